From an optimization exercise on the open Yosys and OpenROAD flow, aimed at small area and a short achievable clock period; shortcuts taken in it are not production practice. In this exercise RTL edits were held to simulation tests only and were not proved equivalent to the original. Order is by start time. A run may have started before the one above it ended, and the first run may already hold edits. Some runs may be left out. An edit can pass the tests and still lose a function that they never use. No activity file was given, so power comes from the tool's default toggle rates.

<file path="flow/run.sh">
#!/bin/bash
# synth_recipe.tcl (not shown) runs the flow's synth.tcl, then flattens the netlist and writes it again
# the make line also repeats each setting of config.mk as NAME=value (left out here)
make -C /OpenROAD-flow-scripts/flow DESIGN_CONFIG=/design/flow/config.mk WORK_HOME=/design/flow/orfs CLKGATE_MAP_FILE= SYNTH_SCRIPT=/design/flow/synth_recipe.tcl finish
</file>
<file path="flow/config.mk">
export PLATFORM = sky130hd
export DESIGN_NAME = x86_len_decoder
export DESIGN_NICKNAME = x86_len_decoder
export VERILOG_FILES = /design/flow/design.v
export SDC_FILE = /design/flow/constraint.sdc
export NUM_CORES = 4
export LEC_CHECK = 0
export CAP_MARGIN = 30
export CORE_MARGIN = 2
export CORE_UTILIZATION = 40
export SETUP_SLACK_MARGIN = 0.3
export SLEW_MARGIN = 30
</file>
<file path="flow/constraint.sdc">
create_clock -name core_clock -period 16.5 [get_ports {i_clk}]
set_input_delay 3.3000 -clock core_clock [delete_from_list [all_inputs] [get_ports {i_clk}]]
set_output_delay 3.3000 -clock core_clock [all_outputs]
set_load 0.01 [all_outputs]
</file>
<file path="flow/design.v">
package x86_decode_pkg;
    typedef enum logic [2:0] {
        GRP_NONE     = 3'd0,
        GRP_LOCK     = 3'd1,
        GRP_REP      = 3'd2,         
        GRP_SEG      = 3'd3,
        GRP_OPSIZE   = 3'd4,
        GRP_ADDRSIZE = 3'd5
    } prefix_group_e;
    typedef enum logic [1:0] {
        MN_ADD     = 2'd0,
        MN_AND     = 2'd1,
        MN_CALL    = 2'd2,
        MN_UNKNOWN = 2'd3
    } mnemonic_e;
    typedef enum logic [1:0] {
        SIZE8  = 2'b00,
        SIZE16 = 2'b01,
        SIZE32 = 2'b10
    } data_size_e;
    typedef logic [$clog2(16 + 1)-1:0] q_count_t;
    typedef struct packed {
        logic [31:0]                    addr;        
        q_count_t                       count;       
        logic [12-1:0][7:0]  bytes;       
    } byte_window_t;
    typedef struct packed {
        logic [31:0]    addr;
        logic [3:0]     length;          
        mnemonic_e      mnemonic;
        data_size_e     size;
        logic           direction;       
        logic           immediate;       
        logic [7:0]     modrm;           
        logic           opsize;          
        logic [2:0]     prefix_count;
    } instr_info_t;
endpackage
module byte_classifier (
    input  logic [7:0]                      i_byte,
    output x86_decode_pkg::prefix_group_e   o_group
);
    always_comb begin
        case (i_byte)
            8'hF0: begin
                o_group = x86_decode_pkg::GRP_LOCK;
            end
            8'hF2,
            8'hF3: begin
                o_group = x86_decode_pkg::GRP_REP;
            end
            8'h2E,
            8'h36,
            8'h3E,
            8'h26,
            8'h64,
            8'h65: begin
                o_group = x86_decode_pkg::GRP_SEG;                   
            end
            8'h66: begin
                o_group = x86_decode_pkg::GRP_OPSIZE;
            end
            8'h67: begin
                o_group = x86_decode_pkg::GRP_ADDRSIZE;              
            end
            default: begin
                o_group = x86_decode_pkg::GRP_NONE;                  
            end
        endcase
    end
endmodule
module fetch_queue (
    input  logic                            i_clk,
    input  logic                            i_reset,
    input  logic                            i_word_valid,
    input  logic [32-1:0]           i_word,
    input  logic                            i_consume,
    input  logic [3:0]                      i_consume_len,
    output x86_decode_pkg::byte_window_t    o_window,
    output logic                            o_overflow
);
    localparam int WORD_BYTES = 32 / 8;
    logic                           have_start;      
    logic [31:0]                    head_addr;
    x86_decode_pkg::q_count_t                       fill;
    logic [16-1:0][7:0]   queue;
    x86_decode_pkg::q_count_t                       fill_kept;
    logic [16-1:0][7:0]   queue_kept;
    logic [16-1:0][7:0]   queue_next;
    logic                           append;
    logic                           no_room;
    always_comb begin
        fill_kept  = fill;
        queue_kept = queue;
        if (i_consume) begin
            fill_kept  = fill - x86_decode_pkg::q_count_t'(i_consume_len);
            queue_kept = queue >> {i_consume_len, 3'b000};    
        end
    end
    assign append  = i_word_valid && have_start;
    assign no_room = (fill_kept + x86_decode_pkg::q_count_t'(WORD_BYTES)) > x86_decode_pkg::q_count_t'(16);
    always_comb begin
        queue_next = queue_kept;
        if (append && !no_room) begin
            for (int i = 0; i < WORD_BYTES; i++) begin
                queue_next[fill_kept + i] = i_word[8*i +: 8];    
            end
        end
    end
    always_ff @(posedge i_clk) begin
        if (i_reset) begin
            have_start <= 1'b0;
            fill       <= '0;
            o_overflow <= 1'b0;
        end else begin
            if (i_word_valid && !have_start) begin
                have_start <= 1'b1;
            end
            if (append && no_room) begin
                o_overflow <= 1'b1;                  
                fill       <= fill_kept;
            end else if (append) begin
                fill <= fill_kept + x86_decode_pkg::q_count_t'(WORD_BYTES);
            end else begin
                fill <= fill_kept;
            end
        end
    end
    always_ff @(posedge i_clk) begin
        if (i_word_valid && !have_start) begin
            head_addr <= i_word;                     
        end else if (i_consume) begin
            head_addr <= head_addr + 32'(i_consume_len);
        end
        queue <= queue_next;
    end
    assign o_window.addr  = head_addr;
    assign o_window.count = fill;
    assign o_window.bytes = queue[12-1:0];
endmodule
module instr_assembler (
    input  logic                                                i_clk,
    input  logic                                                i_reset,
    input  x86_decode_pkg::byte_window_t                        i_window,
    input  x86_decode_pkg::prefix_group_e [6-1:0]    i_groups,
    output logic                                                o_consume,
    output logic [3:0]                                          o_consume_len,
    output logic                                                o_instr_valid,
    output x86_decode_pkg::instr_info_t                         o_instr
);
    localparam int IDX_BITS = $clog2(12);
    localparam int NUM_PFX  = 6 - 1;
    localparam logic [3*NUM_PFX-1:0] PFX_ORDER = {
        x86_decode_pkg::GRP_ADDRSIZE, x86_decode_pkg::GRP_OPSIZE, x86_decode_pkg::GRP_SEG,
        x86_decode_pkg::GRP_REP, x86_decode_pkg::GRP_LOCK
    };
    logic [2:0]             pfx_count;
    logic                   opsize;
    logic [7:0]             opcode;
    logic [IDX_BITS-1:0]    modrm_idx;
    logic [7:0]             modrm;
    x86_decode_pkg::mnemonic_e              mnemonic;
    x86_decode_pkg::data_size_e             size;
    logic                   has_modrm;
    logic [4:0]             need_len;                
    x86_decode_pkg::instr_info_t            record;
    function automatic logic [3:0] operand_bytes(
        input logic [7:0]   rm_byte,
        input x86_decode_pkg::data_size_e   op_size,
        input logic         dir,
        input logic         imm
    );
        logic [3:0] n;
        n = 4'd0;
        case (rm_byte[7:6])
            2'b00: begin
                if (rm_byte[2:0] == 3'b100) begin
                    n = 4'd5;                        
                end else if (rm_byte[2:0] == 3'b101) begin
                    n = 4'd4;
                end
            end
            2'b01: begin
                if (rm_byte[2:0] == 3'b100) begin
                    n = 4'd2;                        
                end else if (rm_byte[2:0] == 3'b101) begin
                    n = 4'd1;
                end
            end
            2'b10: begin
                n = 4'd4;
            end
            default: begin
                if (imm) begin
                    if (op_size == x86_decode_pkg::SIZE8 || dir) begin
                        n = 4'd1;
                    end else if (op_size == x86_decode_pkg::SIZE16) begin
                        n = 4'd2;
                    end else begin
                        n = 4'd4;
                    end
                end
            end
        endcase
        operand_bytes = n;
    endfunction
    always_comb begin
        pfx_count = 3'd0;
        opsize    = 1'b0;
        for (int k = 0; k < NUM_PFX; k++) begin
            if ((pfx_count < i_window.count) && (i_groups[pfx_count] == PFX_ORDER[3*k +: 3])) begin
                if (PFX_ORDER[3*k +: 3] == x86_decode_pkg::GRP_OPSIZE) begin
                    opsize = 1'b1;
                end
                pfx_count = pfx_count + 3'd1;
            end
        end
    end
    assign opcode    = i_window.bytes[pfx_count];
    assign modrm_idx = IDX_BITS'(pfx_count) + 1'b1;
    assign modrm     = i_window.bytes[modrm_idx];
    always_comb begin
        if ((opcode <= 8'h05) || (opcode == 8'h80) || (opcode == 8'h81) || (opcode == 8'h83)) begin
            mnemonic = x86_decode_pkg::MN_ADD;
        end else if ((opcode >= 8'h20) && (opcode <= 8'h25)) begin
            mnemonic = x86_decode_pkg::MN_AND;
        end else if ((opcode == 8'hE8) || (opcode == 8'hFF) || (opcode == 8'h9A)) begin
            mnemonic = x86_decode_pkg::MN_CALL;
        end else begin
            mnemonic = x86_decode_pkg::MN_UNKNOWN;                   
        end
    end
    assign has_modrm = (mnemonic != x86_decode_pkg::MN_UNKNOWN) && (opcode != 8'hE8);
    assign size      = !opcode[0] ? x86_decode_pkg::SIZE8 : (opsize ? x86_decode_pkg::SIZE16 : x86_decode_pkg::SIZE32);
    always_comb begin
        if (mnemonic == x86_decode_pkg::MN_UNKNOWN) begin
            need_len = 5'(pfx_count) + 5'd1;         
        end else if (!has_modrm) begin
            need_len = 5'(pfx_count) + 5'd5;         
        end else begin
            need_len = 5'(pfx_count) + 5'd2
                     + 5'(operand_bytes(modrm, size, opcode[1], opcode[7]));
        end
    end
    always_comb begin
        o_consume = 1'b0;
        if (pfx_count < i_window.count) begin
            if (!has_modrm || (5'(pfx_count) + 5'd1 < i_window.count)) begin
                if (need_len <= i_window.count) begin
                    o_consume = 1'b1;
                end
            end
        end
    end
    assign o_consume_len = need_len[3:0];
    always_comb begin
        record.addr         = i_window.addr;
        record.length       = need_len[3:0];
        record.mnemonic     = mnemonic;
        record.size         = size;
        record.direction    = opcode[1];
        record.immediate    = opcode[7];
        record.modrm        = has_modrm ? modrm : 8'h00;
        record.opsize       = opsize;
        record.prefix_count = pfx_count;
    end
    always_ff @(posedge i_clk) begin
        if (i_reset) begin
            o_instr_valid <= 1'b0;
        end else begin
            o_instr_valid <= o_consume;
        end
    end
    always_ff @(posedge i_clk) begin
        if (o_consume) begin
            o_instr <= record;
        end
    end
endmodule
module x86_len_decoder (
    input  logic                        i_clk,
    input  logic                        i_reset,
    input  logic                        i_word_valid,
    input  logic [32-1:0]       i_word,
    output logic                        o_instr_valid,
    output logic [53:0]                 o_instr,         
    output logic                        o_overflow
);
    x86_decode_pkg::byte_window_t                       window;
    x86_decode_pkg::prefix_group_e [6-1:0]   groups;
    logic                               consume;
    logic [3:0]                         consume_len;     
    x86_decode_pkg::instr_info_t                        instr;
    fetch_queue u_fetch_queue (
        .i_clk          (i_clk),
        .i_reset        (i_reset),
        .i_word_valid   (i_word_valid),
        .i_word         (i_word),
        .i_consume      (consume),
        .i_consume_len  (consume_len),
        .o_window       (window),
        .o_overflow     (o_overflow)
    );
    for (genvar g = 0; g < 6; g++) begin : g_class
        byte_classifier u_byte_classifier (
            .i_byte     (window.bytes[g]),
            .o_group    (groups[g])
        );
    end
    instr_assembler u_instr_assembler (
        .i_clk          (i_clk),
        .i_reset        (i_reset),
        .i_window       (window),
        .i_groups       (groups),
        .o_consume      (consume),
        .o_consume_len  (consume_len),
        .o_instr_valid  (o_instr_valid),
        .o_instr        (instr)
    );
    assign o_instr = instr;
endmodule
</file>
==> impl_metrics.py, run 1 <==
metrics = {
    "synthesis": {
        "syn_area_sq_mm": 0.0262,
        "ys_seq_elements": 222,
        "ys.flop_type": "dfxtp_1",
        "synth_nets": 3664,
        "async_flop_share": 0,
        "ys_seq_area_frac": 0.202,
        "yosys-top-cells-area": "dfxtp_1 (10%), edfxtp_1 (9.9%), nand2_1 (5.6%)",
        "synth_cell_type_count": 128,
        "syn_avg_cell_area_sq_um": 7.33,
        "synth-edff-count": 86,
        "yosysWarnings": 3,
        "synth_top_area_frac": 0.104,
        "syn_inst": 3575,
        "synth_area_leader_cell": "dfxtp_1",
    },
    "clocking": {
        "cts_tree": "done",
        "cts_sinks": 222,
        "htreeDepth": 2,
        "clock-root-buffer": "clkbuf_16",
        "clockBufferDepth": 3,
        "path_clk_slew_ns": 0.06,
        "clkLatencyLatePin_ns": 0.59,
        "cts_hold_buf": 0,
        "cts_made_buffers": 34,
    },
    "global_routing": {
        "grt_use_total": 0.513,
        "grt_max_degree": 113,
        "overflow": 0,
        "antenna_found_initial": 18,
        "grt_pass1_vias": 30700,
        "grt_pass1_wl_mm": 246,
    },
    "cells_and_area": {
        "area_growth_pct": 12.9,
        "final_area_sq_mm": 0.0296,
        "fin_util": 0.458,
        "final_nets": 3627,
        "layout-drive-gt1-share": 0.115,
        "fill_cells": 6732,
        "multi_input_area_sq_mm": 0.0196,
        "final_common_cell": "nand2_1",
        "regArea_sq_mm": 0.00531,
        "final_cell_mix": "nand2_1 (384), a21oi_1 (242), nor2_1 (213)",
    },
    "sta": {
        "drv_slew": 0,
        "tns_ns": 0,
        "max_freq_mhz": 64.6,
        "min_period_ns": 15.47,
        "setup_viol": 0,
        "finalClockSkew_ns": 0.0346,
        "hold_viol_final": 0,
        "rsz0062_at_grt": "no",
        "post-route-period-util": 0.938,
        "tightest_slew_ns": 1.13,
        "slew-limit-headroom": 0.224,
    },
    "routing": {
        "drt_iter0_drc": 6912,
        "post_drt_wl_per_cell_microns": 40.7,
        "wl_mm": 180,
        "drcViolationCount": 0,
        "vias": 34200,
        "ant_nets": 0,
        "avgViaCountPerCell": 7.73,
        "dr.pass1.iters": 9,
    },
    "critical_path": {
        "cp_max_fo": 37,
        "cp.arrival_ns": 15.95,
        "worst_path_max_delay_cell": "a311oi_1",
        "crit_path_end_kind": "register",
        "cpPeakStageDelay_ns": 0.58,
        "critPathKind": "register to register",
        "crit_path_frequent_cell": "ha_1",
        "critPathRequiredTime_ns": 16.98,
        "start_kind": "register",
    },
    "floorplan": {
        "start_util": 0.406,
        "fp.dieH_microns": 260,
        "fp-row-count": 93,
        "die_x_microns": 260,
        "boundaryPins": 91,
        "core_sq_mm": 0.0646,
        "die_area_sq_mm": 0.0676,
    },
    "place": {
        "place_hpwl_mm": 131,
        "post_dp_cell_area_sq_mm": 0.0282,
        "globalplace.congestion": 1.12,
        "io_buffers": 90,
    },
    "status": {
        "status": "complete, no violations",
    },
    "min_path": {
        "hp-class": "register to register",
    },
    "run": {
        "cap_violations": 0,
    },
}
==> metrics by stage <==
step,setup slack (ns),hold WS [ns],instances
6_report,1.03,0.464,4424
5_1_grt,0.269,0.480,4416
4_1_cts,0.934,0.459,4405
3_5_place_dp,0.969,0.445,4346
3_3_place_gp,1.15,0.446,4346
2_1_floorplan,0.351,0.431,3575
==> cell usage after synthesis, types with 29 or more instances <==
master and instances:
buf_2 70, o21ai_0 203, o21ai_1 30, a21oi_1 244, nand2_1 390, inv_1 92
and3_1 46, a311oi_1 84, o22ai_1 91, nand3_1 173, o211a_1 44, ha_1 51
a22oi_1 85, dfxtp_1 136, a211oi_1 148, edfxtp_1 86, a22o_1 47, nor2_1 223
nand4_1 39, buf_1 29, mux2_2 34, o211ai_1 94, nand2b_1 98, mux2i_1 71
nor3_1 73, clkbuf_1 213, a31oi_1 52, and2_1 52
==> area by class of cell <==
cell class / count / share of cell area
repair buffers: 253 / 0.0720
diodes: 8 / 0.000676
clock buffers: 43 / 0.0316
well taps: 855 / 0.0361
flip-flops and latches: 222 / 0.179
multi-input cells: 2925 / 0.662
inverters: 102 / 0.0132
clock inverters: 16 / 0.00562
==> logic make-up after synthesis <==
family,count (synthesis),synth area share
DFF,222,0.202
muxes,105,0.0417
xor gates and xnor gates,44,0.0163
AOI/OAI and AO/OA,1515,0.418
and+or+nand+nor,1207,0.228
adders and majority gates,54,0.0266
buffers and inverters,428,0.0671
==> flip-flops by register name, summed over array words and instances (netlist names) <==
name / flops
u_fetch_queue.o_overflow: 1
u_instr_assembler.o_instr: 54
u_fetch_queue.have_start: 1
u_fetch_queue.queue: 128
u_fetch_queue.fill: 5
u_fetch_queue.head_addr: 32
u_instr_assembler.o_instr_valid: 1
==> final timing paths <==
check	to	from	slack [ns]	depth (start not counted)
min	u_instr_assembler.o_instr[22]	u_fetch_queue.head_addr[0]	0.46	0
max	u_fetch_queue.queue[9]	u_fetch_queue.queue[15]	1.03	64
min reg2reg	u_instr_assembler.o_instr[22]	u_fetch_queue.head_addr[0]	0.46	0
max reg2reg	u_fetch_queue.queue[9]	u_fetch_queue.queue[15]	1.03	64
==> per-layer routing <==
metal / track usage / up-vias / wire length, microns
met1: 0.631 / 16300 / 66500
met4: 0.382 / 12 / 16600
met5: 0 / - / 146
met2: 0.706 / 3054 / 69900
met3: 0.215 / 885 / 26800
li1: - / 13900 / -
==> critical path: cells and delay by family (launching register included) <==
family                     cells  cell delay (ns)
AOI/OAI and AO/OA             29             6.35
xor gates and xnor gates       2             0.58
adders and majority gates      8             2.62
buffers and inverters          7             1.33
DFF                            1             0.50
muxes                          1             0.36
and+or+nand+nor               17             3.61
==> repair_timing <==
| action | in CTS | in global routing |
|---|---|---|
| setup endpoints to repair | 0 | 128 |
| hold endpoints to repair | 0 | 0 |
| setup buffers | 0 | 11 |
| resized for setup | 0 | 41 |
Power of run 1 is not shown: default switching activity piles up to over one toggle a cycle in this logic, so the estimate is an artifact.
==> run 2: changes to the inputs <==
==> flow/design.v (replaced) <==
package x86_decode_pkg;
    typedef enum logic [2:0] {
        GRP_NONE     = 3'd0,
        GRP_LOCK     = 3'd1,
        GRP_REP      = 3'd2,         
        GRP_SEG      = 3'd3,
        GRP_OPSIZE   = 3'd4,
        GRP_ADDRSIZE = 3'd5
    } prefix_group_e;
    typedef enum logic [1:0] {
        MN_ADD     = 2'd0,
        MN_AND     = 2'd1,
        MN_CALL    = 2'd2,
        MN_UNKNOWN = 2'd3
    } mnemonic_e;
    typedef enum logic [1:0] {
        SIZE8  = 2'b00,
        SIZE16 = 2'b01,
        SIZE32 = 2'b10
    } data_size_e;
    typedef logic [$clog2(16 + 1)-1:0] q_count_t;
    typedef struct packed {
        logic [31:0]                    addr;        
        q_count_t                       count;       
        logic [12-1:0][7:0]  bytes;       
    } byte_window_t;
    typedef struct packed {
        logic [31:0]    addr;
        logic [3:0]     length;          
        mnemonic_e      mnemonic;
        data_size_e     size;
        logic           direction;       
        logic           immediate;       
        logic [7:0]     modrm;           
        logic           opsize;          
        logic [2:0]     prefix_count;
    } instr_info_t;
endpackage
module x86_len_decoder (
    input  logic                        i_clk,
    input  logic                        i_reset,
    input  logic                        i_word_valid,
    input  logic [32-1:0]       i_word,
    output logic                        o_instr_valid,
    output logic [53:0]                 o_instr,         
    output logic                        o_overflow
);
    localparam int NB = 7;                   
    logic                   started;
    logic [4:0]             fill;
    logic [3:0]             head;            
    logic [3:0]             tail;            
    logic [3:0][31:0]       slots;
    logic [31:0]            rec_addr;
    logic [3:0]             rec_len;
    logic [1:0]             rec_mnemonic;
    logic [1:0]             rec_size;
    logic                   rec_direction;
    logic                   rec_immediate;
    logic [7:0]             rec_modrm;
    logic                   rec_opsize;
    logic [2:0]             rec_pfx;
    logic [3:0]             hs;              
    logic [3:0]             ho;              
    logic [31:0]            w0, w1;
    logic [15:0]            w2;
    logic [9:0][7:0]        win;
    logic [NB-1:0][7:0]     b;
    always_comb begin
        w0 = '0;
        w1 = '0;
        w2 = '0;
        for (int s = 0; s < 4; s++) begin
            w0 = w0 | ({32{hs[s]}} & slots[s]);
            w1 = w1 | ({32{hs[s]}} & slots[(s + 1) % 4]);
            w2 = w2 | ({16{hs[s]}} & slots[(s + 2) % 4][15:0]);
        end
        win = {w2, w1, w0};
        for (int i = 0; i < NB; i++) begin
            b[i] = '0;
            for (int o = 0; o < 4; o++) b[i] = b[i] | ({8{ho[o]}} & win[o + i]);
        end
    end
    function automatic logic [4:0] grp(input logic [7:0] x);
        grp = 5'd0;
        case (x)
            8'hF0:                          grp[0] = 1'b1;
            8'hF2, 8'hF3:               grp[1] = 1'b1;
            8'h2E, 8'h36, 8'h3E,
            8'h26, 8'h64, 8'h65:          grp[2] = 1'b1;
            8'h66:                        grp[3] = 1'b1;
            8'h67:                      grp[4] = 1'b1;
            default:                            ;
        endcase
    endfunction
    function automatic logic [1:0] mnem(input logic [7:0] op);
        if ((op <= 8'h05) || (op == 8'h80) || (op == 8'h81) || (op == 8'h83))
            mnem = 2'd0;
        else if ((op >= 8'h20) && (op <= 8'h25))
            mnem = 2'd1;
        else if ((op == 8'hE8) || (op == 8'hFF) || (op == 8'h9A))
            mnem = 2'd2;
        else
            mnem = 2'd3;
    endfunction
    function automatic logic [3:0] opc(input logic [7:0] op);
        logic unk;
        unk = (mnem(op) == 2'd3);
        opc = {unk, op == 8'hE8, op[7] && (!op[0] || op[1]), op[7] && op[0] && !op[1]};
    endfunction
    function automatic logic [5:0] mrc(input logic [7:0] m);
        mrc = 6'd0;
        case (m[7:6])
            2'b00: begin
                if (m[2:0] == 3'b100)      mrc[4] = 1'b1;
                else if (m[2:0] == 3'b101) mrc[3] = 1'b1;
                else                       mrc[0] = 1'b1;
            end
            2'b01: begin
                if (m[2:0] == 3'b100)      mrc[2] = 1'b1;
                else if (m[2:0] == 3'b101) mrc[1] = 1'b1;
                else                       mrc[0] = 1'b1;
            end
            2'b10: mrc[3] = 1'b1;
            default: mrc[5] = 1'b1;
        endcase
    endfunction
    logic [4:0][4:0]        g;
    logic [4:0][4:0]        glt;             
    logic [4:1]             ok;              
    logic [4:0]             run;             
    logic [5:0]             at;              
    logic [5:0]             osz;             
    logic [5:0][3:0]        oc;
    logic [6:1][5:0]        mc;
    logic [5:0][7:1]        rl;              
    always_comb begin
        for (int j = 0; j < 5; j++) begin
            g[j] = grp(b[j]);
            glt[j][0] = 1'b0;
            for (int k = 1; k < 5; k++) glt[j][k] = glt[j][k-1] | g[j][k-1];
        end
        for (int j = 1; j < 5; j++) ok[j] = |(g[j] & glt[j-1]);
        run[0] = |g[0];
        for (int j = 1; j < 5; j++) run[j] = run[j-1] && ok[j];
        at[0] = !run[0];
        for (int j = 1; j < 5; j++) at[j] = run[j-1] && !ok[j];
        at[5] = run[4];
        osz[0] = 1'b0;
        for (int j = 1; j < 6; j++) osz[j] = osz[j-1] || g[j-1][3];
        for (int j = 0; j < 6; j++) oc[j] = opc(b[j]);
        for (int j = 1; j < 7; j++) mc[j] = mrc(b[j]);
        for (int j = 0; j < 6; j++) begin
            logic modr;
            modr = !oc[j][3] && !oc[j][2];
            rl[j][1] = oc[j][3];
            rl[j][5] = oc[j][2];
            rl[j][2] = modr && (mc[j+1][0] || (mc[j+1][5] && !oc[j][1] && !oc[j][0]));
            rl[j][3] = modr && (mc[j+1][1] || (mc[j+1][5] && oc[j][1]));
            rl[j][4] = modr && (mc[j+1][2] || (mc[j+1][5] && oc[j][0] && osz[j]));
            rl[j][6] = modr && (mc[j+1][3] || (mc[j+1][5] && oc[j][0] && !osz[j]));
            rl[j][7] = modr && mc[j+1][4];
        end
    end
    function automatic logic [16:0] thermo(input logic [4:0] f);
        thermo = 17'd0;
        for (int k = 0; k <= 16; k++) begin
            if (5'(k) <= f) thermo[k] = 1'b1;
        end
    endfunction
    logic [16:0]            fge;
    logic [12:1]            lh;              
    logic [12:0]            t;               
    logic                   complete;
    logic                   no_room;
    always_comb begin
        fge = thermo(fill);
        lh = 12'd0;
        for (int l = 1; l <= 12; l++) begin
            for (int j = 0; j < 6; j++) begin
                if (l - j >= 1 && l - j <= 7) begin
                    if (at[j] && rl[j][l-j]) lh[l] = 1'b1;
                end
            end
        end
        for (int l = 1; l <= 12; l++) t[l] = lh[l] && fge[l];
        complete = |t[12:1];
        t[0] = !complete;
        no_room = 1'b0;
        for (int l = 1; l <= 3; l++) begin
            if (lh[l] && fge[13 + l]) no_room = 1'b1;
        end
    end
    logic [2:0]             pfx;
    logic                   opsize;
    logic [7:0]             opcode;
    logic [7:0]             modrm;
    logic [1:0]             mnemonic;
    logic [3:0]             take;
    always_comb begin
        pfx = 3'd0;
        opsize = 1'b0;
        opcode = 8'h00;
        modrm  = 8'h00;
        mnemonic = 2'd0;
        for (int j = 0; j < 6; j++) begin
            if (at[j]) begin
                pfx      = pfx | 3'(j);
                opsize   = opsize | osz[j];
                opcode   = opcode | b[j];
                mnemonic = mnemonic | mnem(b[j]);
                if (!oc[j][3] && !oc[j][2]) modrm = modrm | b[j+1];
            end
        end
        take = 4'd0;
        for (int l = 1; l <= 12; l++) begin
            if (t[l]) take = take | 4'(l);
        end
    end
    logic                   append;
    logic                   do_write;
    logic [4:0]             fill_kept;
    logic [3:0]             head_next;
    assign append   = i_word_valid && started;
    assign do_write = append && !no_room;
    always_comb begin
        fill_kept = 5'd0;
        head_next = 4'd0;
        for (int l = 0; l <= 12; l++) begin
            if (t[l]) begin
                fill_kept = fill_kept | (fill - 5'(l));
                head_next = head_next | (head + 4'(l));
            end
        end
    end
    always_ff @(posedge i_clk) begin
        if (i_reset) begin
            started       <= 1'b0;
            fill          <= 5'd0;
            head          <= 4'd0;
            hs            <= 4'd1;
            ho            <= 4'd1;
            tail          <= 4'd1;
            o_overflow    <= 1'b0;
            o_instr_valid <= 1'b0;
        end else begin
            if (i_word_valid) started <= 1'b1;
            fill          <= do_write ? fill_kept + 5'd4 : fill_kept;
            head          <= head_next;
            for (int k = 0; k < 4; k++) begin
                hs[k] <= (head_next[3:2] == 2'(k));
                ho[k] <= (head_next[1:0] == 2'(k));
            end
            if (do_write) tail <= {tail[2:0], tail[3]};
            if (append && no_room) o_overflow <= 1'b1;
            o_instr_valid <= complete;
        end
    end
    always_ff @(posedge i_clk) begin
        for (int s = 0; s < 4; s++) begin
            if (tail[s] && !no_room) slots[s] <= i_word;
        end
    end
    always_ff @(posedge i_clk) begin
        if (i_word_valid && !started) rec_addr <= i_word;
        else                          rec_addr <= rec_addr + 32'(rec_len);
        rec_len       <= take;
        rec_mnemonic  <= mnemonic;
        rec_size      <= !opcode[0] ? 2'd0 : (opsize ? 2'd1 : 2'd2);
        rec_direction <= opcode[1];
        rec_immediate <= opcode[7];
        rec_modrm     <= modrm;
        rec_opsize    <= opsize;
        rec_pfx       <= pfx;
    end
    assign o_instr = {rec_addr, rec_len, rec_mnemonic, rec_size, rec_direction,
                      rec_immediate, rec_modrm, rec_opsize, rec_pfx};
endmodule
==> impl_metrics.py, run 2 <==
metrics = {
    "pwr": {
        "pwr-share-clk": 0.155,
        "power_density_mw_per_mm2": 209,
        "p_int_mw": 1.73,
        "peakVddDrop_mv": 0.109,
        "comb_power_share": 0.625,
        "p_leak_nw": 5.73,
        "p_switching_mw": 1.84,
        "total_power_mw": 3.57,
        "power_frac_seq": 0.220,
        "swShare": 0.515,
    },
    "critical_path": {
        "worstReg2RegStart": "ho[2]",
        "worst_path_max_delay_cell": "o2111ai_1",
        "critPathRequiredTime_ns": 16.92,
        "start_kind": "register",
        "rr_worst_depth": 17,
        "crit_family": "simple AND/OR/NAND/NOR gates",
        "path_cells": "buf_4 > clkinv_1 > o2111ai_1 > nor4_1 > and4_1 > o2111ai_1 > nand2_1 > a41oi_1 > nor2_1 > nor2_1 > nand4b_2 > nor3_1 > nand3_1 > nand2_1 > ha_1 > a21oi_1 > mux2_2",
        "cpPeakStageDelay_ns": 1.01,
        "cp_num_buf_inv": 2,
        "r2r_setup_slack_ns": 10.23,
        "critPathKind": "register to register",
        "cp_max_fo": 43,
        "cp-endpoint": "fill[4]",
        "cp.arrival_ns": 6.69,
        "critical_path_depth": 17,
        "regToRegEndpoint": "fill[4]",
        "crit_path_end_kind": "register",
        "worstSetupStartpoint": "ho[2]",
    },
    "cells_and_area": {
        "final_common_cell": "o21ai_0",
        "top_regs": "slots x128, rec_addr x32, rec_modrm x8",
        "layout-drive-gt1-share": 0.0658,
        "final_cell_mix": "o21ai_0 (217), nand2_1 (159), a22o_1 (133)",
        "antenna_cells": 0,
        "final_nets": 1811,
        "stdcell_count": 2231,
        "largest_reg_flops": 128,
        "largest-register": "slots",
        "area_growth_pct": 15.0,
        "fill_cells": 3575,
        "regArea_sq_mm": 0.00541,
        "multi_input_area_sq_mm": 0.00890,
        "fin_util": 0.466,
    },
    "sta": {
        "rsz0062_at_grt": "no",
        "tightest_slew_ns": 1.04,
        "min_period_ns": 6.27,
        "post-route-period-util": 0.380,
        "drv_slew": 0,
        "setup_viol": 0,
        "max_freq_mhz": 159,
        "hold_viol_final": 0,
        "tns_ns": 0,
        "slew-limit-headroom": 0.306,
        "setup_ws_ns": 10.23,
        "finalClockSkew_ns": 0.0255,
    },
    "global_routing": {
        "grt_max_degree": 82,
        "antenna_found_initial": 0,
        "overflow": 0,
        "grt_use_total": 0.294,
        "grt_pass1_wl_mm": 88.0,
        "grt_pass1_vias": 14400,
    },
    "place": {
        "globalplace.congestion": 1.01,
        "io_buffers": 90,
        "post-place-ws_ns": 10.55,
        "dp_cells": 2187,
        "place_hpwl_mm": 43.4,
    },
    "synthesis": {
        "synth_area_leader_cell": "edfxtp_1",
        "ys_seq_elements": 206,
        "synth_cell_type_count": 93,
        "ys.flop_type": "edfxtp_1",
        "ys_seq_area_frac": 0.364,
        "yosysMostFrequentCell": "o21ai_0",
        "synth_top_area_frac": 0.259,
        "synth_nets": 1768,
        "async_flop_share": 0,
        "ys_top_cells_by_count": "o21ai_0 (217), nand2_1 (159), a22o_1 (133)",
        "syn_area_sq_mm": 0.0148,
        "synth-edff-count": 128,
        "yosys-top-cells-area": "edfxtp_1 (26%), dfxtp_1 (11%), a22o_1 (7.8%)",
        "syn_avg_cell_area_sq_um": 8.72,
        "yosysWarnings": 1,
        "syn_inst": 1702,
    },
    "clocking": {
        "cts_tree": "done",
        "cts_made_buffers": 24,
        "clkLatencyLatePin_ns": 0.55,
        "clockBufferDepth": 3,
        "cts_sinks": 206,
        "postCtsResizedCells": 0,
        "clock-root-buffer": "clkbuf_16",
        "path_clk_slew_ns": 0.06,
        "htreeDepth": 1,
        "cts_hold_buf": 0,
        "cts_setup_buffers": 0,
    },
    "floorplan": {
        "fp.dieH_microns": 197,
        "start_util": 0.406,
        "die_area_sq_mm": 0.0387,
        "fp-row-count": 70,
        "boundaryPins": 91,
        "core_sq_mm": 0.0366,
        "die_x_microns": 197,
    },
    "routing": {
        "vias": 15400,
        "avgViaCountPerCell": 6.89,
        "post_drt_wl_per_cell_microns": 26.0,
        "ant_nets": 0,
        "drcViolationCount": 0,
        "wl_mm": 58.0,
        "dr.pass1.iters": 7,
        "drt_iter0_drc": 2262,
    },
    "status": {
        "status": "complete, no violations",
    },
    "min_path": {
        "hp-class": "register to register",
    },
    "run": {
        "cap_violations": 0,
    },
}
==> run 2: cell count changes after synthesis, sizes merged, moves of 122 or more <==
cell,previous run,this run
nor2,227,98
a21oi,247,88
nand3,175,53
clkbuf,213,58
nand2,390,161
a211oi,152,17
==> run 2: layer usage <==
layer  global-route usage  vias to the layer above  part of all wire
li1                     -                     6870                 -
met1                0.411                     7454              0.43
met2                0.466                      907              0.44
met3               0.0433                      142             0.088
met4                0.102                        0             0.039
met5                    0                        -                 0
==> run 2: worst min-delay path by stage <==
stage          slack (ns)  depth (start not counted)          to        from
6_report             0.47                          2  o_overflow  o_overflow
3_5_place_dp         0.46                          2  o_overflow  o_overflow
3_3_place_gp         0.45                          2  o_overflow  o_overflow
4_1_cts              0.48                          2  o_overflow  o_overflow
5_1_grt              0.50                          2  o_overflow  o_overflow
2_1_floorplan        0.45                          2     tail[0]     tail[3]
==> run 2: stage by stage <==
stage / hold WS [ns] / instance area [sq um]
after floorplan: 0.453 / 14800
after global placement: 0.451 / 16100
after detailed placement: 0.464 / 16200
after CTS: 0.478 / 17000
after global routing: 0.501 / 17100
final: 0.468 / 17100
==> run 2: final cells by class <==
type                       instances  area share
multi-input combinational       1356       0.521
sequential                       206       0.317
timing repair buffer             122      0.0715
clock buffer                      28      0.0373
tap                              468      0.0343
clock inverter                    16      0.0112
inverter                          35     0.00769
==> run 2: power groups by stage <==
stage               combinational (mW)  clock, mW  sequential [mW]
CTS                               2.15      0.565            0.785
global route                      2.38      0.584            0.799
detailed placement                2.14          0            0.795
global placement                  2.12          0            0.797
finish                            2.23      0.554            0.787
floorplan                         1.37          0            0.775
==> run 2: cells by family (layout without fill, tap and decap cells) <==
| family | after synthesis | count (layout) | share of synthesized area |
|---|---|---|---|
| adders and majority gates | 31 | 31 | 0.0266 |
| xor gates and xnor gates | 44 | 44 | 0.0260 |
| muxes | 5 | 5 | 0.00354 |
| and+or+nand+nor | 527 | 527 | 0.180 |
| buffers and inverters | 140 | 201 | 0.0412 |
| AOI/OAI and AO/OA | 749 | 749 | 0.359 |
| DFF | 206 | 206 | 0.364 |
==> run 2: tightest hold or removal path: stages (launching register included) <==
cell	delay, ns
dfxtp_1	0.33
a31oi_1	0.04
nor2_1	0.07
==> run 3: changes to the inputs <==
--- a/flow/design.v
+++ b/flow/design.v
@@ -225,12 +225,4 @@
     assign do_write = append && !no_room;
-    always_comb begin
-        fill_kept = 5'd0;
-        head_next = 4'd0;
-        for (int l = 0; l <= 12; l++) begin
-            if (t[l]) begin
-                fill_kept = fill_kept | (fill - 5'(l));
-                head_next = head_next | (head + 4'(l));
-            end
-        end
-    end
+    assign fill_kept = fill - 5'(take);
+    assign head_next = head + take;
     always_ff @(posedge i_clk) begin
==> impl_metrics.py, run 3 <==
metrics = {
    "sta": {
        "max_freq_mhz": 151,
        "tns_ns": 0,
        "rsz0062_at_grt": "no",
        "tightest_slew_ns": 1.04,
        "post-route-period-util": 0.402,
        "hold_viol_final": 0,
        "drv_slew": 0,
        "setup_viol": 0,
        "slew-limit-headroom": 0.307,
        "min_period_ns": 6.63,
        "finalClockSkew_ns": 0.0185,
    },
    "pwr": {
        "power_density_mw_per_mm2": 195,
        "swShare": 0.482,
        "p_int_mw": 1.56,
        "comb_power_share": 0.573,
        "power_frac_seq": 0.249,
        "pwr-share-clk": 0.178,
        "p_switching_mw": 1.46,
        "peakVddDrop_mv": 0.0886,
        "p_leak_nw": 5.08,
    },
    "clocking": {
        "cts_sinks": 206,
        "clkLatencyLatePin_ns": 0.53,
        "postCtsResizedCells": 0,
        "cts_hold_buf": 0,
        "cts_tree": "done",
        "cts_made_buffers": 23,
        "path_clk_slew_ns": 0.06,
        "clockBufferDepth": 3,
        "clock-root-buffer": "clkbuf_16",
        "htreeDepth": 1,
        "cts_setup_buffers": 0,
    },
    "critical_path": {
        "critPathKind": "register to register",
        "worst_path_max_delay_cell": "o2111ai_1",
        "critPathRequiredTime_ns": 16.88,
        "start_kind": "register",
        "cp_max_fo": 65,
        "cp.arrival_ns": 7.01,
        "cpPeakStageDelay_ns": 0.80,
        "path_cells": "buf_4 > a22oi_1 > and2_1 > o2111ai_1 > nand2_1 > nor3_1 > a41oi_2 > or2_2 > or3_1 > nand3b_1 > o2111ai_1 > or3_1 > inv_2 > ha_1 > a21o_1 > a21oi_1 > xnor2_1 > ha_1 > mux2i_1 > nor2_1",
        "crit_path_end_kind": "register",
    },
    "synthesis": {
        "synth-edff-count": 128,
        "ys_seq_elements": 206,
        "yosysWarnings": 1,
        "ys_top_cells_by_count": "o21ai_0 (184), edfxtp_1 (128), a22o_1 (113)",
        "syn_area_sq_mm": 0.0136,
        "yosys-top-cells-area": "edfxtp_1 (28%), dfxtp_1 (12%), a22o_1 (7.3%)",
        "syn_avg_cell_area_sq_um": 9.32,
        "yosysMostFrequentCell": "o21ai_0",
        "ys.flop_type": "edfxtp_1",
        "synth_top_area_frac": 0.283,
        "synth_area_leader_cell": "edfxtp_1",
        "syn_inst": 1455,
        "async_flop_share": 0,
        "synth_cell_type_count": 94,
        "ys_seq_area_frac": 0.398,
        "synth_nets": 1505,
    },
    "run": {
        "cap_violations": 0,
    },
    "global_routing": {
        "grt_max_degree": 83,
        "overflow": 0,
        "grt_pass1_wl_mm": 75.2,
        "antenna_found_initial": 0,
        "grt_use_total": 0.275,
        "grt_pass1_vias": 12300,
    },
    "place": {
        "io_buffers": 90,
        "globalplace.congestion": 0.986,
        "place_hpwl_mm": 36.9,
        "post_dp_cell_area_sq_mm": 0.0147,
    },
    "cells_and_area": {
        "antenna_cells": 0,
        "final_area_sq_mm": 0.0155,
        "final_cell_mix": "o21ai_0 (184), edfxtp_1 (128), a22o_1 (113)",
        "area_growth_pct": 14.2,
        "layout-drive-gt1-share": 0.0719,
        "largest-register": "slots",
        "fill_cells": 3145,
        "final_common_cell": "o21ai_0",
        "largest_reg_flops": 128,
        "final_nets": 1549,
        "top_regs": "slots x128, rec_addr x32, rec_modrm x8",
    },
    "floorplan": {
        "die_area_sq_mm": 0.0354,
        "die_x_microns": 188,
        "fp-row-count": 67,
        "core_sq_mm": 0.0334,
        "boundaryPins": 91,
        "start_util": 0.406,
        "fp.dieH_microns": 188,
    },
    "status": {
        "status": "complete, no violations",
    },
    "min_path": {
        "hp-class": "register to register",
    },
    "routing": {
        "post_drt_wl_per_cell_microns": 25.4,
        "dr.pass1.iters": 7,
        "drt_iter0_drc": 1708,
        "avgViaCountPerCell": 6.62,
        "ant_nets": 0,
        "vias": 13000,
        "wl_mm": 49.8,
        "drcViolationCount": 0,
    },
}
## run 3: changes by cell type in the layout (fill, tap and decap cells not counted), moves of 12 or more
cell	change
nand2_1	-51
o21ai_0	-33
a22o_1	-20
ha_1	-18
a211oi_1	-13
a221oi_1	-12
nand3_1	-12
## run 3: final cells by class
| class | count | area (sq um) | share of cell area |
|---|---|---|---|
| repair buffers | 117 | 1100 | 0.0712 |
| clock buffers | 26 | 587 | 0.0379 |
| clock inverters | 15 | 201 | 0.0130 |
| flip-flops and latches | 206 | 5410 | 0.349 |
| well taps | 448 | 561 | 0.0362 |
| multi-input cells | 1128 | 7540 | 0.487 |
| inverters | 23 | 86.3 | 0.00557 |
## run 3: kinds of logic after synthesis
family                   share of synthesized area
flip-flops                                   0.398
adder cells (fa/ha/maj)                     0.0162
AND/OR/NAND/NOR                              0.160
XOR/XNOR                                    0.0238
AO/OA/AOI/OAI                                0.350
buffers and inverters                       0.0466
multiplexers                               0.00535
## run 3: power groups by stage
stage               Combinational (mW)  Clock (mW)  Sequential, mW
floorplan                         1.11           0           0.745
global placement                  1.68           0           0.757
detailed placement                1.67           0           0.759
CTS                               1.68       0.546           0.750
global route                      1.84       0.570           0.764
finish                            1.73       0.538           0.752
## run 3: worst paths after layout
check                from  cells after the start      end  slack, ns
hold / removal    tail[3]                      1  tail[0]       0.50
hold reg to reg   tail[3]                      1  tail[0]       0.50
setup reg to reg    hs[1]                     20  fill[3]       9.87
setup / recovery    hs[1]                     20  fill[3]       9.87
## run 3: critical path: cells and delay by family (launching register included)
kind,cells,cell delay [ns]
compound gates,6,1.96
xor+xnor,1,0.16
fa+ha+maj,2,0.54
buf+inv,2,0.69
flops,1,0.58
mux,1,0.13
simple gates,8,2.33
## run 3: metal layers
metal | vias up | part of all wire | GRT usage | wire length (microns)
met3 | 94 | 0.085 | 0.0460 | 4230
li1 | 5887 | - | - | -
met1 | 6359 | 0.44 | 0.386 | 21700
met2 | 653 | 0.45 | 0.434 | 22500
met4 | 0 | 0.028 | 0.0809 | 1380
met5 | - | 0 | 0 | 0
## run 3: metrics by stage
stage	instances	power (mW)	hold WS [ns]	worst slack, ns	utilization
after floorplan	1455	1.85	0.449	11.66	-
after global placement	1922	2.44	0.469	10.23	0.439
after detailed placement	1922	2.43	0.485	10.06	0.440
after CTS	1963	2.98	0.500	10.03	0.463
after global routing	1963	3.18	0.547	9.56	0.463
final	1963	3.02	0.497	9.87	0.463
==> run 4: changes to the inputs <==
--- a/flow/design.v
+++ b/flow/design.v
@@ -49,3 +49,4 @@
     logic                   started;
-    logic [4:0]             fill;
+    logic                   full;            
+    logic [4:0]             fill;            
     logic [3:0]             head;            
@@ -164,4 +165,9 @@
     end
-    function automatic logic [16:0] thermo(input logic [4:0] f);
-        thermo = 17'd0;
+    logic [1:0]             tidx;
+    logic [3:0]             diff;
+    assign tidx = {tail[3] | tail[2], tail[3] | tail[1]};
+    assign diff = {tidx, 2'b00} - head;
+    assign fill = full ? 5'd16 : {1'b0, diff};
+    function automatic logic [17:0] thermo(input logic [4:0] f);
+        thermo = 18'd0;
         for (int k = 0; k <= 16; k++) begin
@@ -170,3 +176,3 @@
     endfunction
-    logic [16:0]            fge;
+    logic [17:0]            fge;
     logic [12:1]            lh;              
@@ -221,8 +227,13 @@
     logic                   do_write;
-    logic [4:0]             fill_kept;
+    logic                   to_full;         
     logic [3:0]             head_next;
-    assign append   = i_word_valid && started;
-    assign do_write = append && !no_room;
-    assign fill_kept = fill - 5'(take);
+    assign append    = i_word_valid && started;
+    assign do_write  = append && !no_room;
     assign head_next = head + take;
+    always_comb begin
+        to_full = 1'b0;
+        for (int l = 0; l <= 4; l++) begin
+            if (t[l] && fge[12 + l] && !fge[13 + l]) to_full = 1'b1;
+        end
+    end
     always_ff @(posedge i_clk) begin
@@ -230,3 +241,3 @@
             started       <= 1'b0;
-            fill          <= 5'd0;
+            full          <= 1'b0;
             head          <= 4'd0;
@@ -239,3 +250,3 @@
             if (i_word_valid) started <= 1'b1;
-            fill          <= do_write ? fill_kept + 5'd4 : fill_kept;
+            full          <= do_write && to_full;
             head          <= head_next;
==> flow/flow/run.sh (new file) <==
#!/bin/bash
# The standard layout, with timing repair aimed at a setup margin well above
# the design's. The clock, constraints and synthesis are the standard ones;
# only how hard the repair steps work on the worst path changes.
set -euo pipefail
bash standard.sh SETUP_SLACK_MARGIN=12 finish > standard_flow.log 2>&1
==> flow/standard.sh (new file) <==
#!/bin/bash
# synth_recipe.tcl (not shown) runs the flow's synth.tcl, then flattens the netlist and writes it again
# the make line also repeats each setting of config.mk as NAME=value (left out here)
make -C /OpenROAD-flow-scripts/flow DESIGN_CONFIG=/design/flow/config.mk WORK_HOME=/design/flow/orfs CLKGATE_MAP_FILE= SYNTH_SCRIPT=/design/flow/synth_recipe.tcl "${@:-finish}"
--- a/flow/config.mk
+++ b/flow/config.mk
@@ -10,3 +10,3 @@
 export CORE_UTILIZATION = 40
-export SETUP_SLACK_MARGIN = 0.3
 export SLEW_MARGIN = 30
+export TNS_END_PERCENT = 0
removed: flow/run.sh
==> impl_metrics.py, run 4 <==
metrics = {
    "status": {
        "status": "complete, no violations",
    },
    "routing": {
        "post_drt_wl_per_cell_microns": 27.1,
        "drcViolationCount": 0,
        "vias": 13800,
        "ant_nets": 0,
        "dr.pass1.iters": 6,
        "wl_mm": 55.6,
        "avgViaCountPerCell": 6.72,
        "drt_iter0_drc": 1893,
    },
    "synthesis": {
        "synth_nets": 1471,
        "ys_top_cells_by_count": "o21ai_0 (181), edfxtp_1 (128), nand2_1 (119)",
        "synth_xor_area_frac": 0.0238,
        "synth-compound-area-share": 0.339,
        "yosysWarnings": 1,
        "async_flop_share": 0,
        "synth_comb_area_leader": "compound AO/OA/AOI/OAI gates",
        "synth_top_area_frac": 0.291,
        "synth-edff-count": 128,
        "yosysMostFrequentCell": "o21ai_0",
        "synth_fa_ha_area_frac": 0.0123,
        "muxShareOfSynthArea": 0.00312,
        "synth_cell_type_count": 98,
        "ys_seq_area_frac": 0.403,
        "yosys-top-cells-area": "edfxtp_1 (29%), dfxtp_1 (11%), o21ai_0 (6.9%)",
        "syn_inst": 1425,
        "syn_area_sq_mm": 0.0132,
        "synthSimpleGateAreaFrac": 0.170,
        "syn_avg_cell_area_sq_um": 9.28,
        "ys_seq_elements": 202,
        "synth_area_leader_cell": "edfxtp_1",
        "ys.flop_type": "edfxtp_1",
    },
    "cells_and_area": {
        "area_growth_pct": 29.6,
        "largest-register": "slots",
        "antenna_cells": 0,
        "fill_cells": 2980,
        "top_regs": "slots x128, rec_addr x32, rec_modrm x8",
        "final_common_cell": "o21ai_0",
        "largest_reg_flops": 128,
        "final_nets": 1645,
        "stdcell_count": 2057,
        "final_cell_mix": "o21ai_0 (136), edfxtp_1 (128), buf_4 (123)",
        "layout-drive-gt1-share": 0.205,
    },
    "place": {
        "io_buffers": 90,
        "post-place-ws_ns": 10.37,
        "place_hpwl_mm": 35.4,
        "globalplace.congestion": 0.996,
        "dp_cells": 1891,
    },
    "sta": {
        "slew-limit-headroom": 0.343,
        "post-route-period-util": 0.306,
        "finalClockSkew_ns": 0.0201,
        "max_freq_mhz": 198,
        "drv_slew": 0,
        "hold_slack_ns": 0.474,
        "setup_viol": 0,
        "rsz0062_at_grt": "yes",
        "hold_viol_final": 0,
        "min_period_ns": 5.05,
        "tightest_slew_ns": 0.975,
        "setup_ws_ns": 11.45,
        "tns_ns": 0,
    },
    "global_routing": {
        "grt_pass1_wl_mm": 81.2,
        "grt_max_degree": 64,
        "grt_use_total": 0.312,
        "overflow": 0,
        "antenna_found_initial": 1,
        "grt_pass1_vias": 13200,
    },
    "clocking": {
        "cts_hold_buf": 0,
        "cts_made_buffers": 23,
        "clock-root-buffer": "clkbuf_16",
        "clockBufferDepth": 3,
        "cts_tree": "done",
        "clkLatencyLatePin_ns": 0.53,
        "htreeDepth": 1,
        "path_clk_slew_ns": 0.06,
        "cts_sinks": 202,
    },
    "critical_path": {
        "critPathKind": "register to register",
        "cp_max_fo": 10,
        "worstReg2RegStart": "hs[0]",
        "crit_family": "compound AO/OA/AOI/OAI gates",
        "regToRegEndpoint": "hs[0]",
        "r2r_setup_slack_ns": 11.45,
        "cp.arrival_ns": 5.46,
        "critPathRequiredTime_ns": 16.91,
        "rr_worst_depth": 20,
        "path_cells": "buf_12 > a22o_1 > nor2_1 > o2111ai_4 > nand3_1 > or4_4 > a2111oi_4 > buf_4 > o22ai_4 > or4_4 > or2_0 > a31oi_2 > nor2_1 > o211ai_1 > ha_1 > a21o_1 > a21oi_2 > xnor2_2 > o31a_1 > o31a_1",
        "start_kind": "register",
        "worst_path_max_delay_cell": "or4_4",
        "cpPeakStageDelay_ns": 0.52,
        "cp_num_buf_inv": 2,
        "crit_path_end_kind": "register",
    },
    "floorplan": {
        "boundaryPins": 91,
        "fp-row-count": 66,
        "fp.dieH_microns": 186,
        "core_sq_mm": 0.0325,
        "die_area_sq_mm": 0.0345,
        "die_x_microns": 186,
        "start_util": 0.406,
    },
    "min_path": {
        "hp-start": "o_overflow",
        "min_to": "o_overflow",
        "hold_path_depth": 2,
        "hp-class": "register to register",
    },
    "pwr": {
        "power_density_mw_per_mm2": 190,
        "p_leak_nw": 6.04,
        "total_power_mw": 3.25,
        "peakVddDrop_mv": 0.0942,
    },
    "run": {
        "cap_violations": 0,
    },
}
## run 4: cell types whose count changed after synthesis, sizes merged, moves of 8 or more
cell and delta:
nor2 -16, o2111a -13, a211oi +17, o2111ai -9
o22ai -8, or3 -11, a22oi +16, nand2 +12
nor2b +8, nand4 +10, a22o -13
## run 4: cell families after synthesis
family / after synthesis
compound gates: 630
xor+xnor: 36
fa+ha+maj: 12
buf+inv: 112
flops: 202
mux: 4
simple gates: 429
## run 4: what timing repair did
action / in CTS / in global routing
setup endpoints to repair: 210 / 205
setup buffers: 95 / 15
pin swaps: 54 / 19
gates cloned: 13 / 2
resized for setup: 171 / 43
## run 4: area by class of cell
class                      count  area (sq um)  share of cell area
inverter                      24           101             0.00592
clock buffer                  27           601              0.0351
clock inverter                14           175              0.0102
tap                          442           553              0.0323
timing repair inverter         1          7.51            0.000438
timing repair buffer         236          2380               0.139
sequential                   202          5340               0.312
multi-input combinational   1111          7970               0.465
## run 4: worst max-delay path by stage
stage | startpoint | slack (ns) | to | cells past startpoint
6_report | hs[0] | 11.45 | hs[0] | 20
5_1_grt | hs[2] | 11.30 | hs[0] | 21
4_1_cts | hs[0] | 11.58 | hs[0] | 21
3_5_place_dp | ho[2] | 10.37 | hs[1] | 18
3_3_place_gp | hs[0] | 10.27 | hs[1] | 19
2_1_floorplan | hs[3] | 11.57 | slots[0] | 13
## run 4: power breakdown
group | switching, mW | internal, mW | total (mW)
clock network | 0.206 | 0.322 | 0.528
logic | 1.23 | 0.779 | 2.01
registers | 0.0776 | 0.640 | 0.718
## run 4: worst register-to-register path, delay by kind of cell, from the launching register on
family | cells | cell delay, ns
adders and majority gates | 1 | 0.28
xor gates and xnor gates | 1 | 0.12
AOI/OAI and AO/OA | 10 | 2.07
buffers and inverters | 2 | 0.39
DFF | 1 | 0.51
and+or+nand+nor | 6 | 1.59
## run 4: metrics by stage
step / instance area [sq um] / utilization
after global placement: 14300 / 0.440
after CTS: 16800 / 0.518
after floorplan: 13200 / -
final: 17100 / 0.527
after detailed placement: 14300 / 0.440
after global routing: 17100 / 0.527
## run 4: metal layers
metal / vias up / global-route usage / wire length (microns)
li1: 6018 / - / -
met1: 6600 / 0.392 / 21600
met2: 952 / 0.502 / 24900
met3: 249 / 0.0608 / 5440
met4: 2 / 0.179 / 3610
met5: - / 0 / 16
==> run 5: changes to the inputs <==
--- a/flow/design.v
+++ b/flow/design.v
@@ -168,2 +168,3 @@
     assign tidx = {tail[3] | tail[2], tail[3] | tail[1]};
+    assign head = {hs[3] | hs[2], hs[3] | hs[1], ho[3] | ho[2], ho[3] | ho[1]};
     assign diff = {tidx, 2'b00} - head;
@@ -228,6 +229,41 @@
     logic                   to_full;         
-    logic [3:0]             head_next;
+    logic [3:0]             hs_next;
+    logic [3:0]             ho_next;
     assign append    = i_word_valid && started;
     assign do_write  = append && !no_room;
-    assign head_next = head + take;
+    logic [3:0]             tm;              
+    logic [3:0]             tq;              
+    logic                   wrap;
+    logic [3:0]             hs_a, hs_b;
+    always_comb begin
+        tm = 4'd0;
+        tq = 4'd0;
+        for (int l = 0; l <= 12; l++) begin
+            if (t[l]) begin
+                tm[l % 4] = 1'b1;
+                tq[l / 4] = 1'b1;
+            end
+        end
+        ho_next = 4'd0;
+        wrap    = 1'b0;
+        for (int r = 0; r < 4; r++) begin
+            for (int o = 0; o < 4; o++) begin
+                if (tm[r] && ho[o]) begin
+                    ho_next[(o + r) % 4] = 1'b1;
+                    if (o + r >= 4) wrap = 1'b1;
+                end
+            end
+        end
+        hs_a = 4'd0;
+        hs_b = 4'd0;
+        for (int q = 0; q < 4; q++) begin
+            for (int k = 0; k < 4; k++) begin
+                if (tq[q] && hs[k]) begin
+                    hs_a[(k + q) % 4]     = 1'b1;
+                    hs_b[(k + q + 1) % 4] = 1'b1;
+                end
+            end
+        end
+        hs_next = wrap ? hs_b : hs_a;
+    end
     always_comb begin
@@ -242,3 +278,2 @@
             full          <= 1'b0;
-            head          <= 4'd0;
             hs            <= 4'd1;
@@ -251,7 +286,4 @@
             full          <= do_write && to_full;
-            head          <= head_next;
-            for (int k = 0; k < 4; k++) begin
-                hs[k] <= (head_next[3:2] == 2'(k));
-                ho[k] <= (head_next[1:0] == 2'(k));
-            end
+            hs            <= hs_next;
+            ho            <= ho_next;
             if (do_write) tail <= {tail[2:0], tail[3]};
--- a/flow/flow/run.sh
+++ b/flow/flow/run.sh
@@ -5,2 +5,2 @@
 set -euo pipefail
-bash standard.sh SETUP_SLACK_MARGIN=12 finish > standard_flow.log 2>&1
+bash standard.sh SETUP_SLACK_MARGIN=11.5 finish > standard_flow.log 2>&1
==> impl_metrics.py, run 5 <==
metrics = {
    "routing": {
        "ant_nets": 0,
        "avgViaCountPerCell": 6.71,
        "drt_iter0_drc": 1650,
        "drcViolationCount": 0,
        "wl_mm": 52.4,
        "post_drt_wl_per_cell_microns": 25.9,
        "vias": 13600,
        "dr.pass1.iters": 7,
    },
    "critical_path": {
        "cpPeakStageDelay_ns": 0.65,
        "critPathKind": "register to register",
        "regToRegEndpoint": "hs[0]",
        "cp_num_buf_inv": 1,
        "cp_max_fo": 62,
        "r2r_setup_slack_ns": 11.67,
        "worst_path_max_delay_cell": "o41ai_1",
        "critPathRequiredTime_ns": 16.86,
        "rr_worst_depth": 15,
        "cp.arrival_ns": 5.19,
        "path_cells": "buf_16 > a22o_1 > o21ai_1 > o2111ai_4 > or3_4 > or4_1 > o211ai_1 > a21oi_2 > o41ai_1 > a2bb2oi_1 > nand3_1 > nor3_2 > a221o_1 > mux2i_1 > nand2b_1",
        "crit_family": "compound AO/OA/AOI/OAI gates",
        "start_kind": "register",
        "crit_path_end_kind": "register",
        "worstReg2RegStart": "hs[0]",
    },
    "min_path": {
        "hp-class": "register to register",
        "hold_path_depth": 2,
        "min_to": "o_overflow",
        "hp-start": "o_overflow",
    },
    "global_routing": {
        "antenna_found_initial": 1,
        "grt_pass1_wl_mm": 79.0,
        "grt_use_total": 0.294,
        "grt_pass1_vias": 12800,
        "overflow": 0,
        "grt_max_degree": 76,
    },
    "run": {
        "cap_violations": 0,
    },
    "clocking": {
        "cts_made_buffers": 17,
        "cts_hold_buf": 0,
        "clock-root-buffer": "clkbuf_16",
        "htreeDepth": 4,
        "path_clk_slew_ns": 0.07,
        "cts_tree": "done",
        "clkLatencyLatePin_ns": 0.47,
        "cts_sinks": 198,
        "clockBufferDepth": 2,
    },
    "synthesis": {
        "synth-edff-count": 128,
        "ys_seq_area_frac": 0.387,
        "yosysWarnings": 1,
        "synth_area_leader_cell": "edfxtp_1",
        "ys_seq_elements": 198,
        "yosys-top-cells-area": "edfxtp_1 (28%), dfxtp_1 (10%), a22o_1 (9.0%)",
        "yosysMostFrequentCell": "o21ai_0",
        "syn_inst": 1496,
        "async_flop_share": 0,
        "syn_area_sq_mm": 0.0136,
        "syn_avg_cell_area_sq_um": 9.06,
        "ys_top_cells_by_count": "o21ai_0 (199), a22o_1 (139), edfxtp_1 (128)",
        "synth_cell_type_count": 90,
        "synth_top_area_frac": 0.283,
        "ys.flop_type": "edfxtp_1",
        "synth_nets": 1538,
    },
    "cells_and_area": {
        "top_regs": "slots x128, rec_addr x32, rec_modrm x8",
        "fill_cells": 3156,
        "layout-drive-gt1-share": 0.113,
        "final_common_cell": "o21ai_0",
        "area_growth_pct": 18.3,
        "largest_reg_flops": 128,
        "antenna_cells": 0,
        "final_cell_mix": "o21ai_0 (194), a22o_1 (139), edfxtp_1 (128)",
        "largest-register": "slots",
        "final_nets": 1603,
    },
    "floorplan": {
        "fp-row-count": 67,
        "core_sq_mm": 0.0334,
        "die_area_sq_mm": 0.0354,
        "boundaryPins": 91,
        "die_x_microns": 188,
        "start_util": 0.405,
        "fp.dieH_microns": 188,
    },
    "sta": {
        "slew-limit-headroom": 0.239,
        "rsz0062_at_grt": "no",
        "drv_slew": 0,
        "setup_viol": 0,
        "tightest_slew_ns": 1.13,
        "finalClockSkew_ns": 0.0279,
        "hold_viol_final": 0,
        "post-route-period-util": 0.293,
        "min_period_ns": 4.83,
        "tns_ns": 0,
        "max_freq_mhz": 207,
    },
    "status": {
        "status": "complete, no violations",
    },
    "pwr": {
        "p_leak_nw": 5.32,
        "power_density_mw_per_mm2": 212,
        "total_power_mw": 3.41,
        "peakVddDrop_mv": 0.0893,
    },
    "place": {
        "io_buffers": 90,
        "globalplace.congestion": 1.02,
        "place_hpwl_mm": 38.9,
    },
}
-- run 5: worst register-to-register path, delay by kind of cell (launching register included) --
family | cells | cell delay, ns
buffers and inverters | 1 | 0.23
DFF | 1 | 0.44
muxes | 1 | 0.16
AOI/OAI and AO/OA | 8 | 2.57
and+or+nand+nor | 5 | 1.31
-- run 5: stage by stage --
stage	utilization	hold slack (ns)	instance area, sq um	worst slack, ns	std cells
after floorplan	-	0.470	13600	12.22	1496
after CTS	0.464	0.484	15500	11.40	2004
after detailed placement	0.441	0.470	14800	10.88	1962
after global placement	0.440	0.452	14700	10.95	1960
after global routing	0.479	0.553	16000	11.50	2022
final	0.479	0.489	16000	11.67	2022
-- run 5: kinds of logic (layout without fill, tap and decap cells) --
logic type,after synthesis,in the layout,synth area share
flip-flops,198,198,0.387
adder cells (fa/ha/maj),7,7,0.00701
AND/OR/NAND/NOR,461,461,0.176
multiplexers,11,11,0.00830
XOR/XNOR,34,34,0.0220
AO/OA/AOI/OAI,666,666,0.355
buffers and inverters,119,197,0.0449
-- run 5: report_power, final --
part           switching (mW)  internal (mW)  leakage (nW)
Sequential             0.0651          0.630          1.78
Combinational            1.52          0.757          3.25
Clock                   0.200          0.232         0.286
Total                    1.79           1.62          5.32
-- run 5: layout make-up --
class	count	area (sq um)	area share
multi-input cells	1179	8060	0.503
flip-flops and latches	198	5260	0.328
repair buffers	146	1470	0.0916
well taps	448	561	0.0350
clock buffers	19	443	0.0276
clock inverters	13	163	0.0101
inverters	19	82.6	0.00515
-- run 5: how the worst max path moves through the flow --
stage / to / depth (start not counted) / from / slack [ns]
2_1_floorplan: slots[0] / 14 / hs[0] / 12.22
3_3_place_gp: hs[1] / 16 / hs[0] / 10.95
3_5_place_dp: hs[0] / 16 / hs[3] / 10.88
4_1_cts: slots[97] / 13 / hs[3] / 11.40
5_1_grt: hs[2] / 17 / hs[1] / 11.50
6_report: hs[0] / 15 / hs[0] / 11.67
-- run 5: what timing repair did --
action / 4_1_cts / 5_1_grt
setup endpoints to repair: 146 / 144
endpoints found under the hold margin: 0 / 0
setup buffers: 10 / 18
gates resized for setup: 18 / 73
pin swaps: 2 / 6
-- run 5: layer usage --
layer / track usage / wire, microns / vias to the layer above
met5: 0 / 13 / -
met4: 0.124 / 2080 / 2
met3: 0.0533 / 4320 / 144
met2: 0.464 / 23800 / 731
met1: 0.395 / 22200 / 6568
li1: - / - / 6131
==> run 6: changes to the inputs <==
==> flow/flow/run.sh (replaced) <==
#!/bin/bash
# The standard layout, with two changes to how it is made:
# - timing repair aims at a setup margin well above the design's, so it
#   works on the worst path (the clock, constraints and synthesis are the
#   standard ones);
# - each port still gets its own buffer, but a plain buf_2 rather than the
#   delay cell the resizer picks by default.
set -euo pipefail
bash standard.sh SETUP_SLACK_MARGIN=11.5 \
    "BUFFER_PORTS_ARGS=-buffer_cell sky130_fd_sc_hd__buf_2" \
    finish > standard_flow.log 2>&1
==> impl_metrics.py, run 6 <==
metrics = {
    "status": {
        "status": "complete, no violations",
    },
    "floorplan": {
        "die_x_microns": 188,
        "start_util": 0.405,
        "fp-row-count": 67,
        "fp.dieH_microns": 188,
        "die_area_sq_mm": 0.0354,
        "core_sq_mm": 0.0334,
        "boundaryPins": 91,
    },
    "global_routing": {
        "antenna_found_initial": 0,
        "grt_max_degree": 85,
        "grt_pass1_wl_mm": 76.5,
        "grt_pass1_vias": 12500,
        "grt_use_total": 0.284,
        "overflow": 0,
    },
    "cells_and_area": {
        "largest-register": "slots",
        "layout-drive-gt1-share": 0.151,
        "largest_reg_flops": 128,
        "final_cell_mix": "o21ai_0 (194), a22o_1 (139), edfxtp_1 (128)",
        "top_regs": "slots x128, rec_addr x32, rec_modrm x8",
        "final_area_sq_mm": 0.0152,
        "final_nets": 1586,
        "area_growth_pct": 12.4,
        "final_common_cell": "o21ai_0",
    },
    "synthesis": {
        "synthSimpleGateAreaFrac": 0.176,
        "synth_top_area_frac": 0.283,
        "synth_fa_ha_area_frac": 0.00701,
        "synth_comb_area_leader": "compound AO/OA/AOI/OAI gates",
        "ys.flop_type": "edfxtp_1",
        "synth_xor_area_frac": 0.0220,
        "muxShareOfSynthArea": 0.00830,
        "synth_area_leader_cell": "edfxtp_1",
        "ys_seq_area_frac": 0.387,
        "synth-edff-count": 128,
        "async_flop_share": 0,
        "syn_inst": 1496,
        "synth_nets": 1538,
        "syn_avg_cell_area_sq_um": 9.06,
        "yosysMostFrequentCell": "o21ai_0",
        "syn_area_sq_mm": 0.0136,
        "synth-compound-area-share": 0.355,
        "ys_seq_elements": 198,
        "synth_cell_type_count": 90,
        "yosys-top-cells-area": "edfxtp_1 (28%), dfxtp_1 (10%), a22o_1 (9.0%)",
        "yosysWarnings": 1,
        "ys_top_cells_by_count": "o21ai_0 (199), a22o_1 (139), edfxtp_1 (128)",
    },
    "sta": {
        "max_freq_mhz": 203,
        "finalClockSkew_ns": 0.0129,
        "tns_ns": 0,
        "hold_slack_ns": 0.471,
        "tightest_slew_ns": 0.959,
        "slew-limit-headroom": 0.357,
        "min_period_ns": 4.94,
        "setup_viol": 0,
        "hold_viol_final": 0,
        "rsz0062_at_grt": "yes",
        "drv_slew": 0,
        "setup_ws_ns": 11.56,
        "post-route-period-util": 0.299,
    },
    "place": {
        "post_dp_cell_area_sq_mm": 0.0143,
        "place_hpwl_mm": 37.4,
        "post-place-ws_ns": 10.76,
        "globalplace.congestion": 1.03,
        "io_buffers": 90,
    },
    "run": {
        "cap_violations": 0,
    },
    "clocking": {
        "clkLatencyLatePin_ns": 0.46,
        "clock-root-buffer": "clkbuf_16",
        "path_clk_slew_ns": 0.07,
        "cts_made_buffers": 17,
        "cts_tree": "done",
        "clockBufferDepth": 2,
        "htreeDepth": 4,
        "cts_sinks": 198,
    },
    "routing": {
        "avgViaCountPerCell": 6.69,
        "vias": 13400,
        "ant_nets": 0,
        "wl_mm": 50.8,
        "dr.pass1.iters": 8,
        "post_drt_wl_per_cell_microns": 25.3,
        "drcViolationCount": 0,
        "drt_iter0_drc": 1598,
    },
    "critical_path": {
        "start_kind": "register",
        "cp.arrival_ns": 5.27,
        "crit_path_end_kind": "register",
        "critPathRequiredTime_ns": 16.83,
        "cp_max_fo": 81,
        "critPathKind": "register to register",
    },
    "min_path": {
        "hp-class": "register to register",
    },
}
[run 6: cell count changes in the layout (fill, tap and decap cells not counted), sizes merged]
cell and delta:
inv +3, clkinv +1, clkbuf +2, buf +73
clkdlybuf4s50 -90, diode +1, clkinvlp -4, bufinv -2
[run 6: kinds of logic after synthesis]
| kind of cell | Yosys count |
|---|---|
| multiplexers | 11 |
| AO/OA/AOI/OAI | 666 |
| AND/OR/NAND/NOR | 461 |
| XOR/XNOR | 34 |
| buffers and inverters | 119 |
| adder cells (fa/ha/maj) | 7 |
| flip-flops | 198 |
[run 6: per-stage QoR]
| step | std cells | util |
|---|---|---|
| after floorplan | 1496 | - |
| after global placement | 1960 | 0.426 |
| after detailed placement | 1960 | 0.426 |
| after CTS | 1993 | 0.446 |
| after global routing | 2005 | 0.456 |
| final | 2006 | 0.456 |
[run 6: layout make-up]
| type | count | area, sq um |
|---|---|---|
| antenna | 1 | 2.50 |
| clock buffer | 21 | 493 |
| clock inverter | 11 | 106 |
| fill | 3247 | 18200 |
| inverter | 19 | 75.1 |
| multi-input combinational | 1179 | 7930 |
| sequential | 198 | 5250 |
| tap | 448 | 561 |
| timing repair buffer | 129 | 828 |
[run 6: layer usage]
metal | track usage | part of all wire
met4 | 0.113 | 0.035
met1 | 0.388 | 0.43
met2 | 0.445 | 0.45
met5 | 0 | 0
met3 | 0.0494 | 0.082
[run 6: timing repair]
item                                    in CTS  in global routing
hold buffers                                 0                  0
resized for setup                           13                 48
endpoints found under the setup margin     145                142
setup buffers                                1                 12
pin swaps                                    1                  7
[run 6: worst max-delay path, stage by stage, from the launching register on]
cell and delay, ns:
dfxtp_2 0.36, buf_12 0.19, a22o_1 0.27, nor2_1 0.40, o2111a_1 0.48, nor2_1 0.20
and3_1 0.27, o21ba_2 0.23, o21ai_0 0.49, o211ai_1 0.23, o31ai_1 0.50, nand3_1 0.25
a21o_1 0.26, a211o_1 0.34, mux2i_1 0.18, nor2_1 0.06
[run 6: worst paths after layout]
kind / start / endpoint / slack (ns) / depth (start not counted)
max: hs[2] / hs[2] / 11.56 / 15
min: o_overflow / o_overflow / 0.47 / 2
max reg2reg: hs[2] / hs[2] / 11.56 / 15
min reg2reg: o_overflow / o_overflow / 0.47 / 2
Power of run 6 is not shown: the default activity estimate is doubtful for this run.
==> run 7: changes to the inputs <==
==> flow/flow/run.sh (replaced) <==
#!/bin/bash
# The standard layout, with three changes to how it is made:
# - timing repair aims at a setup margin well above the design's, so it
#   works on the worst path (the clock, constraints and synthesis are the
#   standard ones);
# - each port still gets its own buffer, but a plain buf_1 rather than the
#   delay cell the resizer picks by default;
# - the clock tree is built from clkbuf_8 cells.
set -euo pipefail
bash standard.sh SETUP_SLACK_MARGIN=11.5 \
    "BUFFER_PORTS_ARGS=-buffer_cell sky130_fd_sc_hd__buf_1" \
    CTS_BUF_LIST=sky130_fd_sc_hd__clkbuf_8 \
    finish > standard_flow.log 2>&1
==> impl_metrics.py, run 7 <==
metrics = {
    "status": {
        "status": "complete, no violations",
    },
    "routing": {
        "post_drt_wl_per_cell_microns": 25.3,
        "drt_iter0_drc": 1703,
        "vias": 13500,
        "drcViolationCount": 0,
        "avgViaCountPerCell": 6.73,
        "wl_mm": 50.8,
        "ant_nets": 0,
        "dr.pass1.iters": 6,
    },
    "clocking": {
        "clock-root-buffer": "clkbuf_8",
        "cts_sinks": 198,
        "cts_made_buffers": 17,
        "cts_tree": "done",
        "clockBufferDepth": 2,
        "path_clk_slew_ns": 0.10,
        "clkLatencyLatePin_ns": 0.52,
        "htreeDepth": 4,
    },
    "critical_path": {
        "cp_num_buf_inv": 3,
        "crit_path_end_kind": "register",
        "cp_max_fo": 53,
        "start_kind": "register",
        "regToRegEndpoint": "hs[0]",
        "crit_path_frequent_cell": "buf_4",
        "rr_worst_depth": 15,
        "cp.arrival_ns": 5.23,
        "critPathRequiredTime_ns": 16.89,
        "worstReg2RegStart": "ho[0]",
        "crit_family": "simple AND/OR/NAND/NOR gates",
        "path_cells": "buf_4 > inv_1 > o2111ai_4 > nand2_1 > or4_1 > o211ai_1 > a21oi_2 > nor3_1 > buf_4 > and3_1 > a21o_1 > nor3_2 > a221o_1 > mux2i_1 > nand2b_1",
        "worst_path_max_delay_cell": "or4_1",
        "critPathKind": "register to register",
        "r2r_setup_slack_ns": 11.66,
        "cpPeakStageDelay_ns": 0.58,
    },
    "synthesis": {
        "synth_top_area_frac": 0.283,
        "synth_nets": 1538,
        "ys_top_cells_by_count": "o21ai_0 (199), a22o_1 (139), edfxtp_1 (128)",
        "synth-edff-count": 128,
        "yosys-top-cells-area": "edfxtp_1 (28%), dfxtp_1 (10%), a22o_1 (9.0%)",
        "ys.flop_type": "edfxtp_1",
        "yosysMostFrequentCell": "o21ai_0",
        "syn_avg_cell_area_sq_um": 9.06,
        "syn_inst": 1496,
        "synth_area_leader_cell": "edfxtp_1",
        "yosysWarnings": 1,
        "ys_seq_elements": 198,
        "syn_area_sq_mm": 0.0136,
        "ys_seq_area_frac": 0.387,
        "synth_cell_type_count": 90,
        "async_flop_share": 0,
    },
    "sta": {
        "rsz0062_at_grt": "yes",
        "post-route-period-util": 0.293,
        "max_freq_mhz": 207,
        "min_period_ns": 4.84,
        "hold_viol_final": 0,
        "setup_viol": 0,
        "drv_slew": 0,
        "finalClockSkew_ns": 0.0237,
        "slew-limit-headroom": 0.371,
        "tns_ns": 0,
        "tightest_slew_ns": 0.941,
    },
    "min_path": {
        "min_to": "o_overflow",
        "hp-start": "o_overflow",
        "hp-class": "register to register",
        "hold_path_depth": 2,
    },
    "global_routing": {
        "antenna_found_initial": 2,
        "grt_pass1_wl_mm": 76.4,
        "grt_pass1_vias": 12300,
        "overflow": 0,
        "grt_max_degree": 85,
        "grt_use_total": 0.283,
    },
    "cells_and_area": {
        "multi_input_area_sq_mm": 0.00802,
        "fill_cells": 3268,
        "regArea_sq_mm": 0.00525,
        "largest_reg_flops": 128,
        "antenna_cells": 0,
        "layout-drive-gt1-share": 0.100,
        "final_cell_mix": "o21ai_0 (196), a22o_1 (139), edfxtp_1 (128)",
        "final_common_cell": "o21ai_0",
        "area_growth_pct": 10.9,
        "largest-register": "slots",
        "top_regs": "slots x128, rec_addr x32, rec_modrm x8",
        "final_nets": 1588,
    },
    "floorplan": {
        "die_x_microns": 188,
        "core_sq_mm": 0.0334,
        "start_util": 0.405,
        "die_area_sq_mm": 0.0354,
        "fp.dieH_microns": 188,
        "fp-row-count": 67,
        "boundaryPins": 91,
    },
    "run": {
        "cap_violations": 0,
    },
    "place": {
        "globalplace.congestion": 1.04,
        "place_hpwl_mm": 37.7,
        "io_buffers": 90,
    },
}
run 7: changes by cell type in the layout (fill, tap and decap cells not counted), moves of 3 or more:
cell       previous run  this run
o2111ai_2             8        11
o2111ai_1            24        21
nor4_4                1         4
buf_1                 0        90
clkbuf_16            19         0
buf_2                90         0
clkbuf_8              1        18
run 7: cells by family after synthesis:
logic type,synth area share
AOI/OAI and AO/OA,0.355
xor gates and xnor gates,0.0220
adders and majority gates,0.00701
buffers and inverters,0.0449
DFF,0.387
muxes,0.00830
and+or+nand+nor,0.176
run 7: per-layer routing:
metal	wire length, microns	track usage	up-vias	part of all wire
li1	-	-	6084	-
met1	22200	0.392	6589	0.44
met2	22600	0.440	717	0.44
met3	4210	0.0511	114	0.083
met4	1840	0.109	2	0.036
met5	18	0	-	0.00035
run 7: worst max path at each step:
stage,to,cells past startpoint,start,slack [ns]
after floorplan,slots[0],14,hs[0],12.22
after global placement,hs[1],15,hs[2],11.03
after detailed placement,hs[1],15,hs[2],10.93
after CTS,hs[0],16,ho[3],11.51
after global routing,hs[0],16,ho[0],11.48
final,hs[0],15,ho[0],11.66
run 7: area by class of cell:
class / instances / area share
multi-input combinational: 1179 / 0.533
sequential: 198 / 0.349
timing repair buffer: 131 / 0.0488
tap: 448 / 0.0373
clock buffer: 18 / 0.0165
clock inverter: 14 / 0.00966
inverter: 19 / 0.00499
run 7: per-stage QoR:
step	setup WS, ns	hold WS (ns)	cell area, sq um	instances	util
2_1_floorplan	12.22	0.470	13600	1496	-
5_1_grt	11.48	0.526	15000	2007	0.449
6_report	11.66	0.488	15000	2007	0.449
3_3_place_gp	11.03	0.458	14100	1958	0.422
3_5_place_dp	10.93	0.467	14100	1958	0.423
4_1_cts	11.51	0.488	14700	1994	0.439
run 7: repair_timing:
item | in CTS | in global routing
setup buffers | 4 | 13
endpoints found under the setup margin | 143 | 142
hold buffers | 0 | 0
pin swaps | 1 | 7
resized for setup | 20 | 53
run 7: worst min-delay path, delay by kind of cell, from the launching register on:
kind | cells | cell delay (ns)
DFF | 1 | 0.34
and+or+nand+nor | 1 | 0.07
AOI/OAI and AO/OA | 1 | 0.04
Power of run 7 is not shown: the default activity estimate is doubtful for this run.
==> run 8: changes to the inputs <==
==> flow/flow/run.sh (replaced) <==
#!/bin/bash
set -euo pipefail
bash standard.sh SETUP_SLACK_MARGIN=11.5 \
    "SETUP_MOVE_SEQUENCE=unbuffer,sizeup,swap" \
    "BUFFER_PORTS_ARGS=-buffer_cell sky130_fd_sc_hd__buf_1" \
    finish > standard_flow.log 2>&1
--- a/flow/config.mk
+++ b/flow/config.mk
@@ -7,6 +7,7 @@
 export LEC_CHECK = 0
-export CAP_MARGIN = 30
+export CAP_MARGIN = 10
 export CORE_MARGIN = 2
 export CORE_UTILIZATION = 40
-export SLEW_MARGIN = 30
+export CTS_BUF_LIST = sky130_fd_sc_hd__clkbuf_8
+export SLEW_MARGIN = 10
 export TNS_END_PERCENT = 0
==> impl_metrics.py, run 8 <==
metrics = {
    "routing": {
        "wl_mm": 50.4,
        "vias": 13400,
        "avgViaCountPerCell": 6.71,
        "drcViolationCount": 0,
        "dr.pass1.iters": 8,
        "drt_iter0_drc": 1521,
        "ant_nets": 0,
        "post_drt_wl_per_cell_microns": 25.3,
    },
    "critical_path": {
        "r2r_setup_slack_ns": 11.69,
        "regToRegEndpoint": "hs[2]",
        "cp_max_fo": 53,
        "critPathRequiredTime_ns": 16.85,
        "cp-endpoint": "hs[2]",
        "worstSetupStartpoint": "ho[1]",
        "rr_worst_depth": 14,
        "cp.arrival_ns": 5.16,
        "crit_path_end_kind": "register",
        "worstReg2RegStart": "ho[1]",
        "critPathKind": "register to register",
        "start_kind": "register",
    },
    "clocking": {
        "cts_setup_buffers": 0,
        "clockBufferDepth": 2,
        "cts_made_buffers": 17,
        "htreeDepth": 4,
        "clkLatencyLatePin_ns": 0.51,
        "clock-root-buffer": "clkbuf_8",
        "path_clk_slew_ns": 0.10,
        "cts_sinks": 198,
        "cts_tree": "done",
    },
    "sta": {
        "tightest_slew_ns": 1.18,
        "rsz0062_at_grt": "no",
        "tns_ns": 0,
        "slew-limit-headroom": 0.190,
        "max_freq_mhz": 208,
        "min_period_ns": 4.81,
        "setup_viol": 0,
        "drv_slew": 0,
        "hold_viol_final": 0,
        "post-route-period-util": 0.291,
        "finalClockSkew_ns": 0.0244,
    },
    "synthesis": {
        "synth_cell_type_count": 90,
        "ys_top_cells_by_count": "o21ai_0 (199), a22o_1 (139), edfxtp_1 (128)",
        "synth_top_area_frac": 0.283,
        "yosysMostFrequentCell": "o21ai_0",
        "yosys-top-cells-area": "edfxtp_1 (28%), dfxtp_1 (10%), a22o_1 (9.0%)",
        "synth-edff-count": 128,
        "synth_nets": 1538,
        "syn_area_sq_mm": 0.0136,
        "yosysWarnings": 1,
        "syn_inst": 1496,
        "ys_seq_area_frac": 0.387,
        "async_flop_share": 0,
        "synth_area_leader_cell": "edfxtp_1",
        "ys_seq_elements": 198,
        "syn_avg_cell_area_sq_um": 9.06,
        "ys.flop_type": "edfxtp_1",
    },
    "global_routing": {
        "grt_max_degree": 85,
        "grt_pass1_wl_mm": 75.5,
        "overflow": 0,
        "grt_pass1_vias": 12300,
        "antenna_found_initial": 4,
        "grt_use_total": 0.279,
    },
    "status": {
        "status": "complete, no violations",
    },
    "cells_and_area": {
        "fill_cells": 3280,
        "layout-drive-gt1-share": 0.0947,
        "largest_reg_flops": 128,
        "area_growth_pct": 9.75,
        "final_nets": 1571,
        "top_regs": "slots x128, rec_addr x32, rec_modrm x8",
        "final_common_cell": "o21ai_0",
        "final_cell_mix": "o21ai_0 (196), a22o_1 (139), edfxtp_1 (128)",
        "largest-register": "slots",
        "antenna_cells": 0,
    },
    "floorplan": {
        "core_sq_mm": 0.0334,
        "fp.dieH_microns": 188,
        "die_x_microns": 188,
        "die_area_sq_mm": 0.0354,
        "boundaryPins": 91,
        "fp-row-count": 67,
        "start_util": 0.405,
    },
    "run": {
        "cap_violations": 0,
    },
    "place": {
        "io_buffers": 90,
        "place_hpwl_mm": 37.6,
        "globalplace.congestion": 1.04,
    },
    "min_path": {
        "hp-start": "o_overflow",
        "hp-class": "register to register",
    },
}
run 8: cell types whose count changed in the layout (fill, tap and decap cells not counted), sizes merged:
cell,change
buf,-17
clkinvlp,+1
inv,-1
run 8: cell families after synthesis:
kind of cell,Yosys count,share of synthesized area
muxes,11,0.00830
AOI/OAI and AO/OA,666,0.355
and+or+nand+nor,461,0.176
xor gates and xnor gates,34,0.0220
DFF,198,0.387
buffers and inverters,119,0.0449
adders and majority gates,7,0.00701
run 8: how the worst min path moves through the flow:
stage	end	slack, ns	depth (start not counted)
6_report	o_overflow	0.48	2
4_1_cts	o_overflow	0.48	2
2_1_floorplan	tail[1]	0.47	2
5_1_grt	o_overflow	0.55	2
3_3_place_gp	o_overflow	0.46	2
3_5_place_dp	o_overflow	0.46	2
run 8: what timing repair did:
action | CTS | global route
resized for setup | 19 | 62
hold buffers | 0 | 0
pin swaps | 1 | 8
hold endpoints to repair | 0 | 0
setup endpoints to repair | 145 | 142
run 8: area by class of cell:
type	instances	area, sq um	share of cell area
clock buffer	18	248	0.0166
inverter	19	78.8	0.00530
tap	448	561	0.0377
sequential	198	5250	0.353
multi-input combinational	1179	8040	0.540
timing repair buffer	114	576	0.0387
clock inverter	14	131	0.00883
run 8: per-layer routing:
layer	vias to the layer above	global-route usage	wire (microns)
li1	6060	-	-
met1	6485	0.377	22100
met2	694	0.440	22400
met3	114	0.0547	4080
met4	2	0.110	1830
met5	-	0	16
run 8: critical path, stage by stage (launching register included):
cell and delay [ns]:
dfxtp_1 0.33, buf_6 0.35, clkinvlp_4 0.56, o2111ai_2 0.66, nor2_1 0.20, nand4_1 0.14, o21ai_0 0.20, o21ai_1 0.43
nor2_2 0.14, a222oi_1 0.61, o211ai_2 0.28, nor3_4 0.38, a31oi_4 0.09, mux2i_1 0.18, nor2_1 0.06
run 8: stage by stage:
step,std cells,hold WS [ns],setup slack [ns],utilization,cell area [sq um]
floorplan,1496,0.470,12.22,-,13600
global placement,1958,0.458,11.03,0.422,14100
detailed placement,1958,0.462,10.92,0.422,14100
CTS,1990,0.484,11.50,0.436,14600
global route,1990,0.552,11.48,0.445,14900
finish,1990,0.482,11.69,0.445,14900
Power of run 8 is not shown: the default activity estimate is doubtful for this run.
==> run 9: changes to the inputs <==
--- a/flow/config.mk
+++ b/flow/config.mk
@@ -11,2 +11,3 @@
 export CTS_BUF_LIST = sky130_fd_sc_hd__clkbuf_8
+export GPL_ROUTABILITY_DRIVEN = 0
 export SLEW_MARGIN = 10
==> impl_metrics.py, run 9 <==
metrics = {
    "sta": {
        "setup_viol": 0,
        "max_freq_mhz": 209,
        "finalClockSkew_ns": 0.0226,
        "tightest_slew_ns": 1.17,
        "tns_ns": 0,
        "rsz0062_at_grt": "no",
        "hold_slack_ns": 0.484,
        "min_period_ns": 4.78,
        "hold_viol_final": 0,
        "setup_ws_ns": 11.72,
        "drv_slew": 0,
        "slew-limit-headroom": 0.219,
        "post-route-period-util": 0.290,
    },
    "synthesis": {
        "ys_seq_elements": 198,
        "ys.flop_type": "edfxtp_1",
        "synth_area_leader_cell": "edfxtp_1",
        "ys_seq_area_frac": 0.387,
        "yosysMostFrequentCell": "o21ai_0",
        "async_flop_share": 0,
        "synth-edff-count": 128,
        "synth_nets": 1538,
        "syn_area_sq_mm": 0.0136,
        "syn_inst": 1496,
        "synth_cell_type_count": 90,
        "yosysWarnings": 1,
        "ys_top_cells_by_count": "o21ai_0 (199), a22o_1 (139), edfxtp_1 (128)",
        "yosys-top-cells-area": "edfxtp_1 (28%), dfxtp_1 (10%), a22o_1 (9.0%)",
        "syn_avg_cell_area_sq_um": 9.06,
        "synth_top_area_frac": 0.283,
    },
    "cells_and_area": {
        "largest_reg_flops": 128,
        "fill_cells": 3298,
        "largest-register": "slots",
        "fin_util": 0.445,
        "layout-drive-gt1-share": 0.0909,
        "regArea_sq_mm": 0.00525,
        "final_nets": 1570,
        "final_common_cell": "o21ai_0",
        "antenna_cells": 0,
        "area_growth_pct": 9.66,
        "top_regs": "slots x128, rec_addr x32, rec_modrm x8",
        "multi_input_area_sq_mm": 0.00803,
        "final_cell_mix": "o21ai_0 (192), a22o_1 (139), edfxtp_1 (128)",
    },
    "critical_path": {
        "start_kind": "register",
        "critPathRequiredTime_ns": 16.85,
        "worst_path_max_delay_cell": "a222oi_1",
        "path_cells": "buf_8 > a22o_1 > a221oi_4 > o2111ai_4 > and3_1 > a32o_1 > a211oi_4 > a21o_4 > nor3_1 > buf_4 > a222oi_1 > o211ai_2 > nor3_4 > a31oi_4 > mux2i_1 > nor2_1",
        "cp.arrival_ns": 5.13,
        "cp-endpoint": "hs[2]",
        "worstReg2RegStart": "hs[1]",
        "crit_path_end_kind": "register",
        "rr_worst_depth": 16,
        "r2r_setup_slack_ns": 11.72,
        "cpPeakStageDelay_ns": 0.53,
        "worstSetupStartpoint": "hs[1]",
        "critPathKind": "register to register",
        "regToRegEndpoint": "hs[2]",
        "cp_max_fo": 85,
    },
    "global_routing": {
        "antenna_found_initial": 1,
        "grt_max_degree": 87,
        "grt_pass1_wl_mm": 73.3,
        "grt_pass1_vias": 12200,
        "overflow": 0,
        "grt_use_total": 0.268,
    },
    "routing": {
        "post_drt_wl_per_cell_microns": 24.1,
        "ant_nets": 0,
        "drt_iter0_drc": 1922,
        "wl_mm": 47.9,
        "vias": 13400,
        "avgViaCountPerCell": 6.72,
        "dr.pass1.iters": 7,
        "drcViolationCount": 0,
    },
    "floorplan": {
        "core_sq_mm": 0.0334,
        "boundaryPins": 91,
        "die_area_sq_mm": 0.0354,
        "start_util": 0.405,
        "fp.dieH_microns": 188,
        "die_x_microns": 188,
        "fp-row-count": 67,
    },
    "status": {
        "status": "complete, no violations",
    },
    "clocking": {
        "cts_sinks": 198,
        "cts_made_buffers": 17,
        "cts_hold_buf": 0,
        "path_clk_slew_ns": 0.09,
        "clock-root-buffer": "clkbuf_8",
        "htreeDepth": 4,
        "clkLatencyLatePin_ns": 0.50,
        "clockBufferDepth": 2,
        "cts_tree": "done",
    },
    "place": {
        "io_buffers": 90,
        "place_hpwl_mm": 35.6,
        "post-place-ws_ns": 11.20,
    },
    "run": {
        "cap_violations": 0,
    },
    "min_path": {
        "hp-class": "register to register",
    },
}
## run 9: cell counts after synthesis
No cell type changed its count.
## run 9: stage by stage
| step | cells | cell area, sq um |
|---|---|---|
| 3_5_place_dp | 1957 | 14100 |
| 6_report | 1989 | 14900 |
| 5_1_grt | 1989 | 14900 |
| 3_3_place_gp | 1957 | 14100 |
| 4_1_cts | 1989 | 14600 |
| 2_1_floorplan | 1496 | 13600 |
## run 9: cells by family (layout without fill, tap and decap cells)
kind of cell    Yosys count  count (layout)  synth area share
xor+xnor                 34              34            0.0220
fa+ha+maj                 7               7           0.00701
buf+inv                 119             164            0.0449
simple gates            461             461             0.176
compound gates          666             666             0.355
mux                      11              11           0.00830
flops                   198             198             0.387
## run 9: timing repair
action                     4_1_cts  5_1_grt
resized for setup               11       74
gates cloned                     0        0
setup endpoints to repair      137      142
pin swaps                        0       11
setup buffers                    0        0
## run 9: cell type report
cell class              instances  share of cell area
well taps                     448              0.0377
repair buffers                113              0.0381
clock buffers                  18              0.0167
inverters                      19             0.00530
flip-flops and latches        198               0.353
multi-input cells            1179               0.540
clock inverters                14             0.00926
## run 9: critical path: cells and delay by family (launching register included)
kind / cells / cell delay [ns]
AOI/OAI and AO/OA: 9 / 2.88
and+or+nand+nor: 4 / 0.74
buffers and inverters: 2 / 0.41
DFF: 1 / 0.33
muxes: 1 / 0.19
## run 9: worst min-delay path by stage
stage,start,end,slack [ns],cells past startpoint
2_1_floorplan,tail[0],tail[1],0.47,2
3_3_place_gp,o_overflow,o_overflow,0.45,2
3_5_place_dp,o_overflow,o_overflow,0.47,2
4_1_cts,o_overflow,o_overflow,0.49,2
5_1_grt,o_overflow,o_overflow,0.52,2
6_report,o_overflow,o_overflow,0.48,2
## run 9: routing by layer
| metal | global-route usage | part of all wire |
|---|---|---|
| met1 | 0.362 | 0.42 |
| met2 | 0.412 | 0.44 |
| met3 | 0.0580 | 0.095 |
| met4 | 0.116 | 0.041 |
| met5 | 0 | 0 |
Power of run 9 is not shown: the default activity estimate is doubtful for this run.

==> static timing again, ports no longer ideal <==
The flow's constraints put no driver on any port. The routed layouts listed below were extracted and timed again, unchanged, in two steps. Step 1 assumes that a clkbuf_16 drives the clock port and a buf_2 every other input. Step 2 times the ports against the registers' clock, not the clock port: input delays grow and output delays shrink by t, the midpoint of the rising clock arrivals with the driver on. a / b / c = ideal ports / drivers / drivers and shift; a / b = the first two.
run	shift t [ns]	slack for setup (ns)	hold slack, ns	clock arrival spread, ns	worst register clock-pin slew, ns
run 1	0.647	1.026 / 1.026 / 1.026	0.464 / 0.464 / 0.464	0.035 / 0.035	0.07 / 0.07
run 2	0.589	10.229 / 10.229 / 10.229	0.468 / 0.468 / 0.468	0.026 / 0.025	0.06 / 0.06
run 3	0.571	9.868 / 9.868 / 9.868	0.497 / 0.497 / 0.497	0.019 / 0.019	0.06 / 0.06
run 4	0.571	11.449 / 11.449 / 11.449	0.474 / 0.474 / 0.474	0.020 / 0.020	0.06 / 0.06
run 5	0.515	11.669 / 11.658 / 11.669	0.489 / 0.489 / 0.489	0.028 / 0.028	0.08 / 0.08
run 6	0.504	11.562 / 11.562 / 11.562	0.471 / 0.471 / 0.471	0.013 / 0.013	0.08 / 0.08
run 7	0.555	11.663 / 11.663 / 11.663	0.488 / 0.488 / 0.488	0.023 / 0.024	0.12 / 0.12
run 8	0.548	11.693 / 11.693 / 11.693	0.482 / 0.482 / 0.482	0.024 / 0.025	0.11 / 0.11
run 9	0.544	11.718 / 11.717 / 11.717	0.484 / 0.484 / 0.484	0.022 / 0.022	0.10 / 0.10
After both steps every run listed still meets setup and hold. For run 9, which loses most, drivers alone change the setup slack by -0.001 ns; drivers and shift together by -0.001 ns.
